This design comes from an exercise in tuning for a short achievable clock period and few clock cycles per item on the open sky130 flow, not from production work. Function was checked by simulation only, so behaviour that the tests miss may differ from the original. The runs stand in the order in which they began. Some may have run side by side, so a run need not build on the results above it, and the first need not be the original design. Some runs may be left out. An edit can pass the tests and still lose a function that they never use. Power and IR drop assume default switching activity.

==> flow/design.v <==
package cpu_pkg;
    typedef logic [15:0] word_t;
    typedef logic [15:0] instr_t;
    typedef logic [7:0]  addr_t;
    typedef logic [3:0]  reg_idx_t;
    typedef logic [3:0] opcode_e;
    localparam opcode_e OP_NOP   = 4'h0;
    localparam opcode_e OP_ADD   = 4'h1;
    localparam opcode_e OP_CMP   = 4'h2;
    localparam opcode_e OP_LOAD  = 4'h3;
    localparam opcode_e OP_STORE = 4'h4;
    localparam opcode_e OP_BZ    = 4'h5;
    localparam opcode_e OP_HALT  = 4'h7;
    localparam opcode_e OP_ADDI  = 4'h8;
    localparam opcode_e OP_SUB   = 4'hd;
    typedef logic [0:0] run_state_e;
    localparam run_state_e ST_IDLE = 1'b0;
    localparam run_state_e ST_RUN  = 1'b1;
    typedef logic [1:0] fwd_sel_e;
    localparam fwd_sel_e FWD_REG = 2'b00;
    localparam fwd_sel_e FWD_MEM = 2'b01;
    localparam fwd_sel_e FWD_WB  = 2'b10;
    localparam instr_t NOP_INSTR = 16'h0000;
    function automatic opcode_e op_of(input instr_t instr);
        op_of = instr[15:12];
    endfunction
    function automatic logic writes_reg(input opcode_e op);
        writes_reg = (op == OP_ADD) || (op == OP_SUB) || (op == OP_CMP) ||
                     (op == OP_ADDI) || (op == OP_LOAD);
    endfunction
    function automatic logic sets_zero(input opcode_e op);
        sets_zero = (op == OP_ADD) || (op == OP_SUB) || (op == OP_CMP) || (op == OP_ADDI);
    endfunction
    function automatic logic reads_rs2(input opcode_e op);
        reads_rs2 = (op == OP_ADD) || (op == OP_SUB) || (op == OP_CMP);
    endfunction
    function automatic reg_idx_t rs1_of(input instr_t instr);
        rs1_of = (instr[15:12] == OP_ADDI) ? instr[11:8] : instr[7:4];
    endfunction
endpackage
`timescale 1ns/1ps
module fetch_unit #(
    parameter cpu_pkg::addr_t RESET_PC = 8'h00
) (
    input  logic              clk,
    input  logic              reset,
    input  logic              start,
    input  logic              halt_wb,
    input  logic              stall,
    input  logic              branch_taken,
    input  cpu_pkg::addr_t    branch_target,
    input  cpu_pkg::instr_t   instruction,
    output cpu_pkg::addr_t    i_addr,
    output cpu_pkg::instr_t   instr_id,
    output logic              running
);
    cpu_pkg::run_state_e state;
    cpu_pkg::run_state_e state_next;
    always_comb begin
        state_next = state;
        case (state)
            cpu_pkg::ST_IDLE: if (start) state_next = cpu_pkg::ST_RUN;
            cpu_pkg::ST_RUN:  if (halt_wb) state_next = cpu_pkg::ST_IDLE;
            default:          state_next = cpu_pkg::ST_IDLE;
        endcase
    end
    always_ff @(posedge clk or posedge reset) begin
        if (reset) begin
            state <= cpu_pkg::ST_IDLE;
        end else begin
            state <= state_next;
        end
    end
    assign running = (state == cpu_pkg::ST_RUN);
    always_ff @(posedge clk or posedge reset) begin
        if (reset) begin
            i_addr   <= RESET_PC;
            instr_id <= cpu_pkg::NOP_INSTR;
        end else if (running) begin
            if (branch_taken) begin
                i_addr   <= branch_target;
                instr_id <= cpu_pkg::NOP_INSTR;
            end else if (!stall) begin
                i_addr   <= i_addr + 8'd1;
                instr_id <= instruction;
            end
        end
    end
endmodule
`timescale 1ns/1ps
module reg_file (
    input  logic                clk,
    input  logic                reset,
    input  logic                we,
    input  cpu_pkg::reg_idx_t   wr_idx,
    input  cpu_pkg::word_t      wr_data,
    input  cpu_pkg::reg_idx_t   rd_idx_a,
    input  cpu_pkg::reg_idx_t   rd_idx_b,
    input  cpu_pkg::reg_idx_t   rd_idx_s,
    output cpu_pkg::word_t      rd_a,
    output cpu_pkg::word_t      rd_b,
    output cpu_pkg::word_t      rd_s,
    output cpu_pkg::word_t      r15
);
    cpu_pkg::word_t regs [16];
    function automatic cpu_pkg::word_t read_port(input cpu_pkg::reg_idx_t idx,
                                                 input cpu_pkg::word_t stored);
        if (idx == 4'h0) begin
            read_port = '0;
        end else if (we && (idx == wr_idx)) begin
            read_port = wr_data;
        end else begin
            read_port = stored;
        end
    endfunction
    always_ff @(posedge clk or posedge reset) begin
        if (reset) begin
            for (int i = 0; i < 16; i++) begin
                regs[i] <= '0;
            end
        end else if (we && (wr_idx != 4'h0)) begin
            regs[wr_idx] <= wr_data;
        end
    end
    always_comb begin
        rd_a = read_port(rd_idx_a, regs[rd_idx_a]);
        rd_b = read_port(rd_idx_b, regs[rd_idx_b]);
        rd_s = read_port(rd_idx_s, regs[rd_idx_s]);
    end
    assign r15 = regs[15];
endmodule
`timescale 1ns/1ps
module decode_stage (
    input  logic                clk,
    input  logic                reset,
    input  logic                running,
    input  logic                stall,
    input  logic                branch_taken,
    input  cpu_pkg::instr_t     instr_id,
    input  logic                wb_we,
    input  cpu_pkg::reg_idx_t   wb_idx,
    input  cpu_pkg::word_t      wb_data,
    output cpu_pkg::instr_t     instr_ex,
    output cpu_pkg::word_t      op_a,
    output cpu_pkg::word_t      op_b,
    output cpu_pkg::word_t      op_s,
    output cpu_pkg::word_t      r15
);
    cpu_pkg::opcode_e   op_id;
    cpu_pkg::reg_idx_t  idx_a;
    cpu_pkg::reg_idx_t  idx_b;
    cpu_pkg::reg_idx_t  idx_s;
    cpu_pkg::word_t     val_a;
    cpu_pkg::word_t     val_b;
    cpu_pkg::word_t     val_s;
    logic               bubble;
    assign op_id = cpu_pkg::op_of(instr_id);
    assign idx_a = cpu_pkg::rs1_of(instr_id);
    assign idx_b = cpu_pkg::reads_rs2(op_id) ? instr_id[3:0] : 4'h0;
    assign idx_s = instr_id[11:8];
    reg_file u_reg_file (
        .clk      (clk),
        .reset    (reset),
        .we       (wb_we),
        .wr_idx   (wb_idx),
        .wr_data  (wb_data),
        .rd_idx_a (idx_a),
        .rd_idx_b (idx_b),
        .rd_idx_s (idx_s),
        .rd_a     (val_a),
        .rd_b     (val_b),
        .rd_s     (val_s),
        .r15      (r15)
    );
    assign bubble = branch_taken || stall;
    always_ff @(posedge clk or posedge reset) begin
        if (reset) begin
            instr_ex <= cpu_pkg::NOP_INSTR;
        end else if (running) begin
            instr_ex <= bubble ? cpu_pkg::NOP_INSTR : instr_id;
        end
    end
    always_ff @(posedge clk or posedge reset) begin
        if (reset) begin
            op_a <= '0;
            op_b <= '0;
            op_s <= '0;
        end else if (running) begin
            op_a <= bubble ? '0 : val_a;
            op_b <= bubble ? '0 : val_b;
            op_s <= bubble ? '0 : val_s;
        end
    end
endmodule
`timescale 1ns/1ps
module hazard_unit (
    input  cpu_pkg::instr_t     instr_id,
    input  cpu_pkg::instr_t     instr_ex,
    input  cpu_pkg::instr_t     instr_mem,
    input  cpu_pkg::instr_t     instr_wb,
    output logic                stall,
    output cpu_pkg::fwd_sel_e   fwd_a,
    output cpu_pkg::fwd_sel_e   fwd_b,
    output cpu_pkg::fwd_sel_e   fwd_s
);
    cpu_pkg::opcode_e   op_id;
    cpu_pkg::reg_idx_t  load_rd;
    logic               ex_is_load;
    logic               id_uses_rs1;
    function automatic cpu_pkg::fwd_sel_e source_of(input cpu_pkg::reg_idx_t src,
                                                    input cpu_pkg::instr_t mem,
                                                    input cpu_pkg::instr_t wb);
        if (cpu_pkg::writes_reg(cpu_pkg::op_of(mem)) && (mem[11:8] != 4'h0)
                && (mem[11:8] == src)) begin
            source_of = cpu_pkg::FWD_MEM;
        end else if (cpu_pkg::writes_reg(cpu_pkg::op_of(wb)) && (wb[11:8] != 4'h0)
                && (wb[11:8] == src)) begin
            source_of = cpu_pkg::FWD_WB;
        end else begin
            source_of = cpu_pkg::FWD_REG;
        end
    endfunction
    assign op_id       = cpu_pkg::op_of(instr_id);
    assign load_rd     = instr_ex[11:8];
    assign ex_is_load  = (cpu_pkg::op_of(instr_ex) == cpu_pkg::OP_LOAD) && (load_rd != 4'h0);
    assign id_uses_rs1 = (op_id == cpu_pkg::OP_ADD) || (op_id == cpu_pkg::OP_SUB) ||
                         (op_id == cpu_pkg::OP_CMP) || (op_id == cpu_pkg::OP_ADDI) ||
                         (op_id == cpu_pkg::OP_LOAD) || (op_id == cpu_pkg::OP_STORE);
    assign stall = ex_is_load && (
        (id_uses_rs1 && (cpu_pkg::rs1_of(instr_id) == load_rd)) ||
        (cpu_pkg::reads_rs2(op_id) && (instr_id[3:0] == load_rd)) ||
        ((op_id == cpu_pkg::OP_STORE) && (instr_id[11:8] == load_rd)));
    assign fwd_a = source_of(cpu_pkg::rs1_of(instr_ex), instr_mem, instr_wb);
    assign fwd_b = source_of(instr_ex[3:0], instr_mem, instr_wb);
    assign fwd_s = source_of(instr_ex[11:8], instr_mem, instr_wb);
endmodule
`timescale 1ns/1ps
module execute_stage (
    input  logic                clk,
    input  logic                reset,
    input  logic                running,
    input  logic                branch_taken,
    input  cpu_pkg::instr_t     instr_ex,
    input  cpu_pkg::word_t      op_a,
    input  cpu_pkg::word_t      op_b,
    input  cpu_pkg::word_t      op_s,
    input  cpu_pkg::fwd_sel_e   fwd_a,
    input  cpu_pkg::fwd_sel_e   fwd_b,
    input  cpu_pkg::fwd_sel_e   fwd_s,
    input  cpu_pkg::word_t      mem_result,
    input  cpu_pkg::word_t      wb_data,
    output cpu_pkg::instr_t     instr_mem,
    output cpu_pkg::word_t      alu_out,
    output cpu_pkg::word_t      store_data,
    output logic                zero_flag
);
    cpu_pkg::opcode_e   op_ex;
    cpu_pkg::word_t     a_fwd;
    cpu_pkg::word_t     b_fwd;
    cpu_pkg::word_t     s_fwd;
    cpu_pkg::word_t     alu_a;
    cpu_pkg::word_t     alu_b;
    cpu_pkg::word_t     alu_res;
    function automatic cpu_pkg::word_t pick(input cpu_pkg::fwd_sel_e sel,
                                            input cpu_pkg::word_t reg_val);
        case (sel)
            cpu_pkg::FWD_MEM: pick = mem_result;
            cpu_pkg::FWD_WB:  pick = wb_data;
            default:          pick = reg_val;
        endcase
    endfunction
    assign op_ex = cpu_pkg::op_of(instr_ex);
    always_comb begin
        a_fwd = pick(fwd_a, op_a);
        b_fwd = pick(fwd_b, op_b);
        s_fwd = pick(fwd_s, op_s);
    end
    always_comb begin
        case (op_ex)
            cpu_pkg::OP_ADD, cpu_pkg::OP_SUB, cpu_pkg::OP_CMP:
                alu_b = b_fwd;
            cpu_pkg::OP_ADDI:
                alu_b = {{8{instr_ex[7]}}, instr_ex[7:0]};
            cpu_pkg::OP_LOAD, cpu_pkg::OP_STORE:
                alu_b = {12'h000, instr_ex[3:0]};
            cpu_pkg::OP_BZ:
                alu_b = {8'h00, instr_ex[7:0]};
            default:
                alu_b = '0;
        endcase
    end
    assign alu_a   = (op_ex == cpu_pkg::OP_BZ) ? '0 : a_fwd;
    assign alu_res = ((op_ex == cpu_pkg::OP_SUB) || (op_ex == cpu_pkg::OP_CMP)) ? alu_a - alu_b
                                                                        : alu_a + alu_b;
    always_ff @(posedge clk or posedge reset) begin
        if (reset) begin
            instr_mem <= cpu_pkg::NOP_INSTR;
            zero_flag <= 1'b0;
        end else if (running) begin
            instr_mem <= branch_taken ? cpu_pkg::NOP_INSTR : instr_ex;
            if (!branch_taken && cpu_pkg::sets_zero(op_ex)) begin
                zero_flag <= (alu_res == '0);
            end
        end
    end
    always_ff @(posedge clk or posedge reset) begin
        if (reset) begin
            alu_out <= '0;
        end else if (running) begin
            alu_out <= alu_res;
        end
    end
    always_ff @(posedge clk) begin
        if (running) begin
            store_data <= s_fwd;
        end
    end
endmodule
`timescale 1ns/1ps
module memory_stage (
    input  logic                clk,
    input  logic                reset,
    input  logic                running,
    input  cpu_pkg::instr_t     instr_mem,
    input  cpu_pkg::word_t      alu_out,
    input  cpu_pkg::word_t      store_data,
    input  logic                zero_flag,
    input  cpu_pkg::word_t      d_rdata,
    output cpu_pkg::addr_t      d_addr,
    output cpu_pkg::word_t      d_wdata,
    output logic                d_we,
    output logic                branch_taken,
    output cpu_pkg::addr_t      branch_target,
    output cpu_pkg::instr_t     instr_wb,
    output logic                wb_we,
    output cpu_pkg::reg_idx_t   wb_idx,
    output cpu_pkg::word_t      wb_data,
    output logic                halt_wb
);
    cpu_pkg::opcode_e op_mem;
    cpu_pkg::opcode_e op_wb;
    assign op_mem = cpu_pkg::op_of(instr_mem);
    assign op_wb  = cpu_pkg::op_of(instr_wb);
    assign d_addr  = alu_out[7:0];
    assign d_wdata = store_data;
    assign d_we    = running && (op_mem == cpu_pkg::OP_STORE) && !halt_wb;
    assign branch_taken  = (op_mem == cpu_pkg::OP_BZ) && zero_flag;
    assign branch_target = alu_out[7:0];
    always_ff @(posedge clk or posedge reset) begin
        if (reset) begin
            instr_wb <= cpu_pkg::NOP_INSTR;
        end else if (running) begin
            instr_wb <= instr_mem;
        end
    end
    always_ff @(posedge clk) begin
        if (running) begin
            wb_data <= (op_mem == cpu_pkg::OP_LOAD) ? d_rdata : alu_out;
        end
    end
    assign wb_we   = running && cpu_pkg::writes_reg(op_wb);
    assign wb_idx  = instr_wb[11:8];
    assign halt_wb = (op_wb == cpu_pkg::OP_HALT);
endmodule
`timescale 1ns/1ps
module cpu_top #(
    parameter cpu_pkg::addr_t RESET_PC = 8'h00
) (
    input  logic              clk,
    input  logic              reset,
    input  logic              start,
    input  cpu_pkg::instr_t   instruction,
    input  cpu_pkg::word_t    d_rdata,
    output cpu_pkg::addr_t    i_addr,
    output cpu_pkg::addr_t    d_addr,
    output cpu_pkg::word_t    d_wdata,
    output logic              d_we,
    output cpu_pkg::word_t    result,
    output logic              running
);
    cpu_pkg::instr_t    instr_id;
    cpu_pkg::instr_t    instr_ex;
    cpu_pkg::instr_t    instr_mem;
    cpu_pkg::instr_t    instr_wb;
    cpu_pkg::word_t     op_a;
    cpu_pkg::word_t     op_b;
    cpu_pkg::word_t     op_s;
    cpu_pkg::word_t     alu_out;
    cpu_pkg::word_t     store_data;
    logic               zero_flag;
    cpu_pkg::word_t     wb_data;
    cpu_pkg::reg_idx_t  wb_idx;
    logic               wb_we;
    logic               stall;
    logic               branch_taken;
    cpu_pkg::addr_t     branch_target;
    logic               halt_wb;
    cpu_pkg::fwd_sel_e  fwd_a;
    cpu_pkg::fwd_sel_e  fwd_b;
    cpu_pkg::fwd_sel_e  fwd_s;
    fetch_unit #(.RESET_PC(RESET_PC)) u_fetch (
        .clk(clk), .reset(reset), .start(start), .halt_wb(halt_wb), .stall(stall),
        .branch_taken(branch_taken), .branch_target(branch_target),
        .instruction(instruction), .i_addr(i_addr), .instr_id(instr_id), .running(running)
    );
    decode_stage u_decode (
        .clk(clk), .reset(reset), .running(running), .stall(stall),
        .branch_taken(branch_taken), .instr_id(instr_id), .wb_we(wb_we), .wb_idx(wb_idx),
        .wb_data(wb_data), .instr_ex(instr_ex), .op_a(op_a), .op_b(op_b), .op_s(op_s),
        .r15(result)
    );
    hazard_unit u_hazard (
        .instr_id(instr_id), .instr_ex(instr_ex), .instr_mem(instr_mem),
        .instr_wb(instr_wb), .stall(stall), .fwd_a(fwd_a), .fwd_b(fwd_b), .fwd_s(fwd_s)
    );
    execute_stage u_execute (
        .clk(clk), .reset(reset), .running(running), .branch_taken(branch_taken),
        .instr_ex(instr_ex), .op_a(op_a), .op_b(op_b), .op_s(op_s),
        .fwd_a(fwd_a), .fwd_b(fwd_b), .fwd_s(fwd_s), .mem_result(alu_out),
        .wb_data(wb_data), .instr_mem(instr_mem), .alu_out(alu_out),
        .store_data(store_data), .zero_flag(zero_flag)
    );
    memory_stage u_memory (
        .clk(clk), .reset(reset), .running(running), .instr_mem(instr_mem),
        .alu_out(alu_out), .store_data(store_data), .zero_flag(zero_flag),
        .d_rdata(d_rdata), .d_addr(d_addr), .d_wdata(d_wdata), .d_we(d_we),
        .branch_taken(branch_taken), .branch_target(branch_target), .instr_wb(instr_wb),
        .wb_we(wb_we), .wb_idx(wb_idx), .wb_data(wb_data), .halt_wb(halt_wb)
    );
endmodule
==> flow/run.sh <==
#!/bin/bash
# synth_recipe.tcl (not shown) runs the flow's synth.tcl, then flattens the netlist and writes it again
# the make line also repeats each setting of config.mk as NAME=value (left out here)
make -C /OpenROAD-flow-scripts/flow DESIGN_CONFIG=/design/flow/config.mk WORK_HOME=/design/flow/orfs CLKGATE_MAP_FILE= SYNTH_SCRIPT=/design/flow/synth_recipe.tcl finish
==> flow/config.mk <==
export PLATFORM = sky130hd
export DESIGN_NAME = cpu_top
export DESIGN_NICKNAME = cpu_top
export VERILOG_FILES = /design/flow/design.v
export SDC_FILE = /design/flow/constraint.sdc
export NUM_CORES = 4
export LEC_CHECK = 0
export CAP_MARGIN = 20
export CORE_MARGIN = 2
export CORE_UTILIZATION = 30
export SLEW_MARGIN = 20
==> flow/constraint.sdc <==
create_clock -name core_clock -period 6.0 [get_ports {clk}]
set_input_delay 1.2000 -clock core_clock [delete_from_list [all_inputs] [get_ports {clk}]]
set_output_delay 1.2000 -clock core_clock [all_outputs]
set_load 0.01 [all_outputs]
==> impl_metrics.csv, run 1 <==
group,metric,value,unit
yosys,yosysMostFrequentCell,"dfrtp_1",
sta,setup_viol,0,
sta,timing.final.crit_share,90.0,%
run_status,outcome,"timing/DRC/antenna clean",
route,drc,0,
route,initialDrtViolationCount,3620,
place,pre_cts_slack,0.560,ns
yosys,syn_inst,2240,
clocking,cts_buffer_depth,3,
route,wirelength,98500,um
sta,rsz0062_at_grt,"no",
finish,stdcell_count,3300,
sta,slew_violations,0,
sta,fin_skew,0.0274,ns
yosys,syn_area,23000,sq um
worst_setup_path,cp_slowest_cell,"a2111oi_1",
yosys,async_reset_ff_share,91.9,%
place,place.gp.congestion,0.933,
finish,syn_to_final_growth,17.3,%
place,dp_hpwl,62700,um
worst_setup_path,critPathTopFamily,"compound AO/OA/AOI/OAI gates",
sta,fin_ws,0.598,ns
clocking,clk_pin_slew,0.06,ns
route,vias_per_cell,6.36,
sta,max_freq,0.185,GHz
floorplanning,num_rows,101,
worst_setup_path,worstPathArrival,5.87,ns
clocking,insertion_delay,0.60,ns
yosys,seq_area_frac_synth,43.6,%
sta,hold_viol_final,0,
yosys,avgSynthCellArea,10.3,sq um
yosys,ys_ff_latch,394,
place,dp.cells,3218,
flow_run,maxCapViolations,0,
power_and_ir_drop,power.leakage,11.1,nW
worst_setup_path,critPathBufInv,2,
yosys,synth_nets,2293,
floorplanning,die_x,281,um
clocking,root_buffer,"clkbuf_16",
yosys,synth_common_cells,"362 x dfrtp_1, 296 x mux2_2, 191 x a22oi_1",
worst_setup_path,path_cells,"o32ai_1 -> buf_4 -> and2_1 -> buf_4 -> a221oi_2 -> o31a_1 -> ha_1 -> o21ai_0 -> ha_1 -> nor2b_1 -> o211ai_1 -> nand3_1 -> a2111oi_1 -> o31ai_1 -> a31oi_1 -> o21ai_0 -> xnor3_1 -> mux2_2",
worst_setup_path,critPathKind,"reg2reg",
route,drtAntennaViolNets,0,
yosys,yosysTopAreaCell,"dfrtp_1",
floorplanning,start_util,30.3,%
global_route,antenna_found_initial,3,
floorplanning,die_h,281,um
route,drt-wirelength-per-cell,29.9,um
global_route,grt_start_max_net_pins,119,
floorplanning,core-area,75800,sq um
clocking,postCtsSetupBuffers,0,
sta,tns,0,ns
floorplanning,num_io_pins,85,
worst_setup_path,worstSetupEndpointType,"flop",
finish,diodes,0,
worst_setup_path,cpPeakStageDelay,0.60,ns
global_route,grt_pass1_vias,20400,
clocking,hold_buffers,0,
global_route,grt_pass1_wl,143000,um
clocking,cts_resized,0,
clocking,cts_buffers,46,
worst_setup_path,startpoint_type,"flop",
yosys,synth_top_area_share,39.5,%
finish,drive_gt1_share,24.3,%
sta,worst_pin_slew,1.29,ns
power_and_ir_drop,power_density,695,nW/um^2
hold_path,hold_path_class,"reg2reg",
clocking,cts.htree.levels,2,
global_route,grt.overflow.total,0,
power_and_ir_drop,irDropWorstVdd,0.406,mV
finish,final_util,35.5,%
floorplanning,dieArea,78800,sq um
sta,whs,0.536,ns
clocking,tritoncts,"done",
finish,fin_nets,2342,
yosys,synth_edf_count,32,
yosys,yosys_most_used_dff,"dfrtp_1",
sta,slew-limit-headroom,13.3,%
route,firstDrtPassIters,13,
yosys,synth_area_leaders,"dfrtp_1 39%, mux2_2 15%, a22oi_1 6.2%",
sta,min_period,5.40,ns
place,io_buffers,84,
global_route,grtUsageTotal,24.7,%
yosys,synth.distinct_cells,81,
yosys,yosys_warnings,7,
worst_setup_path,path_max_fanout,10,
route,via_count,21000,
clocking,clock_sinks,394,
worst_setup_path,required,6.47,ns
## worst paths after layout
path,from,endpoint,slack [ns],cells past startpoint
worst min register to register,u_decode.op_a[2],u_decode.op_a[2],0.54,2
min in group asynchronous,reset,u_decode.u_reg_file.regs[1][0],1.15,3
worst max register to register,u_memory.instr_wb[15],u_execute.alu_out[15],0.60,18
worst min-delay path,u_decode.op_a[2],u_decode.op_a[2],0.54,2
max in group asynchronous,reset,u_decode.op_a[6],3.62,4
worst max-delay path,u_memory.instr_wb[15],u_execute.alu_out[15],0.60,18
## registers in the layout (all words and copies together), names as in the netlist
name / count
u_decode.u_reg_file.regs: 240
u_decode.instr_ex: 16
u_decode.op_a: 16
u_decode.op_b: 16
u_decode.op_s: 16
u_execute.alu_out: 16
u_execute.store_data: 16
u_fetch.instr_id: 16
u_memory.wb_data: 16
u_execute.instr_mem: 8
u_fetch.i_addr: 8
u_memory.instr_wb: 8
u_execute.zero_flag: 1
u_fetch.state: 1
## layout make-up
cell class | instances | area, sq um
flip-flops and latches | 394 | 10000
inverters | 84 | 319
multi-input cells | 1571 | 12100
clock inverters | 16 | 210
repair buffers | 192 | 1690
well taps | 978 | 1220
fillers | 7509 | 48900
clock buffers | 65 | 1340
## layer usage
metal	vias up	share of wire [%]	track usage, %
met5	-	0.066	0.500
met4	6	6.8	13.4
met3	487	12	8.30
met2	1471	42	36.7
met1	10400	39	31.4
li1	8665	-	-
## cells in the final DEF, fill, tap and decap left out, drive strengths merged, types with 44 or more instances in the layout
cell type      Yosys  final
mux2i             57     57
a22oi            191    191
mux2             296    296
clkdlybuf4s50      0     84
o21ai             91     91
inv               84     86
dfrtp            362    362
nor2             127    127
a21oi             91     91
o22ai             65     65
buf               25    108
a31oi             44     44
nand3             66     66
clkbuf           166     65
nand2            106    106
## tightest hold or removal path, delay by kind of cell, from the launching register on
| kind | cells | cell delay (ns) |
|---|---|---|
| flops | 1 | 0.38 |
| compound gates | 1 | 0.06 |
| buf+inv | 1 | 0.05 |
## cells by family after synthesis
group	Yosys count	synth area share, %
AOI/OAI and AO/OA	696	21.6
buffers and inverters	275	4.76
muxes	353	17.0
adders and majority gates	19	1.06
xor gates and xnor gates	74	2.88
DFF	394	43.6
and+or+nand+nor	429	9.11
## report_power, final
| part | internal, mW | switching [mW] | total (mW) |
|---|---|---|---|
| Sequential | 3.99 | 2.00 | 5.99 |
| Combinational | 4.27 | 5.54 | 9.81 |
| Clock | 1.73 | 1.18 | 2.91 |
## stage by stage
stage / power [mW] / instance area, sq um
global route: 19.7 / 26900
detailed placement: 15.5 / 25400
CTS: 18.4 / 26900
finish: 18.7 / 26900
floorplan: 11.9 / 23000
global placement: 15.3 / 25300
Testbench counts, summed over its fixed seeds: cycles 28,922, instrs 23,116.
==> inputs of run 2 (changes only) <==
==> flow/design.v (replaced) <==
package cpu_pkg;
    typedef logic [15:0] word_t;
    typedef logic [15:0] instr_t;
    typedef logic [7:0]  addr_t;
    typedef logic [3:0]  reg_idx_t;
    localparam logic [3:0] OP_ADD   = 4'h1;
    localparam logic [3:0] OP_CMP   = 4'h2;
    localparam logic [3:0] OP_LOAD  = 4'h3;
    localparam logic [3:0] OP_STORE = 4'h4;
    localparam logic [3:0] OP_BZ    = 4'h5;
    localparam logic [3:0] OP_HALT  = 4'h7;
    localparam logic [3:0] OP_ADDI  = 4'h8;
    localparam logic [3:0] OP_SUB   = 4'hd;
endpackage
`timescale 1ns/1ps
module cpu_top #(
    parameter cpu_pkg::addr_t RESET_PC = 8'h00
) (
    input  logic              clk,
    input  logic              reset,
    input  logic              start,
    input  cpu_pkg::instr_t   instruction,
    input  cpu_pkg::word_t    d_rdata,
    output cpu_pkg::addr_t    i_addr,
    output cpu_pkg::addr_t    d_addr,
    output cpu_pkg::word_t    d_wdata,
    output logic              d_we,
    output cpu_pkg::word_t    result,
    output logic              running
);
    logic          run_q;
    logic [7:0]    pc_q;
    logic [15:0]   rf [1:15];
    logic          z_q;
    logic          x_alu_we;     
    logic          x_setz;       
    logic          x_sub;
    logic          x_ldw;        
    logic          x_st;         
    logic [3:0]    x_rd;
    logic [15:0]   x_a, x_b, x_s;
    logic          fa_res, fa_ld, fb_res, fb_ld, fs_res, fs_live, fs_ld;
    logic [15:0]   res_q;        
    logic          m_ldw;
    logic [3:0]    m_rd;
    logic          we_q;
    logic [15:0]   wdata_q;
    logic [15:0]   ld_q;         
    logic [3:0]  op, f_rd, f_rs1, f_rs2, a_idx;
    logic        is_add, is_sub, is_cmp, is_addi, is_ld, is_st, is_bz, is_halt;
    logic        is_alu, uses_a, uses_b;
    logic        act, stall, issue;
    assign op    = instruction[15:12];
    assign f_rd  = instruction[11:8];
    assign f_rs1 = instruction[7:4];
    assign f_rs2 = instruction[3:0];
    assign is_add  = (op == cpu_pkg::OP_ADD);
    assign is_sub  = (op == cpu_pkg::OP_SUB);
    assign is_cmp  = (op == cpu_pkg::OP_CMP);
    assign is_addi = (op == cpu_pkg::OP_ADDI);
    assign is_ld   = (op == cpu_pkg::OP_LOAD);
    assign is_st   = (op == cpu_pkg::OP_STORE);
    assign is_bz   = (op == cpu_pkg::OP_BZ);
    assign is_halt = (op == cpu_pkg::OP_HALT);
    assign is_alu = is_add | is_sub | is_cmp | is_addi;
    assign uses_a = is_alu | is_ld | is_st;
    assign uses_b = is_add | is_sub | is_cmp;
    assign a_idx  = is_addi ? f_rd : f_rs1;
    assign stall = x_ldw && ((uses_a && (a_idx == x_rd)) || (uses_b && (f_rs2 == x_rd)));
    assign act   = run_q | start;
    assign issue = act & ~stall & ~is_halt;
    logic [15:0] v_rd, v_rs1, v_rs2;
    assign v_rd  = (f_rd  == 4'h0) ? 16'h0000 : rf[f_rd];
    assign v_rs1 = (f_rs1 == 4'h0) ? 16'h0000 : rf[f_rs1];
    assign v_rs2 = (f_rs2 == 4'h0) ? 16'h0000 : rf[f_rs2];
    logic [15:0] a, b, bx, s, alu;
    logic        zfast;
    assign a  = fa_res ? res_q : (fa_ld ? ld_q : x_a);
    assign b  = fb_res ? res_q : (fb_ld ? ld_q : x_b);
    assign bx = x_sub ? ~b : b;
    assign alu = a + bx + {15'h0000, x_sub};
    assign s  = fs_res ? res_q : (fs_live ? d_rdata : (fs_ld ? ld_q : x_s));
    logic [15:0] p, cz;
    assign p  = a ^ bx;
    assign cz = {a[14:0] | bx[14:0], x_sub};
    assign zfast = (p == cz);
    logic zeff;
    assign zeff = x_setz ? zfast : z_q;
    always_ff @(posedge clk or posedge reset) begin
        if (reset) begin
            run_q <= 1'b0;
        end else if (!run_q) begin
            run_q <= start;
        end else if (is_halt && !x_ldw && !x_st) begin
            run_q <= 1'b0;
        end
    end
    always_ff @(posedge clk or posedge reset) begin
        if (reset) begin
            pc_q <= RESET_PC;
        end else if (issue) begin
            pc_q <= (is_bz && zeff) ? instruction[7:0] : pc_q + 8'd1;
        end
    end
    always_ff @(posedge clk or posedge reset) begin
        if (reset) begin
            x_alu_we <= 1'b0;
            x_setz   <= 1'b0;
            x_sub    <= 1'b0;
            x_ldw    <= 1'b0;
            x_st     <= 1'b0;
            x_rd     <= 4'h0;
            x_a      <= 16'h0000;
            x_b      <= 16'h0000;
            x_s      <= 16'h0000;
            fa_res   <= 1'b0;
            fa_ld    <= 1'b0;
            fb_res   <= 1'b0;
            fb_ld    <= 1'b0;
            fs_res   <= 1'b0;
            fs_live  <= 1'b0;
            fs_ld    <= 1'b0;
        end else begin
            x_alu_we <= issue && is_alu && (f_rd != 4'h0);
            x_setz   <= issue && is_alu;
            x_sub    <= is_sub || is_cmp;
            x_ldw    <= issue && is_ld && (f_rd != 4'h0);
            x_st     <= issue && is_st;
            x_rd     <= f_rd;
            x_a      <= is_addi ? v_rd : v_rs1;
            x_b      <= uses_b ? v_rs2 :
                        (is_addi ? {{8{instruction[7]}}, instruction[7:0]}
                                 : {12'h000, instruction[3:0]});
            x_s      <= v_rd;
            fa_res   <= x_alu_we && (x_rd == a_idx);
            fa_ld    <= m_ldw && (m_rd == a_idx);
            fb_res   <= uses_b && x_alu_we && (x_rd == f_rs2);
            fb_ld    <= uses_b && m_ldw && (m_rd == f_rs2);
            fs_res   <= x_alu_we && (x_rd == f_rd);
            fs_live  <= x_ldw && (x_rd == f_rd);
            fs_ld    <= m_ldw && (m_rd == f_rd);
        end
    end
    always_ff @(posedge clk or posedge reset) begin
        if (reset) begin
            res_q   <= 16'h0000;
            m_ldw   <= 1'b0;
            m_rd    <= 4'h0;
            we_q    <= 1'b0;
            wdata_q <= 16'h0000;
            ld_q    <= 16'h0000;
            z_q     <= 1'b0;
        end else begin
            res_q   <= alu;
            m_ldw   <= x_ldw;
            m_rd    <= x_rd;
            we_q    <= x_st;
            wdata_q <= s;
            ld_q    <= d_rdata;
            if (x_setz) z_q <= zfast;
        end
    end
    always_ff @(posedge clk or posedge reset) begin
        if (reset) begin
            for (int i = 1; i < 16; i++) rf[i] <= 16'h0000;
        end else begin
            for (int i = 1; i < 16; i++) begin
                if (x_alu_we && (x_rd == 4'(i))) begin
                    rf[i] <= alu;
                end else if (m_ldw && (m_rd == 4'(i))) begin
                    rf[i] <= d_rdata;
                end
            end
        end
    end
    assign running = run_q;
    assign i_addr  = pc_q;
    assign d_addr  = res_q[7:0];
    assign d_wdata = wdata_q;
    assign d_we    = we_q;
    assign result  = rf[15];
endmodule
==> run 2 against run 1 <==
Net effect: largest power group is now registers; fmax grew 28%; routed wire length grew 15%; still clean; cell count grew 14%; sequential share of layout area shrank 3.6 points; highest routed layer unchanged; die area grew 3.4%.
==> impl_metrics.csv, run 2 <==
group,metric,value,unit
route,drt-wirelength-per-cell,30.3,um
finish,top_register,"rf",
place,place.gp.congestion,1.04,
hold_path,hold_path_class,"reg2reg",
sta,min_period,4.23,ns
sta,fin_ws,1.77,ns
worst_setup_path,worstSetupEndpointType,"flop",
yosys,yosys_warnings,18,
sta,worst_pin_slew,1.20,ns
sta,max_freq,0.237,GHz
worst_setup_path,reg2reg_from,"fb_ld",
place,io_buffers,84,
finish,drive_gt1_share,12.1,%
yosys,syn_inst,2674,
finish,largest_reg_flops,240,
worst_setup_path,critPathLaunch,"fb_ld",
worst_setup_path,required,6.43,ns
clocking,hold_buffers,0,
place,pre_cts_slack,1.66,ns
floorplanning,dieArea,81400,sq um
worst_setup_path,startpoint_type,"flop",
yosys,seq_area_frac_synth,38.8,%
yosys,yosysMostFrequentCell,"dfrtp_1",
worst_setup_path,worstPathArrival,4.65,ns
finish,final_util,34.8,%
sta,slew-limit-headroom,19.4,%
route,wirelength,113000,um
clocking,clk_pin_slew,0.06,ns
finish,mostFrequentLayoutCells,"368 x dfrtp_1, 320 x nand2_1, 235 x o21ai_0",
yosys,ys_ff_latch,368,
global_route,grt_start_max_net_pins,151,
route,drtAntennaViolNets,0,
clocking,postCtsSetupBuffers,0,
sta,hold_viol_final,0,
finish,nFillCells,7981,
route,drc,0,
global_route,grt.overflow.total,0,
global_route,grtUsageTotal,27.0,%
floorplanning,core-area,78700,sq um
sta,setup_viol,0,
yosys,synth_common_cells,"368 x dfrtp_1, 320 x nand2_1, 235 x o21ai_0",
power_and_ir_drop,power_density,387,nW/um^2
yosys,synth_nets,2740,
floorplanning,num_io_pins,85,
yosys,syn_area,23800,sq um
yosys,synth.distinct_cells,89,
clocking,cts_buffers,45,
finish,fin_nets,2724,
floorplanning,die_h,285,um
clocking,clock_sinks,368,
yosys,avgSynthCellArea,8.88,sq um
clocking,cts_buffer_depth,3,
global_route,antenna_found_initial,8,
global_route,grt_pass1_vias,21600,
sta,rsz0062_at_grt,"no",
floorplanning,die_x,285,um
route,initialDrtViolationCount,4393,
worst_setup_path,critPathKind,"reg2reg",
finish,final_common_cell,"dfrtp_1",
yosys,yosysTopAreaCell,"dfrtp_1",
hold_path,worstHoldStart,"x_st",
flow_run,maxCapViolations,0,
power_and_ir_drop,irDropWorstVdd,0.177,mV
clocking,cts_resized,0,
yosys,yosys_most_used_dff,"dfrtp_1",
floorplanning,num_rows,103,
finish,syn_to_final_growth,15.4,%
sta,slew_violations,0,
clocking,cts.htree.levels,2,
yosys,synth_top_area_share,38.8,%
clocking,insertion_delay,0.60,ns
route,firstDrtPassIters,9,
worst_setup_path,path_max_fanout,16,
clocking,tritoncts,"done",
yosys,synth_edf_count,0,
global_route,grt_pass1_wl,161000,um
sta,timing.final.crit_share,70.5,%
place,dp_hpwl,75800,um
clocking,root_buffer,"clkbuf_16",
yosys,synth_area_leaders,"dfrtp_1 39%, mux2i_1 9.3%, a22oi_1 5.5%",
floorplanning,start_util,30.2,%
route,via_count,23300,
route,vias_per_cell,6.21,
yosys,async_reset_ff_share,100,%
run_status,outcome,"timing/DRC/antenna clean",
power_and_ir_drop,power.leakage,10.8,nW
sta,fin_skew,0.0238,ns
[run 2: worst max-delay path, cell delays in order, from the launching register on]
cell and delay [ns]:
dfrtp_1 0.61, buf_4 0.28, mux2i_1 0.23, nor2_1 0.05
a21oi_1 0.14, xnor2_1 0.12, ha_1 0.53, nand2_1 0.18
o31ai_1 0.65, nor3_2 0.14, nor3_4 0.88, o21ai_0 0.23
[run 2: through the flow]
stage | area (sq um) | std cells | hold slack, ns | power (mW) | TNS, ns
finish | 27400 | 3746 | 0.381 | 10.6 | 0
detailed placement | 25800 | 3659 | 0.372 | 7.58 | 0
global route | 27400 | 3743 | 0.400 | 11.0 | 0
floorplan | 23800 | 2674 | 0.352 | 6.03 | -50.85
global placement | 25800 | 3658 | 0.379 | 7.57 | 0
CTS | 27300 | 3738 | 0.387 | 10.4 | 0
[run 2: layout make-up]
| type | count | area (sq um) | share of cell area, % |
|---|---|---|---|
| Antenna cell | 6 | 15.0 | 0.0548 |
| Clock buffer | 65 | 1300 | 4.75 |
| Clock inverter | 14 | 201 | 0.735 |
| Inverter | 65 | 248 | 0.904 |
| Multi-Input combinational cell | 2000 | 13500 | 49.3 |
| Sequential cell | 368 | 9210 | 33.6 |
| Tap cell | 1050 | 1310 | 4.79 |
| Timing Repair Buffer | 178 | 1600 | 5.85 |
[run 2: cell families (layout without fill, tap and decap cells)]
logic type	after synthesis	in the layout	synth area share, %
AO/OA/AOI/OAI	878	878	24.6
XOR/XNOR	64	64	2.54
adder cells (fa/ha/maj)	31	31	1.66
buffers and inverters	306	322	5.24
flip-flops	368	368	38.8
multiplexers	286	286	12.6
other	0	6	0
AND/OR/NAND/NOR	741	741	14.6
[run 2: report_power, final]
| group | switching [mW] | total, mW | internal (mW) | leakage, nW |
|---|---|---|---|---|
| combinational | 1.94 | 3.31 | 1.37 | 5.71 |
| clock | 1.14 | 2.85 | 1.71 | 0.741 |
| sequential | 1.20 | 4.45 | 3.25 | 4.31 |
[run 2: path summary, 6_finish.rpt]
kind                       slack (ns)  cells after the start         to
hold reg to reg                  0.38                      0       we_q
min in group asynchronous        0.97                      2     x_a[8]
setup reg to reg                 1.77                     11  rf[4][15]
hold / removal                   0.38                      0       we_q
setup / recovery                 1.77                     11  rf[4][15]
max in group asynchronous        3.86                      3   rf[3][3]
[run 2: layer usage]
| layer | up-vias | part of all wire, % | track usage, % |
|---|---|---|---|
| li1 | 9768 | - | - |
| met1 | 11300 | 39 | 35.2 |
| met2 | 1765 | 41 | 38.9 |
| met3 | 464 | 14 | 10.8 |
| met4 | 6 | 5.9 | 12.8 |
| met5 | - | 0.022 | 0.291 |
Testbench counts for the RTL of run 2, summed over its fixed seeds: cycles 23,797, instrs 23,116.
==> inputs of run 3 (changes only) <==
--- a/flow/config.mk
+++ b/flow/config.mk
@@ -5,7 +5,10 @@
 export SDC_FILE = /design/flow/constraint.sdc
 export NUM_CORES = 4
 export LEC_CHECK = 0
+export ABC_CLOCK_PERIOD_IN_PS = 1000
 export CAP_MARGIN = 20
 export CORE_MARGIN = 2
 export CORE_UTILIZATION = 30
+export SETUP_SLACK_MARGIN = 4.2
 export SLEW_MARGIN = 20
+export TNS_END_PERCENT = 100
==> run 3 against run 2 <==
Net effect: still clean on timing, DRC and antenna; clock skew rose by 0.0030 ns; synthesized cell count stayed put; clock-buffer cell count fell by 8; die area stayed put; largest cell class unchanged; via count grew 13%.
==> impl_metrics.csv, run 3 <==
group,metric,value,unit
run_status,outcome,"timing/DRC/antenna clean",
hold_path,hold_path_class,"reg2reg",
clocking,cts.htree.levels,2,
global_route,grtUsageTotal,31.0,%
clocking,clock_sinks,368,
sta,slew_violations,0,
global_route,grt.overflow.total,0,
finish,drive_gt1_share,37.3,%
sta,max_freq,0.282,GHz
flow_run,maxCapViolations,0,
power_and_ir_drop,power.leakage,13.9,nW
finish,final_common_cell,"dfrtp_1",
sta,hold_viol_final,0,
yosys,async_reset_ff_share,100,%
worst_setup_path,startpoint_type,"flop",
worst_setup_path,reg2reg_slack,2.45,ns
place,io_buffers,84,
sta,rsz0062_at_grt,"yes",
sta,fin_skew,0.0267,ns
sta,worst_pin_slew,1.08,ns
yosys,synth.distinct_cells,89,
worst_setup_path,path_max_fanout,8,
worst_setup_path,critPathLaunch,"fb_ld",
worst_setup_path,worstSetupEndpointType,"flop",
clocking,root_buffer,"clkbuf_16",
finish,multiInputGateArea,16000,sq um
clocking,tritoncts,"done",
route,via_count,26300,
worst_setup_path,required,6.47,ns
power_and_ir_drop,irDropWorstVdd,0.213,mV
global_route,grt_pass1_vias,24500,
floorplanning,die_x,285,um
sta,slew-limit-headroom,27.9,%
yosys,yosys_warnings,18,
place,dp_hpwl,77000,um
yosys,yosysTopAreaCell,"dfrtp_1",
yosys,ys_ff_latch,368,
finish,seqCellArea,9250,sq um
worst_setup_path,critPathKind,"reg2reg",
yosys,syn_inst,2674,
finish,syn_to_final_growth,44.8,%
global_route,antenna_found_initial,5,
route,wirelength,134000,um
global_route,grt_pass1_wl,183000,um
floorplanning,start_util,30.2,%
floorplanning,die_h,285,um
power_and_ir_drop,finalPower,12.2,mW
yosys,synth_edf_count,0,
power_and_ir_drop,power_density,355,nW/um^2
worst_setup_path,r2r-end,"rf[9][14]",
finish,fin_nets,3088,
place,place.gp.congestion,1.03,
clocking,cts_buffers,44,
global_route,grt_start_max_net_pins,111,
floorplanning,core-area,78700,sq um
sta,whs,0.387,ns
worst_setup_path,crit_end,"rf[9][14]",
route,firstDrtPassIters,12,
yosys,synth_top_area_share,38.8,%
floorplanning,num_rows,103,
sta,min_period,3.55,ns
route,initialDrtViolationCount,5045,
route,vias_per_cell,6.40,
finish,nFillCells,7289,
finish,largest_reg_flops,240,
clocking,cts_buffer_depth,3,
yosys,seq_area_frac_synth,38.8,%
route,drt-wirelength-per-cell,32.5,um
yosys,yosys_most_used_dff,"dfrtp_1",
sta,timing.final.crit_share,59.1,%
yosys,syn_area,23800,sq um
route,drtAntennaViolNets,0,
worst_setup_path,worstPathArrival,4.02,ns
worst_setup_path,reg2reg_from,"fb_ld",
floorplanning,dieArea,81400,sq um
yosys,synth_nets,2740,
worst_setup_path,rr_worst_depth,17,
yosys,avgSynthCellArea,8.88,sq um
sta,setup_viol,0,
clocking,insertion_delay,0.62,ns
yosys,yosysMostFrequentCell,"dfrtp_1",
yosys,synth_area_leaders,"dfrtp_1 39%, mux2i_1 9.3%, a22oi_1 5.5%",
finish,top_register,"rf",
route,drc,0,
floorplanning,num_io_pins,85,
clocking,clk_pin_slew,0.06,ns
yosys,synth_common_cells,"368 x dfrtp_1, 320 x nand2_1, 235 x o21ai_0",
finish,mostFrequentLayoutCells,"338 x dfrtp_1, 276 x nand2_1, 269 x buf_4",
## run 3: cell counts after synthesis
No cell type changed its count.
## run 3: what timing repair did
item / 4_1_cts / 5_1_grt
hold buffers: 0 / 0
setup endpoints to repair: 459 / 522
gates cloned: 21 / 8
resized for setup: 805 / 192
setup buffers: 284 / 61
pin swaps: 176 / 88
## run 3: layout make-up
cell class / count / share of cell area [%]
Multi-Input combinational cell: 2005 / 46.5
Inverter: 65 / 0.764
Timing Repair Buffer: 538 / 17.9
Antenna cell: 8 / 0.0582
Tap cell: 1050 / 3.82
Clock inverter: 18 / 0.524
Sequential cell: 368 / 26.9
Clock buffer: 57 / 3.58
## run 3: metrics by stage
step	utilization, %	setup TNS [ns]	setup WS [ns]	std cells	area (sq um)
finish	43.7	0	2.45	4109	34400
global placement	33.5	0	1.57	3650	26300
global route	43.7	0	2.34	4104	34400
CTS	41.7	0	2.55	4032	32900
floorplan	-	-50.85	-0.138	2674	24900
detailed placement	33.5	0	1.45	3652	26400
## run 3: kinds of logic after synthesis
kind of cell    Yosys count  synth area share, %
simple gates            741                 14.6
buf+inv                 306                 5.24
mux                     286                 12.6
compound gates          878                 24.6
fa+ha+maj                31                 1.66
flops                   368                 38.8
xor+xnor                 64                 2.54
## run 3: critical path, stage by stage (launching register included)
cell and delay [ns]:
dfrtp_4 0.54, buf_6 0.16, mux2_4 0.31, mux2i_4 0.24, buf_4 0.17, a21oi_2 0.05, fa_2 0.39, nor2b_4 0.15
o21ai_4 0.08, a21boi_2 0.20, o41a_1 0.20, o211a_1 0.18, buf_4 0.13, nor3_4 0.04, nor3_4 0.22, buf_6 0.17
buf_16 0.15, a21oi_2 0.05
## run 3: worst min-delay path by stage
stage,start,to,slack (ns),cells after the start
finish,x_st,we_q,0.39,0
global route,x_st,we_q,0.40,0
CTS,x_st,we_q,0.39,0
detailed placement,x_st,we_q,0.38,0
global placement,x_st,we_q,0.37,0
floorplan,x_rd[2],m_rd[2],0.35,0
## run 3: power breakdown
part	total, mW	internal, mW	switching (mW)
clock	2.73	1.54	1.19
sequential	4.46	3.26	1.19
combinational	5.04	2.32	2.72
## run 3: per-layer routing
metal	GRT usage [%]	wire length (um)	part of all wire, %
met1	38.0	48000	36
met2	43.4	53300	40
met3	13.8	19900	15
met4	20.5	11800	8.8
met5	2.50	523	0.39
==> inputs of run 4 (changes only) <==
==> flow/config.mk (replaced) <==
export PLATFORM = sky130hd
export DESIGN_NAME = cpu_top
export DESIGN_NICKNAME = cpu_top
export VERILOG_FILES = /design/flow/design.v
export SDC_FILE = /design/flow/constraint.sdc
export NUM_CORES = 4
export LEC_CHECK = 0
export ABC_CLOCK_PERIOD_IN_PS = 2000
export CAP_MARGIN = 20
export CORE_MARGIN = 2
export CORE_UTILIZATION = 30
export SETUP_SLACK_MARGIN = 3.5
export SLEW_MARGIN = 20
export TNS_END_PERCENT = 100
==> run 4 against run 3 <==
Net effect: still clean; sequential cell count unchanged; sequential share of layout area increased by 2.2 points; combinational power decreased by 6.7%; clock skew decreased by 0.0029 ns; critical path depth decreased by 6; clock power increased by 2%; via count decreased by 4.4%; largest cell class unchanged; worst setup slack got worse by 0.022 ns.
==> impl_metrics.csv, run 4 <==
group,metric,value,unit
power_and_ir_drop,power.leakage,12.7,nW
yosys,synth_top_area_share,38.8,%
worst_setup_path,worstSetupEndpointType,"flop",
global_route,grt.overflow.total,0,
yosys,seq_area_frac_synth,38.8,%
clocking,clk_pin_slew,0.06,ns
sta,hold_viol_final,0,
worst_setup_path,worstPathArrival,4.07,ns
clocking,cts_buffers,44,
floorplanning,core-area,78700,sq um
route,initialDrtViolationCount,4969,
yosys,syn_inst,2674,
worst_setup_path,required,6.50,ns
place,pre_cts_slack,1.49,ns
worst_setup_path,path_max_fanout,12,
sta,slew_violations,0,
yosys,yosysMostFrequentCell,"dfrtp_1",
route,drc,0,
clocking,cts.htree.levels,2,
sta,fin_skew,0.0239,ns
sta,timing.final.crit_share,59.5,%
yosys,yosys_most_used_dff,"dfrtp_1",
place,dp.cells,3665,
clocking,tritoncts,"done",
sta,min_period,3.57,ns
worst_setup_path,startpoint_type,"flop",
floorplanning,num_rows,103,
clocking,root_buffer,"clkbuf_16",
run_status,outcome,"timing/DRC/antenna clean",
global_route,use_met2,40.9,%
global_route,antenna_found_initial,8,
place,io_buffers,84,
floorplanning,die_x,285,um
finish,syn_to_final_growth,33.8,%
route,firstDrtPassIters,14,
flow_run,maxCapViolations,0,
global_route,grt_pass1_vias,23500,
yosys,synth_nets,2740,
floorplanning,dieArea,81400,sq um
clocking,hold_buffers,0,
hold_path,hold_path_class,"reg2reg",
yosys,syn_area,23800,sq um
power_and_ir_drop,power_density,373,nW/um^2
finish,stdcell_count,3952,
finish,final_common_cell,"dfrtp_1",
sta,rsz0062_at_grt,"yes",
sta,setup_viol,0,
yosys,synth_area_leaders,"dfrtp_1 39%, mux2i_1 9.3%, a22oi_1 5.5%",
yosys,synth_common_cells,"368 x dfrtp_1, 320 x nand2_1, 235 x o21ai_0",
finish,nFillCells,7554,
finish,drive_gt1_share,29.7,%
place,dp_hpwl,77400,um
finish,mostFrequentLayoutCells,"341 x dfrtp_1, 294 x nand2_1, 210 x mux2i_1",
finish,multiInputGateArea,15400,sq um
sta,max_freq,0.280,GHz
global_route,grt_pass1_wl,174000,um
global_route,top_usage_layer,"met2",
floorplanning,num_io_pins,85,
yosys,synth_edf_count,0,
finish,fin_nets,2934,
route,drt-wirelength-per-cell,31.4,um
yosys,yosys_warnings,18,
power_and_ir_drop,irDropWorstVdd,0.179,mV
finish,top_register,"rf",
clocking,clock_sinks,368,
floorplanning,die_h,285,um
worst_setup_path,critPathKind,"reg2reg",
sta,fin_ws,2.43,ns
power_and_ir_drop,finalPower,11.9,mW
clocking,cts_buffer_depth,3,
finish,largest_reg_flops,240,
route,via_count,25200,
global_route,grtUsageTotal,29.3,%
yosys,async_reset_ff_share,100,%
global_route,grt_start_max_net_pins,129,
sta,slew-limit-headroom,23.7,%
yosys,synth.distinct_cells,89,
yosys,avgSynthCellArea,8.88,sq um
floorplanning,start_util,30.2,%
route,wirelength,124000,um
global_route,grt_use_met1,37.9,%
global_route,gr-usage-met3,11.2,%
sta,worst_pin_slew,1.14,ns
sta,tns,0,ns
yosys,ys_ff_latch,368,
route,vias_per_cell,6.37,
finish,seqCellArea,9250,sq um
route,drtAntennaViolNets,0,
yosys,yosysTopAreaCell,"dfrtp_1",
place,place.gp.congestion,1.05,
finish,final_util,40.4,%
clocking,insertion_delay,0.60,ns
[run 4: area by class of cell]
class	count	share of cell area (%)
multi-input combinational	2001	48.4
clock inverter	13	0.465
clock buffer	66	4.14
inverter	65	0.811
antenna	1	0.00788
sequential	368	29.1
tap	1050	4.13
timing repair buffer	388	12.9
[run 4: kinds of logic (layout without fill, tap and decap cells)]
kind of cell    after synthesis  count (layout)  synth area share [%]
simple gates                741             741                  14.6
flops                       368             368                  38.8
xor+xnor                     64              64                  2.54
buf+inv                     306             532                  5.24
fa+ha+maj                    31              31                  1.66
compound gates              878             879                  24.6
mux                         286             286                  12.6
other cells                   0               1                     0
[run 4: final timing paths]
path,depth (start not counted),endpoint,start,slack (ns)
max reg2reg,11,pc_q[2],fa_ld,2.43
min in group asynchronous,2,rf[3][4],reset,0.99
max,11,pc_q[2],fa_ld,2.43
min,0,we_q,x_st,0.40
min reg2reg,0,we_q,x_st,0.40
max in group asynchronous,3,x_rd[1],reset,3.80
[run 4: worst max-delay path: stages (launching register included)]
cell and delay, ns:
dfrtp_4 0.59, mux2i_1 0.15, o21ai_0 0.55, inv_1 0.13, ha_2 0.22, xnor2_2 0.13
or4_4 0.54, nor4_4 0.26, a32oi_4 0.21, or2_4 0.37, mux2i_1 0.14, a22oi_1 0.18
[run 4: timing repair]
action                     4_1_cts  5_1_grt
gates resized for setup        425      179
setup endpoints to repair      373      297
pin swaps                       46       75
gates cloned                    13        3
setup buffers                  143       48
[run 4: layer usage]
metal / part of all wire, % / wire length [um]
met5: 0.037 / 46
met4: 7.9 / 9830
met3: 14 / 17700
met2: 40 / 49900
met1: 38 / 46600
[run 4: where the power goes]
group	switching, mW	internal (mW)	leakage, nW	total, mW
registers	1.11	3.26	4.28	4.37
logic	2.60	2.10	7.69	4.70
clock network	1.15	1.64	0.716	2.79
[run 4: through the flow]
stage	area, sq um	hold WS (ns)
after floorplan	24800	0.352
after CTS	30600	0.393
after global placement	26400	0.373
after detailed placement	26500	0.386
after global routing	31800	0.396
final	31800	0.402
==> inputs of run 5 (changes only) <==
==> flow/design.v (replaced) <==
package cpu_pkg;
    typedef logic [15:0] word_t;
    typedef logic [15:0] instr_t;
    typedef logic [7:0]  addr_t;
    typedef logic [3:0]  reg_idx_t;
    localparam logic [3:0] OP_ADD   = 4'h1;
    localparam logic [3:0] OP_CMP   = 4'h2;
    localparam logic [3:0] OP_LOAD  = 4'h3;
    localparam logic [3:0] OP_STORE = 4'h4;
    localparam logic [3:0] OP_BZ    = 4'h5;
    localparam logic [3:0] OP_HALT  = 4'h7;
    localparam logic [3:0] OP_ADDI  = 4'h8;
    localparam logic [3:0] OP_SUB   = 4'hd;
endpackage
`timescale 1ns/1ps
module cpu_top #(
    parameter cpu_pkg::addr_t RESET_PC = 8'h00
) (
    input  logic              clk,
    input  logic              reset,
    input  logic              start,
    input  cpu_pkg::instr_t   instruction,
    input  cpu_pkg::word_t    d_rdata,
    output cpu_pkg::addr_t    i_addr,
    output cpu_pkg::addr_t    d_addr,
    output cpu_pkg::word_t    d_wdata,
    output logic              d_we,
    output cpu_pkg::word_t    result,
    output logic              running
);
    logic          run_q;
    logic [7:0]    pc_q;         
    logic [15:0]   rf [1:15];
    logic          z_q;
    logic          x_we, x_setz, x_sub;
    logic [3:0]    x_rd;
    logic [15:0]   x_a, x_b;
    logic          x_ldw;        
    logic          x_st;         
    logic [3:0]    x_imm4;
    logic [15:0]   x_md;         
    logic          x_mdl;        
    logic [7:0]    addr_q;
    logic          m_ldw;
    logic [3:0]    m_rd;
    logic          we_q;
    logic [15:0]   wdata_q;
    logic [15:0] w0;
    logic [3:0]  op0, rd0, rs0, rt0;
    assign w0  = instruction;
    assign op0 = w0[15:12];
    assign rd0 = w0[11:8];
    assign rs0 = w0[7:4];
    assign rt0 = w0[3:0];
    logic addi0, rr0, alu0, ld0, st0, mem0, bz0, halt0, sub0;
    assign addi0 = (op0 == cpu_pkg::OP_ADDI);
    assign sub0  = (op0 == cpu_pkg::OP_SUB) || (op0 == cpu_pkg::OP_CMP);
    assign rr0   = (op0 == cpu_pkg::OP_ADD) || sub0;
    assign alu0  = rr0 || addi0;
    assign ld0   = (op0 == cpu_pkg::OP_LOAD);
    assign st0   = (op0 == cpu_pkg::OP_STORE);
    assign mem0  = ld0 || st0;
    assign bz0   = (op0 == cpu_pkg::OP_BZ);
    assign halt0 = (op0 == cpu_pkg::OP_HALT);
    logic [15:0] v_rd0, v_rs0, v_rt0;
    assign v_rd0 = (rd0 == 4'h0) ? 16'h0000 : rf[rd0];
    assign v_rs0 = (rs0 == 4'h0) ? 16'h0000 : rf[rs0];
    assign v_rt0 = (rt0 == 4'h0) ? 16'h0000 : rf[rt0];
    function automatic logic [15:0] add16(input logic [15:0] a, input logic [15:0] bx,
                                          input logic cin);
        logic [15:0] g, p, gn, pn, p0;
        p0 = a ^ bx;
        g = a & bx;
        p = p0;
        g[0] = g[0] | (p0[0] & cin);
        for (int l = 0; l < 4; l++) begin
            gn = g;
            pn = p;
            for (int i = 0; i < 16; i++) begin
                if (i >= (1 << l)) begin
                    gn[i] = g[i] | (p[i] & g[i - (1 << l)]);
                    pn[i] = p[i] & p[i - (1 << l)];
                end
            end
            g = gn;
            p = pn;
        end
        add16 = p0 ^ {g[14:0], cin};
    endfunction
    function automatic logic zero16(input logic [15:0] a, input logic [15:0] bx,
                                    input logic cin);
        zero16 = ((a ^ bx) == {a[14:0] | bx[14:0], cin});
    endfunction
    logic [15:0] r0;
    logic        zf0, zeff;
    assign r0   = add16(x_a, x_b, x_sub);
    assign zf0  = zero16(x_a, x_b, x_sub);
    assign zeff = x_setz ? zf0 : z_q;
    function automatic logic [15:0] fwd(input logic [3:0] idx, input logic [15:0] v);
        if (x_we && (x_rd == idx)) begin
            fwd = r0;
        end else if (m_ldw && (m_rd == idx)) begin
            fwd = d_rdata;
        end else begin
            fwd = v;
        end
    endfunction
    logic act, i0, tk0, lu0;
    assign act = run_q | start;
    assign lu0 = x_ldw && ((addi0 && (rd0 == x_rd)) ||
                           ((rr0 || mem0) && (rs0 == x_rd)) ||
                           (rr0 && (rt0 == x_rd)));
    assign i0  = act & ~halt0 & ~lu0;
    assign tk0 = bz0 & zeff;
    always_ff @(posedge clk or posedge reset) begin
        if (reset) begin
            run_q <= 1'b0;
        end else if (!run_q) begin
            run_q <= start;
        end else if (halt0 && !x_ldw && !x_st) begin
            run_q <= 1'b0;
        end
    end
    always_ff @(posedge clk or posedge reset) begin
        if (reset) begin
            pc_q <= RESET_PC;
        end else if (i0) begin
            pc_q <= tk0 ? w0[7:0] : pc_q + 8'd1;
        end
    end
    always_ff @(posedge clk or posedge reset) begin
        if (reset) begin
            x_we   <= 1'b0;
            x_setz <= 1'b0;
            x_sub  <= 1'b0;
            x_rd   <= 4'h0;
            x_a    <= 16'h0000;
            x_b    <= 16'h0000;
            x_ldw  <= 1'b0;
            x_st   <= 1'b0;
            x_imm4 <= 4'h0;
            x_md   <= 16'h0000;
            x_mdl  <= 1'b0;
        end else begin
            x_we   <= i0 && alu0 && (rd0 != 4'h0);
            x_setz <= i0 && alu0;
            x_sub  <= sub0;
            x_rd   <= rd0;
            x_a    <= addi0 ? fwd(rd0, v_rd0) : fwd(rs0, v_rs0);
            x_b    <= addi0 ? {{8{w0[7]}}, w0[7:0]} : (fwd(rt0, v_rt0) ^ {16{sub0}});
            x_ldw  <= i0 && ld0 && (rd0 != 4'h0);
            x_st   <= i0 && st0;
            x_imm4 <= rt0;
            x_md   <= fwd(rd0, v_rd0);
            x_mdl  <= x_ldw && (x_rd == rd0);
        end
    end
    always_ff @(posedge clk or posedge reset) begin
        if (reset) begin
            addr_q  <= 8'h00;
            m_ldw   <= 1'b0;
            m_rd    <= 4'h0;
            we_q    <= 1'b0;
            wdata_q <= 16'h0000;
            z_q     <= 1'b0;
        end else begin
            addr_q  <= x_a[7:0] + {4'h0, x_imm4};
            m_ldw   <= x_ldw;
            m_rd    <= x_rd;
            we_q    <= x_st;
            wdata_q <= x_mdl ? d_rdata : x_md;
            if (x_setz) z_q <= zf0;
        end
    end
    always_ff @(posedge clk or posedge reset) begin
        if (reset) begin
            for (int i = 1; i < 16; i++) rf[i] <= 16'h0000;
        end else begin
            for (int i = 1; i < 16; i++) begin
                if (x_we && (x_rd == 4'(i))) begin
                    rf[i] <= r0;
                end else if (m_ldw && (m_rd == 4'(i))) begin
                    rf[i] <= d_rdata;
                end
            end
        end
    end
    assign running = run_q;
    assign i_addr  = pc_q;
    assign d_addr  = addr_q;
    assign d_wdata = wdata_q;
    assign d_we    = we_q;
    assign result  = rf[15];
endmodule
==> run 5 against run 4 <==
Net effect: core utilization up 2.5 points; fmax up 27%; first-iteration DRC count is 12% lower; combinational power is 54% higher; global-route usage is 2.4 points higher; clock-buffer cell count shrank 8; cell area grew 8.9%; critical endpoint is now x_a[4]; largest cell class unchanged.
==> impl_metrics.csv, run 5 <==
group,metric,value,unit
run_status,outcome,"timing/DRC/antenna clean",
power_and_ir_drop,finalPower,14.5,mW
global_route,grt_pass1_vias,24700,
place,pre_cts_slack,1.63,ns
place,place.gp.congestion,1.09,
yosys,synth_top_area_share,34.8,%
floorplanning,dieArea,84300,sq um
worst_setup_path,path_max_fanout,9,
power_and_ir_drop,clkPwrFrac,18.5,%
global_route,antenna_found_initial,7,
worst_setup_path,rr_worst_depth,13,
clocking,cts.htree.levels,2,
worst_setup_path,cp_slowest_cell,"a222oi_1",
finish,syn_to_final_growth,40.8,%
sta,tns,0,ns
yosys,yosys_warnings,18,
power_and_ir_drop,p_sw_share,44.9,%
global_route,grt_pass1_wl,192000,um
power_and_ir_drop,switchingPower,6.51,mW
flow_run,maxCapViolations,0,
worst_setup_path,reg2reg_slack,3.20,ns
clocking,cts_buffer_depth,3,
global_route,grt.overflow.total,0,
finish,largest_reg_flops,240,
floorplanning,start_util,30.4,%
floorplanning,core-area,80800,sq um
yosys,synth_common_cells,"342 x dfrtp_1, 288 x mux2i_1, 251 x nand2_1",
worst_setup_path,crit_end,"x_a[4]",
global_route,grtUsageTotal,31.7,%
route,drtAntennaViolNets,0,
yosys,synth.distinct_cells,87,
floorplanning,die_h,290,um
global_route,grt_start_max_net_pins,133,
finish,top_register,"rf",
finish,drive_gt1_share,34.3,%
yosys,seq_area_frac_synth,34.8,%
clocking,clock_sinks,342,
route,via_count,27100,
power_and_ir_drop,power_density,419,nW/um^2
yosys,ys_ff_latch,342,
sta,max_freq,0.356,GHz
power_and_ir_drop,seq_power_share,31.5,%
sta,fin_ws,3.19,ns
hold_path,hold_path_class,"reg2reg",
floorplanning,num_rows,104,
yosys,syn_inst,2840,
power_and_ir_drop,power.leakage,13.9,nW
worst_setup_path,worstPathArrival,3.30,ns
floorplanning,die_x,290,um
sta,rsz0062_at_grt,"yes",
floorplanning,num_io_pins,85,
worst_setup_path,critPathKind,"in2reg",
sta,timing.final.crit_share,46.8,%
worst_setup_path,required,6.50,ns
worst_setup_path,r2r-end,"rf[10][10]",
finish,final_common_cell,"dfrtp_1",
sta,setup_viol,0,
yosys,yosysMostFrequentCell,"dfrtp_1",
finish,stdcell_count,4179,
power_and_ir_drop,irDropWorstVdd,0.194,mV
yosys,yosysTopAreaCell,"dfrtp_1",
worst_setup_path,critPathLaunch,"instruction[5]",
clocking,cts_buffers,42,
place,dp_hpwl,89400,um
route,firstDrtPassIters,8,
worst_setup_path,cpPeakStageDelay,0.50,ns
route,drt-wirelength-per-cell,33.9,um
clocking,tritoncts,"done",
route,wirelength,142000,um
yosys,synth_edf_count,0,
finish,mostFrequentLayoutCells,"317 x dfrtp_1, 280 x mux2i_1, 252 x buf_4",
sta,hold_viol_final,0,
sta,fin_skew,0.0329,ns
sta,slew-limit-headroom,20.9,%
clocking,hold_buffers,0,
yosys,avgSynthCellArea,8.66,sq um
sta,worst_pin_slew,1.19,ns
yosys,synth_nets,2912,
route,drc,0,
yosys,yosys_most_used_dff,"dfrtp_1",
power_and_ir_drop,internal_power,7.98,mW
sta,min_period,2.81,ns
clocking,insertion_delay,0.64,ns
yosys,syn_area,24600,sq um
route,vias_per_cell,6.48,
worst_setup_path,startpoint_type,"primary input",
worst_setup_path,reg2reg_from,"x_a[0]",
route,initialDrtViolationCount,4364,
power_and_ir_drop,pwr-share-comb,50.0,%
yosys,async_reset_ff_share,100,%
worst_setup_path,path_cells,"buf_16 -> clkinvlp_4 -> buf_4 -> a21oi_1 -> o211ai_1 -> a222oi_1 -> nor3_1 -> a211o_1",
place,io_buffers,84,
finish,fin_nets,3151,
worst_setup_path,worstSetupEndpointType,"flop",
clocking,clk_pin_slew,0.06,ns
sta,slew_violations,0,
clocking,root_buffer,"clkbuf_16",
place,dp.cells,3792,
yosys,synth_area_leaders,"dfrtp_1 35%, mux2i_1 12%, a21oi_1 4.9%",
## run 5: changes by cell type after synthesis, sizes merged, moves of 23 or more
cell | previous run | this run
a21oi | 178 | 241
a222oi | 32 | 5
a22oi | 175 | 88
buf | 48 | 133
clkbuf | 193 | 157
dfrtp | 368 | 342
mux2i | 222 | 288
nand2 | 320 | 251
nor2 | 147 | 199
o21ai | 249 | 226
## run 5: layout make-up
cell class              instances  area, sq um
fillers                      7681        46200
multi-input cells            2142        17300
flip-flops and latches        342         8590
repair buffers                483         5690
well taps                    1060         1330
clock buffers                  58         1190
inverters                      68          299
clock inverters                20          238
diodes                          6         15.0
## run 5: per-layer routing
metal / share of wire (%) / vias up / global-route usage [%]
met3: 13 / 599 / 11.2
li1: - / 10900 / -
met2: 42 / 2145 / 46.5
met5: 0.021 / - / 0
met1: 38 / 13400 / 39.9
met4: 7.7 / 4 / 19.1
## run 5: cell families (layout without fill, tap and decap cells)
group / count (synthesis) / count (layout) / share of synthesized area [%]
adder cells (fa/ha/maj): 37 / 37 / 1.97
buffers and inverters: 358 / 629 / 6.32
multiplexers: 364 / 364 / 15.6
flip-flops: 342 / 342 / 34.8
AND/OR/NAND/NOR: 760 / 762 / 14.8
other: 0 / 6 / 0
AO/OA/AOI/OAI: 920 / 920 / 24.4
XOR/XNOR: 59 / 59 / 2.10
## run 5: worst min path at each step
stage / from / end / slack (ns) / cells after the start
after CTS: x_st / we_q / 0.38 / 0
after floorplan: x_rd[0] / m_rd[0] / 0.35 / 0
after global routing: x_st / we_q / 0.39 / 0
after detailed placement: x_st / we_q / 0.37 / 0
after global placement: x_st / we_q / 0.36 / 0
final: x_st / we_q / 0.38 / 0
## run 5: power groups by stage
stage / Sequential [mW] / Clock [mW] / Combinational, mW
global route: 4.55 / 2.80 / 7.55
detailed placement: 4.53 / 0 / 4.77
global placement: 4.56 / 0 / 4.73
CTS: 4.43 / 2.69 / 6.25
finish: 4.56 / 2.68 / 7.26
floorplan: 3.86 / 0 / 3.21
## run 5: critical path, delay by kind of cell
family | cells | cell delay (ns)
simple gates | 1 | 0.12
compound gates | 4 | 1.06
buf+inv | 3 | 0.89
## run 5: through the flow
step	hold slack, ns	cell area, sq um	util, %
detailed placement	0.367	26800	33.1
floorplan	0.349	25700	-
finish	0.377	34600	42.8
global placement	0.362	26800	33.1
CTS	0.380	32500	40.2
global route	0.391	34600	42.8
## run 5: what timing repair did
item,CTS,global route
pin swaps,82,105
setup buffers,177,88
setup endpoints to repair,253,211
resized for setup,572,310
gates cloned,27,11
hold endpoints to repair,0,0
Testbench counts for the RTL of run 5, summed over its fixed seeds: cycles 23,797, instrs 23,116.
==> inputs of run 6 (changes only) <==
==> flow/design.v (replaced) <==
package cpu_pkg;
    typedef logic [15:0] word_t;
    typedef logic [15:0] instr_t;
    typedef logic [7:0]  addr_t;
    typedef logic [3:0]  reg_idx_t;
    localparam logic [3:0] OP_ADD   = 4'h1;
    localparam logic [3:0] OP_CMP   = 4'h2;
    localparam logic [3:0] OP_LOAD  = 4'h3;
    localparam logic [3:0] OP_STORE = 4'h4;
    localparam logic [3:0] OP_BZ    = 4'h5;
    localparam logic [3:0] OP_HALT  = 4'h7;
    localparam logic [3:0] OP_ADDI  = 4'h8;
    localparam logic [3:0] OP_SUB   = 4'hd;
endpackage
`timescale 1ns/1ps
module cpu_top #(
    parameter cpu_pkg::addr_t RESET_PC = 8'h00
) (
    input  logic              clk,
    input  logic              reset,
    input  logic              start,
    input  cpu_pkg::instr_t   instruction,
    input  cpu_pkg::word_t    d_rdata,
    output cpu_pkg::addr_t    i_addr,
    output cpu_pkg::addr_t    d_addr,
    output cpu_pkg::word_t    d_wdata,
    output logic              d_we,
    output cpu_pkg::word_t    result,
    output logic              running
);
    logic          run_q;
    logic [7:0]    pc_q;         
    logic [15:0]   rf [1:15];
    logic          z_q;
    logic          d_v;
    logic          d_alu;        
    logic          d_addi;
    logic          d_sub;        
    logic          d_ld, d_st, d_bz, d_halt;
    logic [3:0]    d_rd;         
    logic [3:0]    d_ia;         
    logic [3:0]    d_ib;         
    logic [3:0]    d_rb;         
    logic [3:0]    d_imm4;       
    logic [15:0]   d_imm;        
    logic [15:0]   d_ia_h, d_ib_h, d_rd_h, d_rb_h;
    logic          fa_r, fa_l, fa_w, fb_r, fb_l, fb_w;
    logic          fd_r, fd_l, fd_w, fm_r, fm_l, fm_w;
    logic          d_pred;       
    logic [7:0]    d_alt;        
    logic          x_we, x_setz, x_sub;
    logic [3:0]    x_rd;
    logic [15:0]   x_a, x_b;
    logic          x_ldw;        
    logic          w_we;
    logic [3:0]    w_rd;
    logic [15:0]   w_val;
    logic [7:0]    addr_q;
    logic          we_q;
    logic [15:0]   wdata_q;
    function automatic logic [7:0] add8_4(input logic [7:0] x, input logic [3:0] imm);
        logic [3:0] g, p;
        logic [4:0] c;
        logic [3:0] hi1;
        g = x[3:0] & imm;
        p = x[3:0] ^ imm;
        c[0] = 1'b0;
        c[1] = g[0];
        c[2] = g[1] | (p[1] & g[0]);
        c[3] = g[2] | (p[2] & g[1]) | (p[2] & p[1] & g[0]);
        c[4] = g[3] | (p[3] & g[2]) | (p[3] & p[2] & g[1]) | (p[3] & p[2] & p[1] & g[0]);
        hi1 = {x[7] ^ (x[6] & x[5] & x[4]), x[6] ^ (x[5] & x[4]), x[5] ^ x[4], ~x[4]};
        add8_4 = {c[4] ? hi1 : x[7:4], p ^ c[3:0]};
    endfunction
    function automatic logic [15:0] rd_rf(input logic fw_, input logic [15:0] h);
        logic [15:0] v;
        v = 16'h0000;
        for (int i = 1; i < 16; i++) v = v | ({16{h[i]}} & rf[i]);
        rd_rf = fw_ ? w_val : v;
    endfunction
    logic [15:0] v_a, v_b, v_d;
    assign v_a = rd_rf(fa_w, d_ia_h);
    assign v_b = rd_rf(fb_w, d_ib_h);
    assign v_d = rd_rf(fd_w, d_rd_h);
    function automatic logic [15:0] onehot(input logic [3:0] idx);
        onehot = 16'h0000;
        if (idx != 4'h0) onehot[idx] = 1'b1;
    endfunction
    logic [15:0] v_m;
    logic [7:0]  v_ea;
    assign v_m  = rd_rf(fm_w, d_rb_h);
    assign v_ea = add8_4(v_m[7:0], d_imm4);
    logic [15:0] kc, kp0;
    always_comb begin
        logic [15:0] g, p, gn, pn;
        kp0 = x_a ^ x_b;
        g = x_a & x_b;
        p = kp0;
        g[0] = g[0] | (kp0[0] & x_sub);
        for (int l = 0; l < 4; l++) begin
            gn = g;
            pn = p;
            for (int i = 0; i < 16; i++) begin
                if (i >= (1 << l)) begin
                    gn[i] = g[i] | (p[i] & g[i - (1 << l)]);
                    pn[i] = p[i] & p[i - (1 << l)];
                end
            end
            g = gn;
            p = pn;
        end
        kc = {g[14:0], x_sub};
    end
    logic [15:0] r0, r0x;
    assign r0  = kp0 ^ kc;
    assign r0x = (kp0 ^ {16{d_sub}}) ^ kc;
    logic zf0, zeff;
    assign zf0  = (kp0 == {x_a[14:0] | x_b[14:0], x_sub});
    assign zeff = x_setz ? zf0 : z_q;
    logic [15:0] oa, ob, od;
    logic [7:0]  om;
    assign oa = fa_l ? d_rdata : v_a;
    assign ob = d_addi ? d_imm : ((fb_l ? d_rdata : v_b) ^ {16{d_sub}});
    assign od = fd_l ? d_rdata : v_d;
    assign om = fm_l ? add8_4(d_rdata[7:0], d_imm4) : v_ea;
    logic act, i0, lu0, mis, bz0, halt0;
    assign act   = run_q | start;
    assign bz0   = d_v && d_bz;
    assign halt0 = d_v && d_halt;
    assign lu0   = d_v && (d_ld || d_st) && fm_r;
    assign i0    = d_v & ~halt0 & ~lu0;
    assign mis   = bz0 & (d_pred != zeff);
    logic [15:0] fw;
    logic [3:0]  f_op;
    logic        f_bz, f_tk, f_addi, f_sub, f_rr, f_mem;
    logic [7:0]  f_pc1;
    assign fw     = instruction;
    assign f_op   = fw[15:12];
    assign f_bz   = (f_op == cpu_pkg::OP_BZ);
    assign f_addi = (f_op == cpu_pkg::OP_ADDI);
    assign f_sub  = (f_op == cpu_pkg::OP_SUB) || (f_op == cpu_pkg::OP_CMP);
    assign f_rr   = (f_op == cpu_pkg::OP_ADD) || f_sub;
    assign f_mem  = (f_op == cpu_pkg::OP_LOAD) || (f_op == cpu_pkg::OP_STORE);
    assign f_pc1  = pc_q + 8'd1;
    assign f_tk   = f_bz && ((d_v && d_alu) ? (fw[7:0] <= pc_q) : zeff);
    logic       nx_we, nx_ldw, nw_we;
    logic [3:0] n_ia, n_ib, n_rd, n_rb;
    logic       take;
    assign take  = !(halt0 || lu0);
    assign nx_we  = take && i0 && d_alu && (d_rd != 4'h0);
    assign nx_ldw = take && i0 && d_ld && (d_rd != 4'h0);
    assign nw_we  = x_we || x_ldw;
    assign n_ia   = take ? (f_addi ? fw[11:8] : fw[7:4]) : d_ia;
    assign n_ib   = take ? (f_rr ? fw[3:0] : 4'h0) : d_ib;
    assign n_rd   = take ? fw[11:8] : d_rd;
    assign n_rb   = take ? fw[7:4] : d_rb;
    always_ff @(posedge clk or posedge reset) begin
        if (reset) begin
            fa_r <= 1'b0; fa_l <= 1'b0; fa_w <= 1'b0;
            fb_r <= 1'b0; fb_l <= 1'b0; fb_w <= 1'b0;
            fd_r <= 1'b0; fd_l <= 1'b0; fd_w <= 1'b0;
            fm_r <= 1'b0; fm_l <= 1'b0; fm_w <= 1'b0;
        end else begin
            fa_r <= nx_we && (d_rd == n_ia);
            fa_l <= nx_ldw && (d_rd == n_ia);
            fa_w <= nw_we && (x_rd == n_ia);
            fb_r <= nx_we && (d_rd == n_ib);
            fb_l <= nx_ldw && (d_rd == n_ib);
            fb_w <= nw_we && (x_rd == n_ib);
            fd_r <= nx_we && (d_rd == n_rd);
            fd_l <= nx_ldw && (d_rd == n_rd);
            fd_w <= nw_we && (x_rd == n_rd);
            fm_r <= nx_we && (d_rd == n_rb);
            fm_l <= nx_ldw && (d_rd == n_rb);
            fm_w <= nw_we && (x_rd == n_rb);
        end
    end
    always_ff @(posedge clk or posedge reset) begin
        if (reset) begin
            run_q <= 1'b0;
        end else if (!run_q) begin
            run_q <= start;
        end else if (halt0 && !x_we && !x_ldw) begin
            run_q <= 1'b0;
        end
    end
    always_ff @(posedge clk or posedge reset) begin
        if (reset) begin
            pc_q   <= RESET_PC;
            d_v    <= 1'b0;
            d_alu  <= 1'b0;
            d_addi <= 1'b0;
            d_sub  <= 1'b0;
            d_ld   <= 1'b0;
            d_st   <= 1'b0;
            d_bz   <= 1'b0;
            d_halt <= 1'b0;
            d_rd   <= 4'h0;
            d_ia   <= 4'h0;
            d_ib   <= 4'h0;
            d_rb   <= 4'h0;
            d_imm4 <= 4'h0;
            d_imm  <= 16'h0000;
            d_ia_h <= 16'h0000;
            d_ib_h <= 16'h0000;
            d_rd_h <= 16'h0000;
            d_rb_h <= 16'h0000;
            d_pred <= 1'b0;
            d_alt  <= 8'h00;
        end else begin
            if (mis) begin
                pc_q <= d_alt;
                d_v  <= 1'b0;
            end else if (act && take) begin
                pc_q <= f_tk ? fw[7:0] : f_pc1;
                d_v  <= 1'b1;
            end
            if (take) begin
            d_alu  <= f_rr || f_addi;
            d_addi <= f_addi;
            d_sub  <= f_sub;
            d_ld   <= (f_op == cpu_pkg::OP_LOAD);
            d_st   <= (f_op == cpu_pkg::OP_STORE);
            d_bz   <= f_bz;
            d_halt <= (f_op == cpu_pkg::OP_HALT);
            d_rd   <= fw[11:8];
            d_ia   <= f_addi ? fw[11:8] : fw[7:4];
            d_ib   <= f_rr ? fw[3:0] : 4'h0;
            d_rb   <= fw[7:4];
            d_imm4 <= fw[3:0];
            d_imm  <= f_addi ? {{8{fw[7]}}, fw[7:0]} : 16'h0000;
            d_ia_h <= onehot(f_addi ? fw[11:8] : fw[7:4]);
            d_ib_h <= onehot(f_rr ? fw[3:0] : 4'h0);
            d_rd_h <= onehot(fw[11:8]);
            d_rb_h <= onehot(fw[7:4]);
            d_pred <= f_tk;
            d_alt  <= f_tk ? f_pc1 : fw[7:0];
            end
        end
    end
    always_ff @(posedge clk or posedge reset) begin
        if (reset) begin
            x_we    <= 1'b0;
            x_setz  <= 1'b0;
            x_sub   <= 1'b0;
            x_rd    <= 4'h0;
            x_a     <= 16'h0000;
            x_b     <= 16'h0000;
            x_ldw   <= 1'b0;
            addr_q  <= 8'h00;
            we_q    <= 1'b0;
            wdata_q <= 16'h0000;
        end else begin
            x_we    <= i0 && d_alu && (d_rd != 4'h0);
            x_setz  <= i0 && d_alu;
            x_sub   <= d_sub;
            x_rd    <= d_rd;
            x_a     <= fa_r ? r0 : oa;
            x_b     <= (fb_r && !d_addi) ? r0x : ob;
            x_ldw   <= i0 && d_ld && (d_rd != 4'h0);
            addr_q  <= om;
            we_q    <= i0 && d_st;
            wdata_q <= fd_r ? r0 : od;
        end
    end
    always_ff @(posedge clk or posedge reset) begin
        if (reset) begin
            z_q   <= 1'b0;
            w_we  <= 1'b0;
            w_rd  <= 4'h0;
            w_val <= 16'h0000;
        end else begin
            if (x_setz) z_q <= zf0;
            w_we  <= x_we || x_ldw;
            w_rd  <= x_rd;
            w_val <= x_ldw ? d_rdata : r0;
        end
    end
    always_ff @(posedge clk or posedge reset) begin
        if (reset) begin
            for (int i = 1; i < 16; i++) rf[i] <= 16'h0000;
        end else begin
            for (int i = 1; i < 16; i++) begin
                if (w_we && (w_rd == 4'(i))) begin
                    rf[i] <= w_val;
                end
            end
        end
    end
    assign running = run_q;
    assign i_addr  = pc_q;
    assign d_addr  = addr_q;
    assign d_wdata = wdata_q;
    assign d_we    = we_q;
    assign result  = rf[15];
endmodule
--- a/flow/config.mk
+++ b/flow/config.mk
@@ -8,7 +8,7 @@
 export ABC_CLOCK_PERIOD_IN_PS = 2000
 export CAP_MARGIN = 20
 export CORE_MARGIN = 2
-export CORE_UTILIZATION = 30
+export CORE_UTILIZATION = 45
 export SETUP_SLACK_MARGIN = 3.5
 export SLEW_MARGIN = 20
 export TNS_END_PERCENT = 100
==> run 6 against run 5 <==
Net effect: non-clock buffer count is 217 lower; total power is 15% higher; fmax is 0.34% lower; cell area is 12% lower; combinational power is 3.7% higher; highest routed layer unchanged; critical endpoint is now x_b[14]; first-iteration DRC count hardly changed; via count is 13% lower; sequential share of layout area is 12 points higher; clock skew is 0.0046 ns lower; synthesized cell count is 14% lower.
==> impl_metrics.csv, run 6 <==
group,metric,value,unit
route,vias_per_cell,7.05,
sta,fin_ws,3.18,ns
worst_setup_path,critPathKind,"reg2reg",
finish,final_common_cell,"dfrtp_1",
place,dp_hpwl,66400,um
yosys,synth_common_cells,"453 x dfrtp_1, 372 x a22oi_1, 255 x mux2_2",
yosys,synthAdderAreaFrac,3.49,%
route,firstDrtPassIters,14,
yosys,yosys_most_used_dff,"dfrtp_1",
yosys,synth_nets,2555,
worst_setup_path,required,6.48,ns
clocking,clk_pin_slew,0.06,ns
global_route,grt_start_max_net_pins,165,
place,pre_cts_slack,1.91,ns
worst_setup_path,path_max_fanout,4,
place,io_buffers,84,
floorplanning,core-area,55200,sq um
finish,mostFrequentLayoutCells,"412 x dfrtp_1, 364 x a22oi_1, 251 x mux2_2",
route,drt-wirelength-per-cell,33.4,um
sta,fin_skew,0.0283,ns
sta,slew-limit-headroom,13.5,%
yosys,synth_mux_area_share,12.5,%
sta,max_freq,0.355,GHz
route,via_count,23500,
yosys,async_reset_ff_share,100,%
flow_run,maxCapViolations,0,
yosys,synth_top_area_share,45.0,%
floorplanning,num_io_pins,85,
yosys,synth.distinct_cells,63,
worst_setup_path,cpPeakStageDelay,0.39,ns
place,place.gp.congestion,0.987,
finish,top_register,"rf",
floorplanning,die_h,241,um
worst_setup_path,worstPathArrival,3.30,ns
worst_setup_path,cp_slowest_cell,"dfrtp_1",
yosys,synthXorXnorAreaFrac,3.47,%
power_and_ir_drop,irDropWorstVdd,0.245,mV
floorplanning,start_util,45.7,%
yosys,ys_ff_latch,453,
clocking,cts.htree.levels,2,
yosys,yosysMostFrequentCell,"dfrtp_1",
clocking,insertion_delay,0.62,ns
yosys,synth_compound_gate_area_share,21.9,%
route,wirelength,111000,um
global_route,grt_pass1_wl,158000,um
floorplanning,die_x,241,um
finish,fin_nets,2645,
yosys,yosysTopAreaCell,"dfrtp_1",
yosys,yosys_warnings,2,
finish,nFillCells,4743,
yosys,seq_area_frac_synth,45.0,%
hold_path,hold_path_class,"reg2reg",
sta,timing.final.crit_share,46.9,%
clocking,clock_sinks,453,
worst_setup_path,startpoint_type,"flop",
worst_setup_path,path_cells,"inv_2 -> fa_2 -> inv_2 -> fa_2 -> a21o_1 -> a311oi_4 -> o211ai_1 -> a31o_1 -> a21oi_2 -> xnor2_2 -> mux2i_1 -> nor2_1",
worst_setup_path,worstSetupEndpointType,"flop",
yosys,syn_area,25200,sq um
yosys,synth_area_leaders,"dfrtp_1 45%, mux2_2 11%, a22oi_1 11%",
clocking,hold_buffers,0,
clocking,cts_buffers,50,
clocking,tritoncts,"done",
floorplanning,dieArea,57900,sq um
sta,hold_viol_final,0,
yosys,synth-simple-area-share,8.86,%
yosys,synth_comb_area_leader,"compound AO/OA/AOI/OAI gates",
global_route,grt_pass1_vias,22800,
finish,syn_to_final_growth,21.4,%
global_route,grt.overflow.total,0,
global_route,grtUsageTotal,37.8,%
power_and_ir_drop,finalPower,16.7,mW
finish,drive_gt1_share,30.1,%
floorplanning,num_rows,86,
yosys,syn_inst,2452,
finish,seqCellArea,11400,sq um
worst_setup_path,critPathBufInv,2,
clocking,cts_buffer_depth,3,
sta,worst_pin_slew,1.30,ns
worst_setup_path,critPathTopFamily,"compound AO/OA/AOI/OAI gates",
route,drtAntennaViolNets,0,
clocking,root_buffer,"clkbuf_16",
power_and_ir_drop,power.leakage,13.3,nW
global_route,antenna_found_initial,2,
run_status,outcome,"timing/DRC/antenna clean",
sta,slew_violations,0,
route,initialDrtViolationCount,4367,
power_and_ir_drop,power_density,546,nW/um^2
finish,multiInputGateArea,14000,sq um
route,drc,0,
finish,largest_reg_flops,240,
yosys,synth_edf_count,0,
sta,rsz0062_at_grt,"yes",
sta,min_period,2.82,ns
sta,setup_viol,0,
yosys,avgSynthCellArea,10.3,sq um
-- run 6: cell count changes in the layout (fill, tap and decap cells not counted), sizes merged, moves of 72 or more --
cell	change
a21oi	-121
a22oi	+284
buf	-208
dfrtp	+111
mux2	+188
mux2i	-260
nand2	-137
nand4	+95
nor2	-102
nor2b	-72
o21ai	-160
-- run 6: kinds of logic after synthesis --
group	Yosys count
DFF	453
buffers and inverters	310
AOI/OAI and AO/OA	789
muxes	284
adders and majority gates	68
xor gates and xnor gates	100
and+or+nand+nor	448
-- run 6: timing repair --
action / CTS / global route
pin swaps: 52 / 65
endpoints found under the setup margin: 191 / 149
setup buffers: 79 / 43
hold endpoints to repair: 0 / 0
gates resized for setup: 269 / 139
cloned: 2 / 1
-- run 6: final timing paths --
kind,slack (ns),start,endpoint,depth (start not counted)
worst max-delay path,3.18,x_sub,x_b[14],12
worst min-delay path,0.48,d_imm[2],d_imm[2],2
worst max register to register,3.18,x_sub,x_b[14],12
worst min register to register,0.48,d_imm[2],d_imm[2],2
max in group asynchronous,3.74,reset,pc_q[5],3
min in group asynchronous,0.92,reset,rf[11][15],2
-- run 6: where the power goes --
group          leakage [nW]  switching (mW)  internal [mW]  total, mW
combinational          6.52            4.41           3.12       7.53
sequential             5.94            1.84           4.18       6.03
clock                 0.815            1.30           1.86       3.16
-- run 6: cell type report --
type | instances | share of cell area (%)
Multi-Input combinational cell | 1692 | 45.6
Timing Repair Buffer | 266 | 7.65
Tap cell | 748 | 3.06
Clock buffer | 72 | 4.65
Antenna cell | 1 | 0.00817
Inverter | 79 | 1.02
Clock inverter | 17 | 0.781
Sequential cell | 453 | 37.2
-- run 6: through the flow --
stage | utilization [%] | hold slack [ns] | cells | TNS (ns) | area [sq um]
after floorplan | - | 0.352 | 2452 | -601.17 | 25400
after global placement | 48.7 | 0.452 | 3113 | 0 | 26900
after detailed placement | 48.7 | 0.466 | 3113 | 0 | 26900
after CTS | 53.8 | 0.487 | 3283 | 0 | 29700
after global routing | 55.5 | 0.510 | 3327 | 0 | 30600
final | 55.5 | 0.482 | 3328 | 0 | 30600
-- run 6: metal layers --
layer / GRT usage (%) / vias to the layer above / wire [um]
li1: - / 9403 / -
met1: 49.0 / 11600 / 41800
met2: 53.5 / 1876 / 45500
met3: 13.0 / 592 / 14200
met4: 24.8 / 2 / 9550
met5: 0 / - / 42
-- run 6: tightest hold or removal path, cell delays in order, from the launching register on --
cell	delay, ns
dfrtp_1	0.34
nand2_1	0.06
nand2_1	0.05
Testbench counts for the RTL of run 6, summed over its fixed seeds: cycles 23,758, instrs 23,116.
==> inputs of run 7 (changes only) <==
--- a/flow/config.mk
+++ b/flow/config.mk
@@ -8,7 +8,7 @@
 export ABC_CLOCK_PERIOD_IN_PS = 2000
 export CAP_MARGIN = 20
 export CORE_MARGIN = 2
-export CORE_UTILIZATION = 45
+export CORE_UTILIZATION = 30
 export SETUP_SLACK_MARGIN = 3.5
 export SLEW_MARGIN = 20
 export TNS_END_PERCENT = 100
==> run 7 against run 6 <==
Net effect: still clean; combinational power fell by 5.3%; global-route usage fell by 13 points; clock skew fell by 0.013 ns; register-to-register slack improved by 0.09 ns; core utilization fell by 18 points; cell count rose by 10%; synthesized cell count did not move; largest cell class unchanged; largest power group unchanged.
==> impl_metrics.csv, run 7 <==
group,metric,value,unit
run_status,outcome,"timing/DRC/antenna clean",
yosys,syn_inst,2452,
sta,timing.final.crit_share,45.4,%
power_and_ir_drop,finalPower,16.6,mW
yosys,synth-simple-area-share,8.86,%
floorplanning,die_h,294,um
floorplanning,die_x,294,um
place,place.gp.congestion,0.993,
floorplanning,dieArea,86400,sq um
worst_setup_path,critPathKind,"reg2reg",
yosys,synth_mux_area_share,12.5,%
yosys,ys_ff_latch,453,
clocking,clk_pin_slew,0.07,ns
yosys,avgSynthCellArea,10.3,sq um
yosys,synthXorXnorAreaFrac,3.47,%
worst_setup_path,critPathLaunch,"fa_w",
power_and_ir_drop,power.leakage,13.2,nW
finish,multiInputGateArea,13900,sq um
route,firstDrtPassIters,13,
yosys,synth_nets,2555,
finish,fin_nets,2644,
route,via_count,23400,
route,drtAntennaViolNets,0,
worst_setup_path,reg2reg_from,"fa_w",
clocking,cts.htree.levels,2,
route,vias_per_cell,6.38,
sta,max_freq,0.367,GHz
sta,min_period,2.73,ns
floorplanning,num_rows,106,
global_route,grt_start_max_net_pins,143,
global_route,grt.overflow.total,0,
finish,syn_to_final_growth,22.8,%
finish,stdcell_count,3663,
sta,setup_viol,0,
finish,mostFrequentLayoutCells,"399 x dfrtp_1, 371 x a22oi_1, 251 x mux2_2",
worst_setup_path,worstPathArrival,3.21,ns
floorplanning,num_io_pins,85,
route,drt-wirelength-per-cell,30.0,um
yosys,synth_common_cells,"453 x dfrtp_1, 372 x a22oi_1, 255 x mux2_2",
yosys,synth.distinct_cells,63,
global_route,grt_pass1_vias,22500,
place,dp.cells,3444,
sta,rsz0062_at_grt,"yes",
route,wirelength,110000,um
global_route,grt_pass1_wl,160000,um
yosys,synth_comb_area_leader,"compound AO/OA/AOI/OAI gates",
worst_setup_path,startpoint_type,"flop",
floorplanning,start_util,30.2,%
worst_setup_path,reg2reg_slack,3.27,ns
yosys,seq_area_frac_synth,45.0,%
place,dp_hpwl,65200,um
finish,largest_reg_flops,240,
sta,slew_violations,0,
finish,top_register,"rf",
yosys,syn_area,25200,sq um
yosys,synthAdderAreaFrac,3.49,%
yosys,synth_compound_gate_area_share,21.9,%
yosys,yosysTopAreaCell,"dfrtp_1",
yosys,synth_top_area_share,45.0,%
clocking,root_buffer,"clkbuf_16",
worst_setup_path,path_max_fanout,17,
power_and_ir_drop,irDropWorstVdd,0.491,mV
place,io_buffers,84,
route,drc,0,
finish,drive_gt1_share,30.4,%
flow_run,maxCapViolations,0,
finish,nFillCells,8091,
yosys,synth_area_leaders,"dfrtp_1 45%, mux2_2 11%, a22oi_1 11%",
hold_path,worstHoldStart,"d_imm[3]",
finish,seqCellArea,11400,sq um
sta,whs,0.470,ns
yosys,yosys_warnings,2,
yosys,async_reset_ff_share,100,%
global_route,grtUsageTotal,25.0,%
worst_setup_path,worstSetupEndpointType,"flop",
yosys,synth_edf_count,0,
floorplanning,core-area,83400,sq um
worst_setup_path,required,6.48,ns
sta,worst_pin_slew,1.23,ns
clocking,cts_buffer_depth,3,
clocking,tritoncts,"done",
sta,fin_skew,0.0149,ns
hold_path,hold_path_class,"reg2reg",
sta,hold_viol_final,0,
finish,final_common_cell,"dfrtp_1",
yosys,yosys_most_used_dff,"dfrtp_1",
route,initialDrtViolationCount,4738,
global_route,antenna_found_initial,2,
yosys,yosysMostFrequentCell,"dfrtp_1",
clocking,cts_buffers,50,
power_and_ir_drop,power_density,538,nW/um^2
clocking,clock_sinks,453,
clocking,insertion_delay,0.62,ns
sta,slew-limit-headroom,18.2,%
## run 7: changes by cell type in the layout (fill, tap and decap cells not counted), sizes merged
| cell | delta |
|---|---|
| nor2b | -2 |
| dlymetal6s2s | -1 |
| clkinvlp | +1 |
| clkbuf | -8 |
| buf | +15 |
| clkdlybuf4s15 | +3 |
| clkdlybuf4s50 | +1 |
| inv | +1 |
| dlygate4sd2 | -10 |
| bufinv | +1 |
| clkinv | +2 |
## run 7: cells by family after synthesis
group,after synthesis
fa+ha+maj,68
xor+xnor,100
flops,453
compound gates,789
buf+inv,310
simple gates,448
mux,284
## run 7: area by class of cell
class,count,share of cell area [%]
antenna,1,0.00809
clock buffer,71,4.59
clock inverter,22,0.962
inverter,79,0.995
multi-input combinational,1690,44.8
sequential,453,36.9
tap,1080,4.37
timing repair buffer,267,7.40
## run 7: worst paths after layout
kind                                   end  cells past startpoint
min in group asynchronous       rf[13][15]                      2
worst max-delay path               x_a[15]                      6
worst min register to register    d_imm[3]                      2
worst min-delay path              d_imm[3]                      2
max in group asynchronous          pc_q[2]                      3
worst max register to register     x_a[15]                      6
## run 7: what timing repair did
item,CTS,global route
endpoints found under the hold margin,0,0
setup buffers,87,36
resized for setup,307,112
endpoints found under the setup margin,177,105
hold buffers,0,0
gates cloned,1,0
pin swaps,55,57
## run 7: critical path: stages, from the launching register on
cell      delay, ns
dfrtp_1        0.32
buf_4          0.38
inv_1          0.67
o22ai_1        0.76
nor2_1         0.09
a211oi_1       0.29
a21oi_2        0.06
## run 7: where the power goes
group / leakage [nW] / internal, mW / total, mW / switching, mW
Sequential: 5.92 / 4.18 / 6.22 / 2.04
Clock: 0.836 / 1.91 / 3.29 / 1.38
Combinational: 6.45 / 3.02 / 7.13 / 4.11
Total: 13.2 / 9.11 / 16.6 / 7.53
## run 7: per-layer routing
layer	part of all wire, %	global-route usage, %	wire, um
met1	38	32.0	41800
met2	40	34.9	44200
met3	14	10.9	15200
met4	7.9	14.3	8680
met5	0.040	0.454	44
## run 7: metrics by stage
| stage | util (%) | TNS (ns) | area (sq um) | setup slack (ns) |
|---|---|---|---|---|
| after floorplan | - | -601.17 | 25400 | -1.33 |
| after global placement | 32.7 | 0 | 27300 | 1.94 |
| after detailed placement | 32.7 | 0 | 27300 | 1.96 |
| after CTS | 36.2 | 0 | 30200 | 3.27 |
| after global routing | 37.1 | 0 | 30900 | 3.14 |
| final | 37.1 | 0 | 30900 | 3.27 |
==> inputs of run 8 (changes only) <==
==> flow/design.v (replaced) <==
package cpu_pkg;
    typedef logic [15:0] word_t;
    typedef logic [15:0] instr_t;
    typedef logic [7:0]  addr_t;
    typedef logic [3:0]  reg_idx_t;
    localparam logic [3:0] OP_ADD   = 4'h1;
    localparam logic [3:0] OP_CMP   = 4'h2;
    localparam logic [3:0] OP_LOAD  = 4'h3;
    localparam logic [3:0] OP_STORE = 4'h4;
    localparam logic [3:0] OP_BZ    = 4'h5;
    localparam logic [3:0] OP_HALT  = 4'h7;
    localparam logic [3:0] OP_ADDI  = 4'h8;
    localparam logic [3:0] OP_SUB   = 4'hd;
endpackage
`timescale 1ns/1ps
module cpu_top #(
    parameter cpu_pkg::addr_t RESET_PC = 8'h00
) (
    input  logic              clk,
    input  logic              reset,
    input  logic              start,
    input  cpu_pkg::instr_t   instruction,
    input  cpu_pkg::word_t    d_rdata,
    output cpu_pkg::addr_t    i_addr,
    output cpu_pkg::addr_t    d_addr,
    output cpu_pkg::word_t    d_wdata,
    output logic              d_we,
    output cpu_pkg::word_t    result,
    output logic              running
);
    localparam int IC_N = 32;
    logic          run_q;
    logic [7:0]    pc_q;         
    logic [7:0]    pc1_q, pc2_q, pc3_q;      
    logic [15:0]   rf [1:15];
    logic          z_q;
    logic [15:0]   ic_data [0:IC_N-1];
    logic [2:0]    ic_tag  [0:IC_N-1];
    logic [IC_N-1:0] ic_v;
    logic [15:0]   w1_q;         
    logic          w1v_q;        
    logic          d_v    [0:1];
    logic          d_alu  [0:1];     
    logic          d_addi [0:1];
    logic          d_sub  [0:1];     
    logic          d_ld   [0:1];
    logic          d_st   [0:1];
    logic          d_bz   [0:1];
    logic          d_halt;           
    logic [3:0]    d_rd   [0:1];
    logic [3:0]    d_ia   [0:1];     
    logic [3:0]    d_ib   [0:1];     
    logic [15:0]   d_ia_h [0:1];     
    logic [15:0]   d_ib_h [0:1];
    logic [15:0]   d_imm  [0:1];     
    logic          d_pred [0:1];     
    logic [7:0]    d_alt  [0:1];     
    logic [7:0]    d_alt1 [0:1];     
    logic [7:0]    d_alt2 [0:1];     
    logic [7:0]    d_alt3 [0:1];     
    logic [3:0]    d_rb, d_sd;       
    logic [15:0]   d_rb_h, d_sd_h;
    logic [3:0]    d_imm4;
    logic [4:0]    f_a [0:1];
    logic [4:0]    f_b [0:1];
    logic [4:0]    f_sd, f_rb;
    logic          x_we   [0:1];
    logic          x_setz [0:1];
    logic          x_sub  [0:1];
    logic          x_ld   [0:1];     
    logic [3:0]    x_rd   [0:1];
    logic [15:0]   x_a    [0:1];     
    logic [15:0]   x_b    [0:1];
    logic          w_we   [0:1];
    logic [3:0]    w_rd   [0:1];
    logic [15:0]   w_val  [0:1];
    logic [7:0]    addr_q;
    logic          we_q;
    logic [15:0]   wdata_q;
    function automatic logic [7:0] add8_4(input logic [7:0] x, input logic [3:0] imm);
        logic [3:0] g, p;
        logic [4:0] c;
        logic [3:0] hi1;
        g = x[3:0] & imm;
        p = x[3:0] ^ imm;
        c[0] = 1'b0;
        c[1] = g[0];
        c[2] = g[1] | (p[1] & g[0]);
        c[3] = g[2] | (p[2] & g[1]) | (p[2] & p[1] & g[0]);
        c[4] = g[3] | (p[3] & g[2]) | (p[3] & p[2] & g[1]) | (p[3] & p[2] & p[1] & g[0]);
        hi1 = {x[7] ^ (x[6] & x[5] & x[4]), x[6] ^ (x[5] & x[4]), x[5] ^ x[4], ~x[4]};
        add8_4 = {c[4] ? hi1 : x[7:4], p ^ c[3:0]};
    endfunction
    function automatic logic [15:0] carries(input logic [15:0] a, input logic [15:0] b,
                                            input logic cin);
        logic [15:0] g, p, gn, pn;
        g = a & b;
        p = a ^ b;
        g[0] = g[0] | (p[0] & cin);
        for (int l = 0; l < 4; l++) begin
            gn = g;
            pn = p;
            for (int i = 0; i < 16; i++) begin
                if (i >= (1 << l)) begin
                    gn[i] = g[i] | (p[i] & g[i - (1 << l)]);
                    pn[i] = p[i] & p[i - (1 << l)];
                end
            end
            g = gn;
            p = pn;
        end
        carries = {g[14:0], cin};
    endfunction
    function automatic logic [15:0] onehot(input logic [3:0] idx);
        onehot = 16'h0000;
        if (idx != 4'h0) onehot[idx] = 1'b1;
    endfunction
    logic [15:0] kp [0:1];
    logic [15:0] kc [0:1];
    logic [15:0] r  [0:1];           
    logic [15:0] rx [0:1][0:1];      
    logic        zf [0:1];
    always_comb begin
        for (int s = 0; s < 2; s++) begin
            kp[s] = x_a[s] ^ x_b[s];
            kc[s] = carries(x_a[s], x_b[s], x_sub[s]);
            r[s]  = kp[s] ^ kc[s];
            for (int c = 0; c < 2; c++) rx[s][c] = (kp[s] ^ {16{d_sub[c]}}) ^ kc[s];
            zf[s] = (kp[s] == {x_a[s][14:0] | x_b[s][14:0], x_sub[s]});
        end
    end
    logic zeff;
    assign zeff = x_setz[1] ? zf[1] : (x_setz[0] ? zf[0] : z_q);
    function automatic logic [15:0] rd_rf(input logic [15:0] h);
        logic [15:0] v;
        v = 16'h0000;
        for (int i = 1; i < 16; i++) v = v | ({16{h[i]}} & rf[i]);
        rd_rf = v;
    endfunction
    function automatic logic [15:0] slow_val(input logic [4:0] f, input logic [15:0] h);
        if (f[2]) begin
            slow_val = d_rdata;
        end else if (f[3]) begin
            slow_val = w_val[1];
        end else if (f[4]) begin
            slow_val = w_val[0];
        end else begin
            slow_val = rd_rf(h);
        end
    endfunction
    logic [15:0] n_a [0:1];
    logic [15:0] n_b [0:1];
    logic [15:0] n_sd, v_rb;
    always_comb begin
        for (int c = 0; c < 2; c++) begin
            n_a[c] = f_a[c][0] ? r[1] : (f_a[c][1] ? r[0] : slow_val(f_a[c], d_ia_h[c]));
            n_b[c] = d_addi[c] ? d_imm[c] :
                     (f_b[c][0] ? rx[1][c] :
                      (f_b[c][1] ? rx[0][c] : (slow_val(f_b[c], d_ib_h[c]) ^ {16{d_sub[c]}})));
        end
        n_sd = f_sd[0] ? r[1] : (f_sd[1] ? r[0] : slow_val(f_sd, d_sd_h));
        v_rb = slow_val({f_rb[4:3], 1'b0, 2'b00}, d_rb_h);
    end
    logic [7:0] n_addr;
    assign n_addr = f_rb[2] ? add8_4(d_rdata[7:0], d_imm4) : add8_4(v_rb[7:0], d_imm4);
    logic d_mem, halt0, lu, mis0, mis1, mis, take, i0, i1;
    logic [7:0] redir;
    assign d_mem = (d_v[0] && (d_ld[0] || d_st[0])) || (d_v[1] && (d_ld[1] || d_st[1]));
    assign halt0 = d_v[0] && d_halt;
    assign lu    = d_mem && (f_rb[0] || f_rb[1]);
    assign mis0  = d_v[0] && d_bz[0] && (d_pred[0] != zeff);
    assign take  = !(halt0 || lu);
    assign mis1  = d_v[1] && d_bz[1] && (d_pred[1] != zeff) && take;
    assign mis   = mis0 || mis1;
    assign redir = mis0 ? d_alt[0] : d_alt[1];
    logic [7:0] redir1, redir2, redir3;
    assign redir1 = mis0 ? d_alt1[0] : d_alt1[1];
    assign redir2 = mis0 ? d_alt2[0] : d_alt2[1];
    assign redir3 = mis0 ? d_alt3[0] : d_alt3[1];
    assign i0    = d_v[0] && take;
    assign i1    = d_v[1] && take && !mis0;
    logic [15:0] fw [0:1];
    assign fw[0] = instruction;
    assign fw[1] = w1_q;
    logic [3:0] fop [0:1];
    logic [3:0] frd [0:1];
    logic [3:0] frs [0:1];
    logic [3:0] frt [0:1];
    logic [3:0] fia [0:1];
    logic       faddi [0:1];
    logic       fsub  [0:1];
    logic       frr   [0:1];
    logic       falu  [0:1];
    logic       fld   [0:1];
    logic       fst   [0:1];
    logic       fmem  [0:1];
    logic       fbz   [0:1];
    logic       fhalt [0:1];
    always_comb begin
        for (int s = 0; s < 2; s++) begin
            fop[s]   = fw[s][15:12];
            frd[s]   = fw[s][11:8];
            frs[s]   = fw[s][7:4];
            frt[s]   = fw[s][3:0];
            faddi[s] = (fop[s] == cpu_pkg::OP_ADDI);
            fsub[s]  = (fop[s] == cpu_pkg::OP_SUB) || (fop[s] == cpu_pkg::OP_CMP);
            frr[s]   = (fop[s] == cpu_pkg::OP_ADD) || fsub[s];
            falu[s]  = frr[s] || faddi[s];
            fld[s]   = (fop[s] == cpu_pkg::OP_LOAD);
            fst[s]   = (fop[s] == cpu_pkg::OP_STORE);
            fmem[s]  = fld[s] || fst[s];
            fbz[s]   = (fop[s] == cpu_pkg::OP_BZ);
            fhalt[s] = (fop[s] == cpu_pkg::OP_HALT);
            fia[s]   = faddi[s] ? frd[s] : frs[s];
        end
    end
    logic zk, tk0, tk1, raw, p1, msel1, act, wr0;
    assign act = run_q | start;
    assign zk  = !((d_v[0] && d_alu[0]) || (d_v[1] && d_alu[1]) || x_setz[0] || x_setz[1]);
    assign tk0 = fbz[0] && (zk ? z_q : (fw[0][7:0] <= pc_q));
    assign tk1 = fbz[1] && (zk ? z_q : (fw[1][7:0] <= pc1_q));
    assign wr0 = (falu[0] || fld[0]) && (frd[0] != 4'h0);
    assign raw = wr0 && ((falu[1] && (fia[1] == frd[0])) ||
                         (frr[1] && (frt[1] == frd[0])) ||
                         (fmem[1] && (frs[1] == frd[0])) ||
                         (fst[1] && (frd[1] == frd[0])));
    assign p1  = w1v_q && !fhalt[0] && !fhalt[1] && !(fmem[0] && fmem[1]) && !raw &&
                 !(fbz[1] && falu[0]) && !tk0;
    assign msel1 = fmem[1] && !fmem[0];
    logic [7:0] t0n, t1n;
    assign t0n = fw[0][7:0] + 8'd1;
    assign t1n = fw[1][7:0] + 8'd1;
    logic [15:0] lw_s1, lw_s2, lw_t0, lw_t1;
    logic        lv_s1, lv_s2, lv_t0, lv_t1;
    assign lw_s1 = ic_data[pc1_q[4:0]];
    assign lv_s1 = ic_v[pc1_q[4:0]] && (ic_tag[pc1_q[4:0]] == pc1_q[7:5]);
    assign lw_s2 = ic_data[pc2_q[4:0]];
    assign lv_s2 = ic_v[pc2_q[4:0]] && (ic_tag[pc2_q[4:0]] == pc2_q[7:5]);
    logic [7:0] pcm1;
    logic       b_t0, b_t1;
    assign pcm1  = pc_q - 8'd1;
    assign b_t0  = (fw[0][7:0] == pcm1);
    assign b_t1  = (fw[1][7:0] == pcm1);
    assign lw_t0 = b_t0 ? fw[0] : ic_data[fw[0][4:0]];
    assign lv_t0 = b_t0 || (ic_v[fw[0][4:0]] && (ic_tag[fw[0][4:0]] == fw[0][7:5]));
    assign lw_t1 = b_t1 ? fw[0] : ic_data[fw[1][4:0]];
    assign lv_t1 = b_t1 || (ic_v[fw[1][4:0]] && (ic_tag[fw[1][4:0]] == fw[1][7:5]));
    logic nx_we [0:1];
    logic nx_ld [0:1];
    logic nw_we [0:1];
    always_comb begin
        nx_we[0] = i0 && d_alu[0] && (d_rd[0] != 4'h0);
        nx_ld[0] = i0 && d_ld[0] && (d_rd[0] != 4'h0);
        nx_we[1] = i1 && d_alu[1] && (d_rd[1] != 4'h0);
        nx_ld[1] = i1 && d_ld[1] && (d_rd[1] != 4'h0);
        for (int s = 0; s < 2; s++) nw_we[s] = x_we[s] || x_ld[s];
    end
    function automatic logic [4:0] src_of(input logic [3:0] n);
        logic r1, l1, r0, l0, h1, h0, q1, q0;
        r1 = nx_we[1] && (d_rd[1] == n);
        l1 = nx_ld[1] && (d_rd[1] == n);
        r0 = nx_we[0] && (d_rd[0] == n);
        l0 = nx_ld[0] && (d_rd[0] == n);
        q1 = nw_we[1] && (x_rd[1] == n);
        q0 = nw_we[0] && (x_rd[0] == n);
        h1 = r1 || l1;
        h0 = r0 || l0;
        src_of[0] = r1;
        src_of[1] = !h1 && r0;
        src_of[2] = l1 || (!h1 && l0);
        src_of[3] = !h1 && !h0 && q1;
        src_of[4] = !h1 && !h0 && !q1 && q0;
    endfunction
    logic [3:0] n_ia [0:1];
    logic [3:0] n_ib [0:1];
    logic [3:0] n_rbi, n_sdi;
    always_comb begin
        for (int s = 0; s < 2; s++) begin
            n_ia[s] = take ? fia[s] : d_ia[s];
            n_ib[s] = take ? (frr[s] ? frt[s] : 4'h0) : d_ib[s];
        end
        n_rbi = take ? (msel1 ? frs[1] : frs[0]) : d_rb;
        n_sdi = take ? (msel1 ? frd[1] : frd[0]) : d_sd;
    end
    always_ff @(posedge clk or posedge reset) begin
        if (reset) begin
            run_q <= 1'b0;
        end else if (!run_q) begin
            run_q <= start;
        end else if (halt0 && !x_we[0] && !x_we[1] && !x_ld[0] && !x_ld[1]) begin
            run_q <= 1'b0;
        end
    end
    always_ff @(posedge clk or posedge reset) begin
        if (reset) begin
            pc_q  <= RESET_PC;
            pc1_q <= RESET_PC + 8'd1;
            pc2_q <= RESET_PC + 8'd2;
            pc3_q <= RESET_PC + 8'd3;
            w1_q  <= 16'h0000;
            w1v_q <= 1'b0;
            d_v[0] <= 1'b0;
            d_v[1] <= 1'b0;
        end else if (mis) begin
            pc_q  <= redir;
            pc1_q <= redir1;
            pc2_q <= redir2;
            pc3_q <= redir3;
            w1v_q <= 1'b0;
            d_v[0] <= 1'b0;
            d_v[1] <= 1'b0;
        end else if (act && take) begin
            d_v[0] <= 1'b1;
            d_v[1] <= p1;
            if (tk0) begin
                pc_q  <= fw[0][7:0];
                pc1_q <= t0n;
                pc2_q <= fw[0][7:0] + 8'd2;
                pc3_q <= fw[0][7:0] + 8'd3;
                w1_q  <= lw_t0;
                w1v_q <= lv_t0;
            end else if (p1 && tk1) begin
                pc_q  <= fw[1][7:0];
                pc1_q <= t1n;
                pc2_q <= fw[1][7:0] + 8'd2;
                pc3_q <= fw[1][7:0] + 8'd3;
                w1_q  <= lw_t1;
                w1v_q <= lv_t1;
            end else if (p1) begin
                pc_q  <= pc2_q;
                pc1_q <= pc3_q;
                pc2_q <= pc3_q + 8'd1;
                pc3_q <= pc3_q + 8'd2;
                w1_q  <= lw_s2;
                w1v_q <= lv_s2;
            end else begin
                pc_q  <= pc1_q;
                pc1_q <= pc2_q;
                pc2_q <= pc3_q;
                pc3_q <= pc3_q + 8'd1;
                w1_q  <= lw_s1;
                w1v_q <= lv_s1;
            end
        end
    end
    logic [4:0] fill_i;
    assign fill_i = pcm1[4:0];
    always_ff @(posedge clk or posedge reset) begin
        if (reset) begin
            ic_v <= '0;
        end else if (act) begin
            ic_v[fill_i] <= 1'b1;
        end
    end
    always_ff @(posedge clk) begin
        if (act) begin
            ic_data[fill_i] <= fw[0];
            ic_tag[fill_i]  <= pcm1[7:5];
        end
    end
    always_ff @(posedge clk or posedge reset) begin
        if (reset) begin
            for (int s = 0; s < 2; s++) begin
                d_alu[s]  <= 1'b0;
                d_addi[s] <= 1'b0;
                d_sub[s]  <= 1'b0;
                d_ld[s]   <= 1'b0;
                d_st[s]   <= 1'b0;
                d_bz[s]   <= 1'b0;
                d_rd[s]   <= 4'h0;
                d_ia[s]   <= 4'h0;
                d_ib[s]   <= 4'h0;
                d_ia_h[s] <= 16'h0000;
                d_ib_h[s] <= 16'h0000;
                d_imm[s]  <= 16'h0000;
                d_pred[s] <= 1'b0;
                d_alt[s]  <= 8'h00;
                d_alt1[s] <= 8'h00;
                d_alt2[s] <= 8'h00;
                d_alt3[s] <= 8'h00;
            end
            d_halt <= 1'b0;
            d_rb   <= 4'h0;
            d_sd   <= 4'h0;
            d_rb_h <= 16'h0000;
            d_sd_h <= 16'h0000;
            d_imm4 <= 4'h0;
        end else if (take) begin
            for (int s = 0; s < 2; s++) begin
                d_alu[s]  <= falu[s];
                d_addi[s] <= faddi[s];
                d_sub[s]  <= fsub[s];
                d_ld[s]   <= fld[s];
                d_st[s]   <= fst[s];
                d_bz[s]   <= fbz[s];
                d_rd[s]   <= frd[s];
                d_ia[s]   <= fia[s];
                d_ib[s]   <= frr[s] ? frt[s] : 4'h0;
                d_ia_h[s] <= onehot(fia[s]);
                d_ib_h[s] <= onehot(frr[s] ? frt[s] : 4'h0);
                d_imm[s]  <= {{8{fw[s][7]}}, fw[s][7:0]};
            end
            d_pred[0] <= tk0;
            d_alt[0]  <= tk0 ? pc1_q : fw[0][7:0];
            d_alt1[0] <= tk0 ? pc2_q : t0n;
            d_alt2[0] <= tk0 ? pc3_q : fw[0][7:0] + 8'd2;
            d_alt3[0] <= tk0 ? pc3_q + 8'd1 : fw[0][7:0] + 8'd3;
            d_pred[1] <= tk1;
            d_alt[1]  <= tk1 ? pc2_q : fw[1][7:0];
            d_alt1[1] <= tk1 ? pc3_q : t1n;
            d_alt2[1] <= tk1 ? pc3_q + 8'd1 : fw[1][7:0] + 8'd2;
            d_alt3[1] <= tk1 ? pc3_q + 8'd2 : fw[1][7:0] + 8'd3;
            d_halt <= fhalt[0];
            d_rb   <= msel1 ? frs[1] : frs[0];
            d_sd   <= msel1 ? frd[1] : frd[0];
            d_rb_h <= onehot(msel1 ? frs[1] : frs[0]);
            d_sd_h <= onehot(msel1 ? frd[1] : frd[0]);
            d_imm4 <= msel1 ? frt[1] : frt[0];
        end
    end
    always_ff @(posedge clk or posedge reset) begin
        if (reset) begin
            for (int s = 0; s < 2; s++) begin
                f_a[s] <= 5'h00;
                f_b[s] <= 5'h00;
            end
            f_sd <= 5'h00;
            f_rb <= 5'h00;
        end else begin
            for (int s = 0; s < 2; s++) begin
                f_a[s] <= src_of(n_ia[s]);
                f_b[s] <= src_of(n_ib[s]);
            end
            f_sd <= src_of(n_sdi);
            f_rb <= src_of(n_rbi);
        end
    end
    always_ff @(posedge clk or posedge reset) begin
        if (reset) begin
            for (int s = 0; s < 2; s++) begin
                x_we[s]   <= 1'b0;
                x_setz[s] <= 1'b0;
                x_sub[s]  <= 1'b0;
                x_ld[s]   <= 1'b0;
                x_rd[s]   <= 4'h0;
                x_a[s]    <= 16'h0000;
                x_b[s]    <= 16'h0000;
            end
            addr_q  <= 8'h00;
            we_q    <= 1'b0;
            wdata_q <= 16'h0000;
        end else begin
            x_we[0]   <= nx_we[0];
            x_ld[0]   <= nx_ld[0];
            x_setz[0] <= i0 && d_alu[0];
            x_we[1]   <= nx_we[1];
            x_ld[1]   <= nx_ld[1];
            x_setz[1] <= i1 && d_alu[1];
            for (int s = 0; s < 2; s++) begin
                x_sub[s] <= d_sub[s];
                x_rd[s]  <= d_rd[s];
                x_a[s]   <= n_a[s];
                x_b[s]   <= n_b[s];
            end
            addr_q  <= n_addr;
            we_q    <= (i0 && d_st[0]) || (i1 && d_st[1]);
            wdata_q <= n_sd;
        end
    end
    always_ff @(posedge clk or posedge reset) begin
        if (reset) begin
            z_q <= 1'b0;
            for (int s = 0; s < 2; s++) begin
                w_we[s]  <= 1'b0;
                w_rd[s]  <= 4'h0;
                w_val[s] <= 16'h0000;
            end
        end else begin
            if (x_setz[1]) begin
                z_q <= zf[1];
            end else if (x_setz[0]) begin
                z_q <= zf[0];
            end
            for (int s = 0; s < 2; s++) begin
                w_we[s]  <= x_we[s] || x_ld[s];
                w_rd[s]  <= x_rd[s];
                w_val[s] <= x_ld[s] ? d_rdata : r[s];
            end
        end
    end
    always_ff @(posedge clk or posedge reset) begin
        if (reset) begin
            for (int i = 1; i < 16; i++) rf[i] <= 16'h0000;
        end else begin
            for (int i = 1; i < 16; i++) begin
                if (w_we[1] && (w_rd[1] == 4'(i))) begin
                    rf[i] <= w_val[1];
                end else if (w_we[0] && (w_rd[0] == 4'(i))) begin
                    rf[i] <= w_val[0];
                end
            end
        end
    end
    assign running = run_q;
    assign i_addr  = pc_q;
    assign d_addr  = addr_q;
    assign d_wdata = wdata_q;
    assign d_we    = we_q;
    assign result  = rf[15];
endmodule
==> run 8 against run 7 <==
Net effect: still clean on timing, DRC and antenna; sequential share of layout area fell by 4.4 points; synthesized cell count rose to 3.2 times the previous value; critical path type unchanged; cell area rose to 3.6 times the previous value; clock power rose to 3.2 times the previous value; sequential power rose to 2.7 times the previous value; non-clock buffer count rose by 774.
==> impl_metrics.csv, run 8 <==
group,metric,value,unit
run_status,outcome,"timing/DRC/antenna clean",
clocking,tritoncts,"done",
worst_setup_path,critical_path.most_common_cell,"buf_4",
route,initialDrtViolationCount,15900,
finish,largest_reg_flops,512,
worst_setup_path,critPathTopFamily,"buffers and inverters",
finish,syn_to_final_growth,29.5,%
worst_setup_path,path_max_fanout,10,
sta,tns,0,ns
global_route,grtUsageTotal,29.4,%
yosys,yosys_warnings,59,
yosys,seq_area_frac_synth,41.8,%
global_route,grt_pass1_wl,616000,um
sta,worst_pin_slew,1.29,ns
place,dp_hpwl,256000,um
place,placed_cell_area,92400,sq um
yosys,ys_ff_latch,1330,
yosys,synth.distinct_cells,85,
floorplanning,num_io_pins,85,
clocking,cts.htree.levels,4,
finish,fin_nets,8385,
route,drt-wirelength-per-cell,37.7,um
global_route,antenna_found_initial,45,
floorplanning,core-area,288000,sq um
yosys,synth_top_area_share,21.0,%
worst_setup_path,startpoint_type,"flop",
power_and_ir_drop,finalPower,57.9,mW
finish,reg_top3,"ic_data: 512 flops, rf: 240 flops, ic_tag: 96 flops",
yosys,synth_common_cells,"718 x dfrtp_1, 680 x mux4_2, 633 x nand2_1",
route,firstDrtPassIters,21,
place,io_buffers,84,
floorplanning,num_rows,197,
worst_setup_path,critPathKind,"reg2reg",
yosys,synth_edf_count,608,
clocking,insertion_delay,0.92,ns
sta,fin_skew,0.0995,ns
place,place.gp.congestion,1.03,
sta,slew-limit-headroom,13.8,%
place,dp.cells,11100,
floorplanning,dieArea,294000,sq um
floorplanning,die_h,542,um
power_and_ir_drop,power.leakage,42.1,nW
route,drtAntennaViolNets,0,
sta,slew_violations,0,
global_route,grt_pass1_vias,77300,
yosys,async_reset_ff_share,54.3,%
finish,final_design_area_no_fill,113000,sq um
worst_setup_path,cp_slowest_cell,"a2111oi_0",
sta,timing.final.crit_share,56.0,%
route,wirelength,459000,um
sta,setup_viol,0,
worst_setup_path,path_cells,"buf_4 -> clkinvlp_4 -> nand3_2 -> buf_4 -> o22ai_1 -> a2111oi_0 -> nor2_1 -> mux2i_1 -> nand2_1 -> nand3_1 -> a21oi_1",
route,drc,0,
yosys,syn_area,87000,sq um
worst_setup_path,cpPeakStageDelay,0.59,ns
clocking,clock_sinks,1330,
finish,stdcell_count,12200,
finish,drive_gt1_share,35.1,%
finish,top_register,"ic_data",
clocking,cts_buffers,161,
yosys,synth_area_leaders,"edfxtp_1 21%, dfrtp_1 21%, mux4_2 18%",
global_route,grt.overflow.total,0,
finish,final_common_cell,"mux4_2",
power_and_ir_drop,irDropWorstVdd,0.429,mV
yosys,yosysMostFrequentCell,"dfrtp_1",
power_and_ir_drop,power_density,514,nW/um^2
clocking,root_buffer,"clkbuf_16",
route,vias_per_cell,6.79,
global_route,grt_start_max_net_pins,127,
floorplanning,start_util,30.2,%
yosys,yosys_most_used_dff,"dfrtp_1",
worst_setup_path,critPathBufInv,3,
sta,min_period,3.36,ns
floorplanning,die_x,542,um
worst_setup_path,worstPathArrival,4.13,ns
finish,nFillCells,26500,
finish,mostFrequentLayoutCells,"680 x mux4_2, 618 x dfrtp_1, 608 x edfxtp_1",
sta,hold_viol_final,0,
yosys,yosysTopAreaCell,"edfxtp_1",
yosys,synth_nets,7945,
sta,max_freq,0.298,GHz
yosys,avgSynthCellArea,11.2,sq um
clocking,cts_buffer_depth,4,
clocking,clk_pin_slew,0.07,ns
sta,rsz0062_at_grt,"yes",
worst_setup_path,required,6.77,ns
flow_run,maxCapViolations,0,
worst_setup_path,worstSetupEndpointType,"flop",
yosys,syn_inst,7779,
route,via_count,82600,
hold_path,hold_path_class,"reg2reg",
run 8: cell types whose count changed after synthesis, sizes merged, moves of 113 or more:
cell    previous run  this run
clkbuf           207       546
dfrtp            453       718
mux2             256        44
o21ai             66       391
mux4               0       680
mux2i             28       539
a21oi            120       528
edfxtp             0       608
nor2              97       549
nand2            115       633
a22oi            372       607
buf               24       231
a211oi            36       149
run 8: metrics by stage:
stage	util (%)	hold WS (ns)	setup slack [ns]
after global placement	32.1	0.458	0.865
after floorplan	-	0.352	-5.09
final	39.1	0.461	2.64
after detailed placement	32.1	0.461	0.820
after CTS	37.0	0.457	2.79
after global routing	39.0	0.506	2.66
run 8: power by group:
group | internal, mW | switching [mW] | total [mW]
combinational | 13.2 | 17.8 | 31.1
sequential | 12.0 | 4.51 | 16.5
clock | 6.13 | 4.25 | 10.4
run 8: final timing paths:
check | from | end | slack, ns | depth (start not counted)
min | d_alt3[0][3] | pc3_q[3] | 0.46 | 2
max in group asynchronous | reset | x_a[0][7] | 3.68 | 3
max reg2reg | w1_q[1] | w1_q[14] | 2.64 | 11
min in group asynchronous | reset | rf[12][3] | 0.94 | 2
min reg2reg | d_alt3[0][3] | pc3_q[3] | 0.46 | 2
max | w1_q[1] | w1_q[14] | 2.64 | 11
run 8: cells by family (layout without fill, tap and decap cells):
| family | after synthesis | after routing | synth area share, % |
|---|---|---|---|
| AO/OA/AOI/OAI | 2139 | 2143 | 16.0 |
| XOR/XNOR | 284 | 284 | 2.88 |
| adder cells (fa/ha/maj) | 131 | 131 | 1.94 |
| buffers and inverters | 937 | 1482 | 4.31 |
| flip-flops | 1330 | 1330 | 41.8 |
| multiplexers | 1263 | 1263 | 24.4 |
| other | 0 | 42 | 0 |
| AND/OR/NAND/NOR | 1695 | 1703 | 8.69 |
run 8: final cells by class:
| cell class | instances | area (sq um) | area share (%) |
|---|---|---|---|
| Multi-Input combinational cell | 5524 | 52300 | 46.5 |
| Sequential cell | 1330 | 36600 | 32.5 |
| Timing Repair Buffer | 1041 | 12800 | 11.3 |
| Tap cell | 3781 | 4730 | 4.20 |
| Clock buffer | 211 | 4500 | 3.99 |
| Clock inverter | 69 | 895 | 0.795 |
| Inverter | 160 | 704 | 0.626 |
| Antenna cell | 42 | 105 | 0.0933 |
| Timing Repair inverter | 1 | 7.51 | 0.00667 |
run 8: worst reg2reg max path, cell delays in order (launching register included):
cell and delay, ns:
dfrtp_4 0.50, buf_4 0.22, clkinvlp_4 0.24, nand3_2 0.41, buf_4 0.41, o22ai_1 0.16, a2111oi_0 0.59, nor2_1 0.11
mux2i_1 0.19, nand2_1 0.16, nand3_1 0.14, a21oi_1 0.08
run 8: metal layers:
| metal | wire [um] | vias up | part of all wire, % | global-route usage (%) |
|---|---|---|---|---|
| li1 | - | 31200 | - | - |
| met2 | 184000 | 8039 | 40 | 41.1 |
| met1 | 156000 | 40900 | 34 | 35.6 |
| met4 | 41800 | 45 | 9.1 | 19.3 |
| met3 | 76200 | 2499 | 17 | 14.4 |
| met5 | 791 | - | 0.17 | 1.28 |
run 8: timing repair:
action	CTS	global route
hold buffers	0	0
gates resized for setup	1218	728
cloned	44	23
setup buffers	393	244
endpoints found under the setup margin	1131	1102
pin swaps	243	322
Testbench counts for the RTL of run 8, summed over its fixed seeds: cycles 18,284, instrs 23,116.
==> inputs of run 9 (changes only) <==
--- a/flow/design.v
+++ b/flow/design.v
@@ -71,6 +71,9 @@
     logic [3:0]    x_rd   [0:1];
     logic [15:0]   x_a    [0:1];     
     logic [15:0]   x_b    [0:1];
+    logic          x_bx   [0:1];     
+    logic          x_bo   [0:1];     
+    logic          x_ba   [0:1];     
     logic          w_we   [0:1];
     logic [3:0]    w_rd   [0:1];
     logic [15:0]   w_val  [0:1];
@@ -92,11 +95,11 @@
         add8_4 = {c[4] ? hi1 : x[7:4], p ^ c[3:0]};
     endfunction
     function automatic logic [15:0] carries(input logic [15:0] a, input logic [15:0] b,
-                                            input logic cin);
+                                            input logic cin, input logic bo, input logic ba);
         logic [15:0] g, p, gn, pn;
         g = a & b;
         p = a ^ b;
-        g[0] = g[0] | (p[0] & cin);
+        g[0] = (a[0] & bo) | ba;
         for (int l = 0; l < 4; l++) begin
             gn = g;
             pn = p;
@@ -123,10 +126,10 @@
     always_comb begin
         for (int s = 0; s < 2; s++) begin
             kp[s] = x_a[s] ^ x_b[s];
-            kc[s] = carries(x_a[s], x_b[s], x_sub[s]);
+            kc[s] = carries(x_a[s], x_b[s], x_sub[s], x_bo[s], x_ba[s]);
             r[s]  = kp[s] ^ kc[s];
             for (int c = 0; c < 2; c++) rx[s][c] = (kp[s] ^ {16{d_sub[c]}}) ^ kc[s];
-            zf[s] = (kp[s] == {x_a[s][14:0] | x_b[s][14:0], x_sub[s]});
+            zf[s] = (kp[s][15:1] == (x_a[s][14:0] | x_b[s][14:0])) && (x_a[s][0] == x_bx[s]);
         end
     end
     logic zeff;
@@ -230,21 +233,18 @@
     logic [7:0] t0n, t1n;
     assign t0n = fw[0][7:0] + 8'd1;
     assign t1n = fw[1][7:0] + 8'd1;
-    logic [15:0] lw_s1, lw_s2, lw_t0, lw_t1;
-    logic        lv_s1, lv_s2, lv_t0, lv_t1;
+    logic [15:0] lw_s1, lw_s2, lw_t0;
+    logic        lv_s1, lv_s2, lv_t0;
     assign lw_s1 = ic_data[pc1_q[4:0]];
     assign lv_s1 = ic_v[pc1_q[4:0]] && (ic_tag[pc1_q[4:0]] == pc1_q[7:5]);
     assign lw_s2 = ic_data[pc2_q[4:0]];
     assign lv_s2 = ic_v[pc2_q[4:0]] && (ic_tag[pc2_q[4:0]] == pc2_q[7:5]);
     logic [7:0] pcm1;
-    logic       b_t0, b_t1;
+    logic       b_t0;
     assign pcm1  = pc_q - 8'd1;
     assign b_t0  = (fw[0][7:0] == pcm1);
-    assign b_t1  = (fw[1][7:0] == pcm1);
     assign lw_t0 = b_t0 ? fw[0] : ic_data[fw[0][4:0]];
     assign lv_t0 = b_t0 || (ic_v[fw[0][4:0]] && (ic_tag[fw[0][4:0]] == fw[0][7:5]));
-    assign lw_t1 = b_t1 ? fw[0] : ic_data[fw[1][4:0]];
-    assign lv_t1 = b_t1 || (ic_v[fw[1][4:0]] && (ic_tag[fw[1][4:0]] == fw[1][7:5]));
     logic nx_we [0:1];
     logic nx_ld [0:1];
     logic nw_we [0:1];
@@ -324,8 +324,7 @@
                 pc1_q <= t1n;
                 pc2_q <= fw[1][7:0] + 8'd2;
                 pc3_q <= fw[1][7:0] + 8'd3;
-                w1_q  <= lw_t1;
-                w1v_q <= lv_t1;
+                w1v_q <= 1'b0;
             end else if (p1) begin
                 pc_q  <= pc2_q;
                 pc1_q <= pc3_q;
@@ -445,6 +444,9 @@
                 x_rd[s]   <= 4'h0;
                 x_a[s]    <= 16'h0000;
                 x_b[s]    <= 16'h0000;
+                x_bx[s]   <= 1'b0;
+                x_bo[s]   <= 1'b0;
+                x_ba[s]   <= 1'b0;
             end
             addr_q  <= 8'h00;
             we_q    <= 1'b0;
@@ -461,6 +463,9 @@
                 x_rd[s]  <= d_rd[s];
                 x_a[s]   <= n_a[s];
                 x_b[s]   <= n_b[s];
+                x_bx[s]  <= n_b[s][0] ^ d_sub[s];
+                x_bo[s]  <= n_b[s][0] | d_sub[s];
+                x_ba[s]  <= n_b[s][0] & d_sub[s];
             end
             addr_q  <= n_addr;
             we_q    <= (i0 && d_st[0]) || (i1 && d_st[1]);
==> run 9 against run 8 <==
Net effect: critical path type unchanged; sequential share of layout area up 1.1 points; hold slack better by 0.019 ns; still clean on timing, DRC and antenna; largest cell class unchanged; routed wire length shrank 6.4%; die area down 4.4%; synthesized cell count decreased by 4.1%; clock power is essentially flat; core utilization rose by 0.45 points.
==> impl_metrics.csv, run 9 <==
group,metric,value,unit
run_status,outcome,"timing/DRC/antenna clean",
worst_setup_path,cp_slowest_cell,"or3_4",
yosys,ys_ff_latch,1336,
worst_setup_path,path_max_fanout,8,
route,drt-wirelength-per-cell,36.4,um
route,vias_per_cell,6.65,
worst_setup_path,critPathLaunch,"x_b[0][3]",
worst_setup_path,reg2reg_slack,2.64,ns
worst_setup_path,critPathTopFamily,"simple AND/OR/NAND/NOR gates",
worst_setup_path,worstSetupEndpointType,"flop",
global_route,grt_pass1_wl,581000,um
route,drc,0,
worst_setup_path,cp.depth,13,
sta,max_freq,0.298,GHz
global_route,grtUsageTotal,28.9,%
finish,nFillCells,25500,
floorplanning,die_x,530,um
worst_setup_path,critPathKind,"reg2reg",
sta,whs,0.480,ns
yosys,synth_mux_area_share,21.2,%
place,dp_hpwl,241000,um
yosys,synth_comb_area_leader,"multiplexers",
route,wirelength,429000,um
finish,reg_top3,"ic_data: 512 flops, rf: 240 flops, ic_tag: 96 flops",
worst_setup_path,critical_path.most_common_cell,"or3_4",
finish,multiInputGateArea,49500,sq um
place,place.gp.congestion,1.02,
sta,hold_viol_final,0,
clocking,insertion_delay,0.89,ns
worst_setup_path,r2r-end,"pc_q[7]",
global_route,grt.overflow.total,0,
floorplanning,num_io_pins,85,
floorplanning,core-area,276000,sq um
sta,timing.final.crit_share,56.0,%
sta,rsz0062_at_grt,"yes",
sta,slew-limit-headroom,15.2,%
yosys,synth_common_cells,"724 x dfrtp_1, 627 x nand2_1, 608 x a22oi_1, 608 x edfxtp_1, 589 x clkbuf_1",
yosys,synthAdderAreaFrac,2.01,%
finish,fin_nets,8125,
yosys,synth.distinct_cells,89,
floorplanning,num_rows,193,
worst_setup_path,crit_end,"pc_q[7]",
power_and_ir_drop,power_density,576,nW/um^2
sta,fin_skew,0.0970,ns
yosys,synthXorXnorAreaFrac,3.09,%
finish,final_common_cell,"dfrtp_1",
worst_setup_path,required,6.68,ns
worst_setup_path,cpPeakStageDelay,0.43,ns
floorplanning,dieArea,281000,sq um
yosys,yosysMostFrequentCell,"dfrtp_1",
yosys,syn_area,83100,sq um
floorplanning,die_h,530,um
finish,mostFrequentLayoutCells,"633 x dfrtp_1, 608 x edfxtp_1, 576 x nand2_1, 576 x a22oi_1, 533 x buf_4",
yosys,synth-simple-area-share,9.58,%
flow_run,maxCapViolations,0,
clocking,cts_buffer_depth,4,
worst_setup_path,startpoint_type,"flop",
clocking,tritoncts,"done",
worst_setup_path,reg2reg_from,"x_b[0][3]",
clocking,cts.htree.levels,4,
clocking,hold_buffers,0,
finish,top_register,"ic_data",
yosys,yosys_most_used_dff,"dfrtp_1",
worst_setup_path,rr_worst_depth,13,
clocking,cts_buffers,161,
yosys,async_reset_ff_share,54.5,%
route,drtAntennaViolNets,0,
clocking,clock_sinks,1336,
floorplanning,start_util,30.1,%
power_and_ir_drop,irDropWorstVdd,0.295,mV
yosys,yosys_warnings,62,
sta,slew_violations,0,
worst_setup_path,worstPathArrival,4.04,ns
global_route,antenna_found_initial,35,
sta,worst_pin_slew,1.27,ns
finish,final_design_area_no_fill,109000,sq um
worst_setup_path,path_cells,"inv_2 -> ha_4 -> xor2_1 -> nand4_1 -> nor4_4 -> buf_12 -> a221oi_4 -> or3_4 -> buf_16 -> or3_4 -> nor2_4 -> buf_6 -> a221oi_1",
finish,syn_to_final_growth,31.3,%
sta,min_period,3.36,ns
place,placed_cell_area,88800,sq um
yosys,avgSynthCellArea,11.1,sq um
yosys,synth_area_leaders,"edfxtp_1 22%, dfrtp_1 22%, mux4_2 14%",
sta,setup_viol,0,
route,initialDrtViolationCount,14300,
worst_setup_path,critPathBufInv,4,
finish,largest_reg_flops,512,
place,io_buffers,84,
finish,final_util,39.5,%
yosys,yosysTopAreaCell,"edfxtp_1",
route,firstDrtPassIters,14,
global_route,grt_start_max_net_pins,113,
hold_path,hold_path_class,"reg2reg",
finish,seqCellArea,36700,sq um
power_and_ir_drop,power.leakage,41.0,nW
yosys,synth_top_area_share,22.0,%
yosys,syn_inst,7458,
finish,drive_gt1_share,35.0,%
yosys,synth_nets,7624,
clocking,root_buffer,"clkbuf_16",
yosys,synth_edf_count,608,
global_route,grt_pass1_vias,74300,
route,via_count,78400,
yosys,synth_compound_gate_area_share,16.1,%
yosys,seq_area_frac_synth,43.9,%
clocking,clk_pin_slew,0.06,ns
run 9: repair_timing:
action                                  4_1_cts  5_1_grt
pin swaps                                   320      287
gates cloned                                 43       28
gates resized for setup                    1402      528
setup buffers                               467      181
endpoints found under the setup margin     1106      909
run 9: cell type report:
class / count / area share, %
diodes: 16 / 0.0367
clock buffers: 197 / 3.98
clock inverters: 83 / 0.856
inverters: 176 / 0.692
multi-input cells: 5240 / 45.3
flip-flops and latches: 1336 / 33.6
well taps: 3705 / 4.25
repair buffers: 1044 / 11.2
run 9: worst reg2reg max path: cells and delay by family, from the launching register on:
family                   cells  cell delay [ns]
flip-flops                   1             0.38
buffers and inverters        4             0.57
adder cells (fa/ha/maj)      1             0.28
AO/OA/AOI/OAI                2             0.18
AND/OR/NAND/NOR              5             1.67
XOR/XNOR                     1             0.17
run 9: how the worst min path moves through the flow:
stage,startpoint,end,slack (ns),cells after the start
finish,d_alt2[0][4],pc2_q[4],0.48,2
global route,d_alt3[0][4],pc3_q[4],0.50,2
CTS,d_alt2[1][3],d_alt2[1][3],0.48,2
detailed placement,d_imm[1][7],d_imm[1][7],0.47,2
global placement,d_alt3[1][6],d_alt3[1][6],0.46,2
floorplan,d_rd[0][0],x_rd[0][0],0.35,0
run 9: stage by stage:
step / worst slack, ns / TNS (ns) / total power, mW / instances
detailed placement: 0.907 / 0 / 41.3 / 10800
global placement: 0.951 / 0 / 40.9 / 10800
finish: 2.64 / 0 / 62.9 / 11800
global route: 2.61 / 0 / 64.0 / 11800
floorplan: -5.17 / -3752.70 / 30.8 / 7458
CTS: 2.90 / 0 / 57.9 / 11600
run 9: where the power goes:
part / internal (mW) / total (mW) / switching, mW / leakage [nW]
registers: 12.4 / 17.1 / 4.74 / 14.7
clock network: 5.92 / 10.2 / 4.26 / 2.59
logic: 15.2 / 35.6 / 20.4 / 23.7
run 9: logic make-up (layout without fill, tap and decap cells):
kind of cell / after synthesis / count (layout)
other: 0 / 16
adders and majority gates: 131 / 131
DFF: 1336 / 1336
buffers and inverters: 901 / 1500
and+or+nand+nor: 1717 / 1731
muxes: 1094 / 1094
xor gates and xnor gates: 283 / 283
AOI/OAI and AO/OA: 1996 / 2001
run 9: metal layers:
metal	wire [um]	track usage, %	vias to the layer above
met4	40800	20.4	42
met2	174000	40.7	7377
met5	616	0.821	-
met3	65000	11.4	2259
met1	149000	35.8	38900
li1	-	-	29900
Testbench counts for the RTL of run 9, summed over its fixed seeds: cycles 18,292, instrs 23,116.

[re-timing with driven ports]
No port has a modelled driver above. Below, the same layouts with a new extraction and two added sets of constraints. Step 1 assumes that a clkbuf_16 drives the clock port and a buf_2 every other input. Step 2 adds t to the input delays and takes it off the output delays; t is the mean of the earliest and latest rising clock arrival at the registers after step 1. Input paths then give back, and output paths get back, about the clock's delay inside the block. a / b / c = no drivers / after step 1 / after step 2; a / b = the first two.
run	shift t [ns]	setup WS [ns]	worst setup path after step 2
run 1	0.653	0.598 / 0.598 / 0.598	register to register
run 2	0.655	1.772 / 1.772 / 1.317	input to register
run 3	0.668	2.453 / 2.453 / 2.453	register to register
run 4	0.655	2.431 / 2.431 / 2.431	register to register
run 5	0.688	3.194 / 3.047 / 2.360	input to register
run 6	0.665	3.184 / 3.184 / 2.701	input to register
run 7	0.683	3.274 / 3.274 / 2.692	input to register
run 8	0.979	2.643 / 2.643 / 1.864	input to register
run 9	0.932	2.643 / 2.643 / 1.868	input to register
After both steps setup and hold are still met in every run listed. The setup slack of run 5, which loses most, moves by -0.147 ns with the drivers and by -0.834 ns with both steps.
